From an optimization exercise on the open Yosys and OpenROAD flow, aimed at small area; shortcuts taken in it are not production practice. The RTL was checked by simulation tests, not by an equivalence proof against the original design. Runs are listed by start time; runs that overlapped did not see each other's results, and the first one shown may already differ from the original design. Some runs may be left out. An edit can pass the tests and still lose a function that they never use. Power is estimated from default activity; no workload was simulated.

==> design/flow/design.v <==
`timescale 1ns/1ps
package spu_isa_pkg;
	localparam int RI10_OPC_W = 8;  
	typedef enum logic [11-1:0] {
		OPC_AH    = 11'b00011001000,  
		OPC_A     = 11'b00011000000,  
		OPC_SFH   = 11'b00001001000,  
		OPC_SF    = 11'b00001000000,  
		OPC_AND   = 11'b00011000001,
		OPC_ANDC  = 11'b01011000001,
		OPC_OR    = 11'b00001000001,
		OPC_ORC   = 11'b01011001001,
		OPC_XOR   = 11'b01001000001,
		OPC_NAND  = 11'b00011001001,
		OPC_NOR   = 11'b00001001001,
		OPC_CEQH  = 11'b01111001000,
		OPC_CEQ   = 11'b01111000000,
		OPC_CGTH  = 11'b01001001000,
		OPC_CGT   = 11'b01001000000,
		OPC_CLGTH = 11'b01011001000,
		OPC_CLGT  = 11'b01011000000,
		OPC_CLZ   = 11'b01010100101,  
		OPC_CLZH  = 11'b01010101101,
		OPC_AHI    = 11'b00011101_000,
		OPC_AI     = 11'b00011100_000,
		OPC_SFHI   = 11'b00001101_000,
		OPC_SFI    = 11'b00001100_000,
		OPC_ANDHI  = 11'b00010101_000,
		OPC_ANDI   = 11'b00010100_000,
		OPC_ORHI   = 11'b00000101_000,
		OPC_ORI    = 11'b00000100_000,
		OPC_XORHI  = 11'b01000101_000,
		OPC_XORI   = 11'b01000100_000,
		OPC_CEQHI  = 11'b01111101_000,
		OPC_CEQI   = 11'b01111100_000,
		OPC_CGTHI  = 11'b01001101_000,
		OPC_CGTI   = 11'b01001100_000,
		OPC_CLGTHI = 11'b01011101_000,
		OPC_CLGTI  = 11'b01011100_000
	} spu_opcode_e;
	typedef enum logic {
		LANE_HW = 1'b0,  
		LANE_W  = 1'b1   
	} lane_size_e;
	typedef enum logic [3:0] {
		ADD, SFROM, AND, ANDC, OR, ORC, XOR, NAND, NOR,
		CEQ, CGT, CLGT, CLZ
	} alu_func_e;
endpackage
`timescale 1ns/1ps
package spu_data_pkg;
	localparam int HW_W = 16;
	localparam int W_W  = 32;
	localparam int HW_LANES = 128 / HW_W;  
	localparam int W_LANES  = 128 / W_W;   
	typedef logic [128-1:0] quadword_t;
	typedef logic [HW_W-1:0]      halfword_t;
	typedef logic [W_W-1:0]       word_t;
	typedef halfword_t [HW_LANES-1:0] hw_vec_t;
	typedef word_t     [W_LANES-1:0]  w_vec_t;
endpackage
`timescale 1ns/1ps
import spu_isa_pkg::*;
import spu_data_pkg::*;
module spu_issue_decode
(
	input  logic                  clk,
	input  logic                  arst_n,
	input  logic                  in_valid,
	input  logic [11-1:0] opcode,
	input  spu_data_pkg::quadword_t ra,
	input  spu_data_pkg::quadword_t rb,
	input  logic [10-1:0] imm,
	output logic                  op_valid,    
	output spu_isa_pkg::alu_func_e op_func,
	output spu_isa_pkg::lane_size_e op_size,
	output spu_data_pkg::quadword_t op_opa,      
	output spu_data_pkg::quadword_t op_opb,      
	output logic                  op_illegal
);
	typedef struct packed {
		logic       known;
		logic       use_imm;
		spu_isa_pkg::lane_size_e size;
		spu_isa_pkg::alu_func_e func;
	} dec_t;
	localparam int RI_PAD = 11 - RI10_OPC_W;
	dec_t                  dec_rr;
	dec_t                  dec_ri;
	dec_t                  dec;
	logic [11-1:0] opc_ri;
	spu_data_pkg::halfword_t imm_hw;
	spu_data_pkg::word_t imm_w;
	spu_data_pkg::quadword_t opb_d;
	assign opc_ri = {opcode[11-1 -: RI10_OPC_W], {RI_PAD{1'b0}}};
	always_comb begin
		case (opcode)
			OPC_AH:    dec_rr = {1'b1, 1'b0, LANE_HW, ADD};
			OPC_A:     dec_rr = {1'b1, 1'b0, LANE_W, ADD};
			OPC_SFH:   dec_rr = {1'b1, 1'b0, LANE_HW, SFROM};
			OPC_SF:    dec_rr = {1'b1, 1'b0, LANE_W, SFROM};
			OPC_AND:   dec_rr = {1'b1, 1'b0, LANE_W, AND};
			OPC_ANDC:  dec_rr = {1'b1, 1'b0, LANE_W, ANDC};
			OPC_OR:    dec_rr = {1'b1, 1'b0, LANE_W, OR};
			OPC_ORC:   dec_rr = {1'b1, 1'b0, LANE_W, ORC};
			OPC_XOR:   dec_rr = {1'b1, 1'b0, LANE_W, XOR};
			OPC_NAND:  dec_rr = {1'b1, 1'b0, LANE_W, NAND};
			OPC_NOR:   dec_rr = {1'b1, 1'b0, LANE_W, NOR};
			OPC_CEQH:  dec_rr = {1'b1, 1'b0, LANE_HW, CEQ};
			OPC_CEQ:   dec_rr = {1'b1, 1'b0, LANE_W, CEQ};
			OPC_CGTH:  dec_rr = {1'b1, 1'b0, LANE_HW, CGT};
			OPC_CGT:   dec_rr = {1'b1, 1'b0, LANE_W, CGT};
			OPC_CLGTH: dec_rr = {1'b1, 1'b0, LANE_HW, CLGT};
			OPC_CLGT:  dec_rr = {1'b1, 1'b0, LANE_W, CLGT};
			OPC_CLZ:   dec_rr = {1'b1, 1'b0, LANE_W, CLZ};
			OPC_CLZH:  dec_rr = {1'b1, 1'b0, LANE_HW, CLZ};  
			default:   dec_rr = {1'b0, 1'b0, LANE_W, ADD};
		endcase
	end
	always_comb begin
		case (opc_ri)
			OPC_AHI:    dec_ri = {1'b1, 1'b1, LANE_HW, ADD};
			OPC_AI:     dec_ri = {1'b1, 1'b1, LANE_W, ADD};
			OPC_SFHI:   dec_ri = {1'b1, 1'b1, LANE_HW, SFROM};
			OPC_SFI:    dec_ri = {1'b1, 1'b1, LANE_W, SFROM};
			OPC_ANDHI:  dec_ri = {1'b1, 1'b1, LANE_HW, AND};
			OPC_ANDI:   dec_ri = {1'b1, 1'b1, LANE_W, AND};
			OPC_ORHI:   dec_ri = {1'b1, 1'b1, LANE_HW, OR};
			OPC_ORI:    dec_ri = {1'b1, 1'b1, LANE_W, OR};
			OPC_XORHI:  dec_ri = {1'b1, 1'b1, LANE_HW, XOR};
			OPC_XORI:   dec_ri = {1'b1, 1'b1, LANE_W, XOR};
			OPC_CEQHI:  dec_ri = {1'b1, 1'b1, LANE_HW, CEQ};
			OPC_CEQI:   dec_ri = {1'b1, 1'b1, LANE_W, CEQ};
			OPC_CGTHI:  dec_ri = {1'b1, 1'b1, LANE_HW, CGT};
			OPC_CGTI:   dec_ri = {1'b1, 1'b1, LANE_W, CGT};
			OPC_CLGTHI: dec_ri = {1'b1, 1'b1, LANE_HW, CLGT};
			OPC_CLGTI:  dec_ri = {1'b1, 1'b1, LANE_W, CLGT};
			default:    dec_ri = {1'b0, 1'b0, LANE_W, ADD};
		endcase
	end
	assign dec = dec_rr.known ? dec_rr : dec_ri;  
	assign imm_hw = {{(HW_W - 10){imm[10-1]}}, imm};
	assign imm_w  = {{(W_W - 10){imm[10-1]}}, imm};
	always_comb begin
		if (!dec.use_imm)
			opb_d = rb;
		else if (dec.size == LANE_HW)
			opb_d = {HW_LANES{imm_hw}};  
		else
			opb_d = {W_LANES{imm_w}};
	end
	always_ff @(posedge clk or negedge arst_n) begin
		if (!arst_n) begin
			op_valid   <= 1'b0;
			op_illegal <= 1'b0;
		end else begin
			op_valid   <= in_valid;
			op_illegal <= in_valid & ~dec.known;
		end
	end
	always_ff @(posedge clk) begin
		if (in_valid) begin
			op_func <= dec.func;
			op_size <= dec.size;
			op_opa  <= ra;
			op_opb  <= opb_d;
		end
	end
endmodule
`timescale 1ns/1ps
import spu_isa_pkg::*;
import spu_data_pkg::*;
module spu_lane_alu
#(
	parameter int LW = 32
) (
	input  spu_isa_pkg::alu_func_e func,
	input  logic [LW-1:0] a,
	input  logic [LW-1:0] b,
	output logic [LW-1:0] y
);
	logic [LW-1:0] clz;
	logic [31:0]   cnt;
	always_comb begin
		cnt = LW;
		for (int i = 0; i < LW; i++) begin
			if (a[i])
				cnt = LW - 1 - i;
		end
		clz = cnt[LW-1:0];
	end
	always_comb begin
		case (func)
			ADD:     y = a + b;  
			SFROM:   y = b - a;  
			AND:     y = a & b;
			ANDC:    y = a & ~b;
			OR:      y = a | b;
			ORC:     y = a | ~b;
			XOR:     y = a ^ b;
			NAND:    y = ~(a & b);
			NOR:     y = ~(a | b);
			CEQ:     y = (a == b) ? '1 : '0;
			CGT:     y = ($signed(a) > $signed(b)) ? '1 : '0;
			CLGT:    y = (a > b) ? '1 : '0;  
			CLZ:     y = clz;
			default: y = '0;
		endcase
	end
endmodule
`timescale 1ns/1ps
import spu_isa_pkg::*;
import spu_data_pkg::*;
module spu_simd_lanes
(
	input  logic       op_valid,
	input  spu_isa_pkg::alu_func_e op_func,
	input  spu_isa_pkg::lane_size_e op_size,
	input  spu_data_pkg::quadword_t op_opa,
	input  spu_data_pkg::quadword_t op_opb,
	input  logic       op_illegal,
	output logic       res_valid,
	output spu_isa_pkg::lane_size_e res_size,     
	output spu_data_pkg::quadword_t res_hw_res,   
	output spu_data_pkg::quadword_t res_w_res,    
	output logic       res_illegal
);
	for (genvar i = 0; i < HW_LANES; i++) begin : g_hw
		spu_lane_alu #(
			.LW(HW_W)
		) u_alu (
			.func(op_func),
			.a   (op_opa[i*HW_W +: HW_W]),
			.b   (op_opb[i*HW_W +: HW_W]),
			.y   (res_hw_res[i*HW_W +: HW_W])
		);
	end
	for (genvar i = 0; i < W_LANES; i++) begin : g_w
		spu_lane_alu #(
			.LW(W_W)
		) u_alu (
			.func(op_func),
			.a   (op_opa[i*W_W +: W_W]),
			.b   (op_opb[i*W_W +: W_W]),
			.y   (res_w_res[i*W_W +: W_W])
		);
	end
	assign res_valid = op_valid;
	assign res_size  = op_size;
	assign res_illegal = op_illegal | (op_func == CLZ && op_size == LANE_HW);
endmodule
`timescale 1ns/1ps
import spu_isa_pkg::*;
import spu_data_pkg::*;
module spu_result_stage
(
	input  logic       clk,
	input  logic       arst_n,
	input  logic       res_valid,
	input  spu_isa_pkg::lane_size_e res_size,
	input  spu_data_pkg::quadword_t res_hw_res,
	input  spu_data_pkg::quadword_t res_w_res,
	input  logic       res_illegal,
	output logic       out_valid,
	output spu_data_pkg::quadword_t result,
	output logic       illegal_op
);
	spu_data_pkg::quadword_t sel;
	always_comb begin
		if (res_illegal)
			sel = '0;  
		else if (res_size == LANE_HW)
			sel = res_hw_res;
		else
			sel = res_w_res;
	end
	always_ff @(posedge clk or negedge arst_n) begin
		if (!arst_n) begin
			out_valid  <= 1'b0;
			illegal_op <= 1'b0;
			result     <= '0;
		end else begin
			out_valid  <= res_valid;
			illegal_op <= res_valid & res_illegal;
			if (res_valid)
				result <= sel;  
		end
	end
endmodule
`timescale 1ns/1ps
module spu_exec_top (
	input  logic                  clk,
	input  logic                  arst_n,
	input  logic                  in_valid,
	input  logic [11-1:0] opcode,
	input  logic [128-1:0]  ra,
	input  logic [128-1:0]  rb,
	input  logic [10-1:0] imm,
	output logic                  out_valid,
	output logic [128-1:0]  result,
	output logic                  illegal_op
);
	logic                             op_valid;
	spu_isa_pkg::alu_func_e           op_func;
	spu_isa_pkg::lane_size_e          op_size;
	logic [128-1:0]             op_opa;
	logic [128-1:0]             op_opb;
	logic                             op_illegal;
	logic                             res_valid;
	spu_isa_pkg::lane_size_e          res_size;
	logic [128-1:0]             res_hw_res;
	logic [128-1:0]             res_w_res;
	logic                             res_illegal;
	spu_issue_decode u_issue (
		.clk     (clk),
		.arst_n  (arst_n),
		.in_valid(in_valid),
		.opcode  (opcode),
		.ra      (ra),
		.rb      (rb),
		.imm     (imm),
		.op_valid  (op_valid),
		.op_func   (op_func),
		.op_size   (op_size),
		.op_opa    (op_opa),
		.op_opb    (op_opb),
		.op_illegal(op_illegal)
	);
	spu_simd_lanes u_lanes (
		.op_valid   (op_valid),
		.op_func    (op_func),
		.op_size    (op_size),
		.op_opa     (op_opa),
		.op_opb     (op_opb),
		.op_illegal (op_illegal),
		.res_valid  (res_valid),
		.res_size   (res_size),
		.res_hw_res (res_hw_res),
		.res_w_res  (res_w_res),
		.res_illegal(res_illegal)
	);
	spu_result_stage u_result (
		.clk        (clk),
		.arst_n     (arst_n),
		.res_valid  (res_valid),
		.res_size   (res_size),
		.res_hw_res (res_hw_res),
		.res_w_res  (res_w_res),
		.res_illegal(res_illegal),
		.out_valid  (out_valid),
		.result     (result),
		.illegal_op (illegal_op)
	);
endmodule
==> design/flow/run.sh <==
#!/bin/bash
# synth_recipe.tcl (not shown) runs the flow's synth.tcl, then flattens the netlist and writes it again
# the make line also repeats each setting of config.mk as NAME=value (left out here)
make -C /OpenROAD-flow-scripts/flow DESIGN_CONFIG=/design/flow/config.mk WORK_HOME=/design/flow/orfs CLKGATE_MAP_FILE= SYNTH_SCRIPT=/design/flow/synth_recipe.tcl finish
==> design/flow/config.mk <==
export PLATFORM = sky130hd
export DESIGN_NAME = spu_exec_top
export DESIGN_NICKNAME = spu_exec_top
export VERILOG_FILES = /design/flow/design.v
export SDC_FILE = /design/flow/constraint.sdc
export NUM_CORES = 4
export LEC_CHECK = 0
export CAP_MARGIN = 20
export CORE_MARGIN = 2
export CORE_UTILIZATION = 40
export SLEW_MARGIN = 20
==> design/flow/constraint.sdc <==
create_clock -name core_clock -period 5.5 [get_ports {clk}]
set_input_delay 1.1000 -clock core_clock [delete_from_list [all_inputs] [get_ports {clk}]]
set_output_delay 1.1000 -clock core_clock [all_outputs]
set_load 0.01 [all_outputs]
==> results of run 1 <==
-- power breakdown --
group,switching [W],internal (W)
clock,0.00168,0.00223
sequential,0.000451,0.00350
combinational,0.00401,0.00226
total,0.00615,0.00799
-- layout make-up --
class / count / area (um^2)
multi-input cells: 4626 / 31400
repair buffers: 554 / 5490
flip-flops and latches: 393 / 11100
fillers: 11300 / 59300
inverters: 413 / 1550
well taps: 1500 / 1880
clock inverters: 44 / 534
clock buffers: 56 / 1350
diodes: 4 / 10.0
-- per-stage QoR --
| stage | cells | hold slack, ps |
|---|---|---|
| global route | 7586 | 509 |
| global placement | 7484 | 470 |
| CTS | 7585 | 490 |
| floorplan | 5830 | 469 |
| detailed placement | 7485 | 473 |
| finish | 7590 | 486 |
-- cell usage after synthesis (all sizes together), types with 20 or more instances --
master / number / share of area [%]
a22o: 33 / 0.64
o31ai: 53 / 0.88
a211oi: 93 / 1.5
nor3: 120 / 1.4
edfxtp: 261 / 17
o211ai: 86 / 1.4
o21bai: 65 / 1.1
nand2: 507 / 4.2
a2111oi: 63 / 1.3
a22oi: 51 / 0.84
a21oi: 546 / 6.0
or2: 22 / 0.30
o2bb2ai: 44 / 0.85
o2111ai: 40 / 0.77
o221ai: 52 / 1.0
clkbuf: 306 / 2.5
nor4: 85 / 1.3
nor2b: 81 / 1.1
ha: 520 / 14
a221o: 75 / 1.7
a311oi: 20 / 0.39
o41ai: 23 / 0.46
a221oi: 109 / 2.1
nor2: 561 / 4.6
nand4: 39 / 0.54
o21a: 56 / 0.92
nand2b: 46 / 0.63
buf: 92 / 0.89
or3: 23 / 0.32
dfrtp: 132 / 7.3
a21o: 125 / 2.1
inv: 403 / 3.3
nand3: 80 / 0.88
a31oi: 53 / 0.73
nor3b: 20 / 0.36
xnor2: 111 / 2.1
o22ai: 74 / 1.0
o21ai: 479 / 5.3
-- cell families after synthesis --
family | count (synthesis) | share of synthesized area (%)
AOI/OAI and AO/OA | 2296 | 34.1
and+or+nand+nor | 1653 | 16.7
DFF | 393 | 24.5
adders and majority gates | 537 | 15.1
xor gates and xnor gates | 124 | 2.39
buffers and inverters | 811 | 6.83
muxes | 16 | 0.363
-- state kept, by name, summed over array words and instances, names as in the netlist --
register             cells
u_issue.op_valid         1
u_issue.op_illegal       1
u_result.result        128
u_issue.op_opa         128
u_issue.op_func          4
u_result.illegal_op      1
u_issue.op_size          1
u_issue.op_opb         128
u_result.out_valid       1
-- worst max-delay path by stage --
stage / from / to / slack, ps / cells after the start
after global placement: opcode[7] / u_issue.op_opb[113] / 820 / 8
after detailed placement: opcode[7] / u_issue.op_opb[113] / 900 / 8
after global routing: u_issue.op_opa[123] / u_result.result[109] / 550 / 14
after CTS: u_issue.op_opa[123] / u_result.result[109] / 970 / 14
after floorplan: u_issue.op_opa[71] / u_result.result[77] / 2090 / 14
final: u_issue.op_opa[26] / u_result.result[10] / 720 / 13
-- metal layers --
layer | GRT usage, % | vias up
li1 | - | 22100
met3 | 9.81 | 678
met5 | 0 | -
met2 | 57.0 | 3491
met4 | 20.2 | 2
met1 | 53.3 | 24500
-- worst max-delay path, cell delays in order (launching register included) --
cell and delay, ps:
edfxtp_1 560, inv_1 170, ha_1 700, inv_1 240
o21ai_0 150, a21oi_1 110, or4_1 430, a31oi_1 610
a41oi_1 250, a211o_1 520, and2_1 220, buf_4 200
nor3_1 390, o2bb2ai_1 100
-- cells in the final DEF, fill, tap and decap left out, types with 20 or more instances in the layout --
cell	synthesis	routed
o21a_1	56	56
a2111oi_0	58	57
nand4_1	39	39
a31oi_1	53	53
clkbuf_16	0	53
a22o_1	33	33
o21ai_0	472	470
o41ai_1	22	21
a211oi_1	93	93
o31ai_1	53	53
o211ai_1	86	86
clkdlybuf4s50_1	0	407
nor3_1	117	111
a22oi_1	51	51
nor2b_1	81	80
or2_2	20	20
inv_1	401	400
o221ai_1	52	52
o2bb2ai_1	44	44
nand3_1	80	79
o21bai_1	65	65
nor4_1	78	73
buf_4	4	120
ha_1	520	520
a311oi_1	20	20
o2111ai_1	40	40
nor2_1	558	555
a221oi_1	109	109
o22ai_1	74	74
buf_12	0	23
nand2_1	506	502
nand2b_1	46	46
xnor2_1	111	111
dfrtp_1	132	131
edfxtp_1	261	261
a21oi_1	545	544
a21o_1	125	125
a221o_1	75	75
==> run summary, run 1 <==
* Status: timing/DRC/antenna clean
* TritonRoute pass-1 iters at 8
* Crit Path Category: reg -> reg
* Die ar. at 116000 um^2
* Post-DP HPWL at 173000 um
* Leakage Power at 21.7 nW
* Max cap viols at 0
* Origin of the critical flop-to-flop path: u_issue.op_opa[26]
* Ports at 410
* Post-synth EDFFs at 261
* GP Congestion at 1.05
* Min-Delay Startpoint: u_result.result[95]
* Post-Syn Nets at 6647
* Top fanout value on the critical path at 16
* CTS max path bufs at 3
* Final ANT Viol Nets at 0
* Worst Skew at 21.5 ps
* Vias at 50800
* Gr usage total at 39.1%
* Routed WL at 237000 um
* DRC at 0
* Reg2reg setup slack at 720 ps
* Met3 Routed Length at 28500 um
* DR WL/cell at 31.2 um
* Initial antenna violation count at 10
* Clock-pin slew on the worst setup and hold paths at 60 ps
* Setup bufs post-CTS at 0
* Die height at 341 um
* Synth cell types at 94
* FF+latch count, synth at 393
* DP Worst Slack at 902 ps
* # setup viols final at 0
* Yosys warning count at 4
* Post-synth top flop: edfxtp_1
* Root Driver: clkbuf_16
* Iteration-0 DRC count of the detailed router at 6679
* Min-Delay Path Class: reg -> reg
* Rows at 123
* Syn Inst Count at 5830
* DP Area at 51400 um^2
* Hold buffer count at CTS at 0
* Worst Tran Pin Value at 1230 ps
* H-tree depth at 2
* Vias per Instance at 6.69
* Gr ovfl total at 0
* Worst slew margin at 17.3%
* Core area at 113000 um^2
* Fin. max-slew vios at 0
* Final Cycle Share at 86.9%
* Nets@finish at 6858
* Port Buffer Count at 409
* Crit start category: flop
* Sink count of the clock tree at 393
* Data arrival time of the worst path at 5340 ps
* P per Cell Area at 265 nW/um^2
* Die W at 341 um
* Met2 WL post-DR at 97500 um
* Setup TNS at 0 ps
* Fraction of layout cells with a size suffix above 1 at 5.55%
* Hold Path Cell Cnt at 1
* Peak VDD IR at 0.000244 V
* Final WS setup at 719 ps
* Max Used Layer: met5
* Worst skew pair latency at 700 ps
* CTS buffer count at 53
* Crit Reg-Reg Endpoint: u_result.result[10]
* Power Total at 0.0141 W
* Critical path capture point type: flop
* Post-CTS sizing at 0
* Final Hold Fails at 0
* Fin crit period at 4780 ps
* WP data required at 6060 ps
* Global-route wire length before repair at 339000 um
* Area grow syn2layout at 17.3%
* Finished Cell Area at 53300 um^2
* Largest net degree at the start of global routing at 96
* Wl on met1 at 96800 um
* Sequential element share of the synthesized area at 24.5%
* Max Clock Freq at 209 MHz
* Synth Cell Area at 45500 um^2
* Core Util, Final at 47.3%
* RSZ-0062 raised after global routing: false
* Initial Util at 40.4%
* CTS tree: built
* Vias in the first global route at 48100
* Fraction of registers with async set/reset at 33.6%
* Post-synthesis average cell area at 7.80 um^2
* Hold endpoint: u_result.result[95]
* Path depth of the worst reg2reg path at 13
==> inputs of run 2 (changes only) <==
==> design/flow/design.v (replaced) <==
`timescale 1ns/1ps
module spu_exec_top (
	input  logic         clk,
	input  logic         arst_n,
	input  logic         in_valid,
	input  logic [10:0]  opcode,
	input  logic [127:0] ra,
	input  logic [127:0] rb,
	input  logic [9:0]   imm,
	output logic         out_valid,
	output logic [127:0] result,
	output logic         illegal_op
);
	logic known, invb, en_p, en_c, en_g, kinv, is_ceq, is_cgt, is_clgt, is_clz;
	logic hw, use_imm;
	assign hw      = opcode[3];  
	assign use_imm = opcode[5];  
	always_comb begin
		{known, invb, en_p, en_c, en_g, kinv, is_ceq, is_cgt, is_clgt, is_clz} = '0;
		casez (opcode)
			11'b00011001000, 11'b00011000000,
			11'b0001110????:                  {known, en_p, en_c} = 3'b111;               
			11'b00001001000, 11'b00001000000,
			11'b0000110????:                  {known, invb, en_p, en_c, kinv} = 5'b11111;  
			11'b00011000001, 11'b0001010????: {known, en_g} = 2'b11;                      
			11'b01011000001:                  {known, invb, en_g} = 3'b111;               
			11'b00001000001, 11'b0000010????: {known, en_p, en_g} = 3'b111;               
			11'b01011001001:                  {known, invb, en_p, en_g} = 4'b1111;        
			11'b01001000001, 11'b0100010????: {known, en_p} = 2'b11;                      
			11'b00011001001:                  {known, en_g, kinv} = 3'b111;               
			11'b00001001001:                  {known, en_p, en_g, kinv} = 4'b1111;        
			11'b01111001000, 11'b01111000000,
			11'b0111110????:                  {known, invb, is_ceq} = 3'b111;             
			11'b01001001000, 11'b01001000000,
			11'b0100110????:                  {known, invb, is_cgt} = 3'b111;             
			11'b01011001000, 11'b01011000000,
			11'b0101110????:                  {known, invb, is_clgt} = 3'b111;            
			11'b01010100101:                  {known, is_clz} = 2'b11;                    
			default: ;
		endcase
	end
	logic [31:0] immx;
	always_comb begin
		immx[9:0]   = imm;
		immx[15:10] = {6{imm[9]}};
		immx[25:16] = hw ? imm : {10{imm[9]}};
		immx[31:26] = {6{imm[9]}};
	end
	logic [127:0] bp, p, g, c;
	for (genvar i = 0; i < 128; i++) begin : g_bit
		assign bp[i] = use_imm ? (immx[i % 32] ^ invb) : (rb[i] ^ invb);
		assign p[i]  = ra[i] ^ bp[i];
		assign g[i]  = ra[i] & bp[i];
	end
	logic [15:0] pg [8];
	logic [15:0] pp [8];
	always_comb begin
		for (int h = 0; h < 8; h++) begin
			pg[h] = g[h*16 +: 16];
			pp[h] = p[h*16 +: 16];
			for (int l = 0; l < 4; l++) begin
				for (int i = 0; i < 16; i++) begin
					if (i & (1 << l)) begin
						pg[h][i] = pg[h][i] | (pp[h][i] & pg[h][((i >> l) << l) - 1]);
						pp[h][i] = pp[h][i] & pp[h][((i >> l) << l) - 1];
					end
				end
			end
		end
	end
	logic [7:0] cin_h;  
	for (genvar h = 0; h < 8; h++) begin : g_half
		if (h % 2 == 0) begin : g_lo
			assign cin_h[h] = 1'b0;
		end else begin : g_hi
			assign cin_h[h] = ~hw & pg[h-1][15];
		end
		assign c[h*16] = cin_h[h];
		for (genvar i = 1; i < 16; i++) begin : g_c
			assign c[h*16 + i] = pg[h][i-1] | (pp[h][i-1] & cin_h[h]);
		end
	end
	logic [7:0] cmp_h;  
	for (genvar w = 0; w < 4; w++) begin : g_cmp
		logic gtu_w, gts_w, eq_w, cmp_w;
		logic [1:0] gtu_hh, gts_hh, eq_hh;
		for (genvar s = 0; s < 2; s++) begin : g_hh
			assign gtu_hh[s] = pg[2*w+s][15];
			assign gts_hh[s] = ~(gtu_hh[s] ^ p[(2*w+s)*16 + 15]);
			assign eq_hh[s]  = pp[2*w+s][15];
		end
		assign gtu_w = pg[2*w+1][15] | (pp[2*w+1][15] & pg[2*w][15]);
		assign gts_w = ~(gtu_w ^ p[w*32 + 31]);
		assign eq_w  = eq_hh[1] & eq_hh[0];
		assign cmp_w = (is_ceq & eq_w) | (is_cgt & gts_w) | (is_clgt & gtu_w);
		for (genvar s = 0; s < 2; s++) begin : g_sel
			assign cmp_h[2*w+s] = hw ? ((is_ceq & eq_hh[s]) | (is_cgt & gts_hh[s]) | (is_clgt & gtu_hh[s]))
			                         : cmp_w;
		end
	end
	logic [5:0] clz [4];
	for (genvar w = 0; w < 4; w++) begin : g_clz
		logic [15:0] z1; logic [15:0] n1;
		logic [7:0]  z2; logic [1:0] n2 [8];
		logic [3:0]  z3; logic [2:0] n3 [4];
		logic [1:0]  z4; logic [3:0] n4 [2];
		logic        z5; logic [4:0] n5;
		logic [31:0] x;
		assign x = ra[w*32 +: 32];
		for (genvar k = 0; k < 16; k++) begin : g_l1
			assign z1[k] = ~(x[2*k+1] | x[2*k]);
			assign n1[k] = ~x[2*k+1];
		end
		for (genvar k = 0; k < 8; k++) begin : g_l2
			assign z2[k] = z1[2*k+1] & z1[2*k];
			assign n2[k] = z1[2*k+1] ? {1'b1, n1[2*k]} : {1'b0, n1[2*k+1]};
		end
		for (genvar k = 0; k < 4; k++) begin : g_l3
			assign z3[k] = z2[2*k+1] & z2[2*k];
			assign n3[k] = z2[2*k+1] ? {1'b1, n2[2*k]} : {1'b0, n2[2*k+1]};
		end
		for (genvar k = 0; k < 2; k++) begin : g_l4
			assign z4[k] = z3[2*k+1] & z3[2*k];
			assign n4[k] = z3[2*k+1] ? {1'b1, n3[2*k]} : {1'b0, n3[2*k+1]};
		end
		assign z5 = z4[1] & z4[0];
		assign n5 = z4[1] ? {1'b1, n4[0]} : {1'b0, n4[1]};
		assign clz[w] = z5 ? 6'd32 : {1'b0, n5};
	end
	logic [127:0] y;
	for (genvar i = 0; i < 128; i++) begin : g_y
		logic k;
		if (i % 32 < 6) begin : g_k_clz
			assign k = (known & kinv) | cmp_h[i / 16] | (is_clz & clz[i / 32][i % 32]);
		end else begin : g_k
			assign k = (known & kinv) | cmp_h[i / 16];
		end
		assign y[i] = (p[i] & en_p) ^ ((c[i] & en_c) | (g[i] & en_g)) ^ k;
	end
	logic         v1, il1;
	logic [127:0] r1;
	always_ff @(posedge clk or negedge arst_n) begin
		if (!arst_n) begin
			v1        <= 1'b0;
			out_valid <= 1'b0;
		end else begin
			v1        <= in_valid;
			out_valid <= v1;
		end
	end
	always_ff @(posedge clk) begin
		r1         <= y;
		il1        <= ~known;
		result     <= r1;
		illegal_op <= il1;
	end
endmodule
==> run summary, run 2 <==
* Status: timing/DRC/antenna clean
* DP Area at 24100 um^2 (-53%)
* Die height at 214 um (-37%)
* Worst Tran Pin Value at 999 ps (-232 ps)
* Top fanout value on the critical path at 11 (-5)
* P per Cell Area at 236 nW/um^2 (-11%)
* Data arrival time of the worst path at 5610 ps (+270 ps)
* Post-Syn Nets at 2471 (-63%)
* Vias at 18200 (-64%)
* GR met3 Demand/Resource at 5.34% (-4.5 points)
* Min-Delay Path Class: reg -> reg
* Max cap viols at 0 (unchanged)
* Hold buffer count at CTS at 0 (unchanged)
* Met1 usage at 40.0% (-13 points)
* Worst slew margin at 32.9% (+16 points)
* Peak VDD IR at 0.000259 V (+6.1%)
* Max Clock Freq at 195 MHz (-7.0%)
* TritonRoute pass-1 iters at 7 (-1)
* Fraction of layout cells with a size suffix above 1 at 12.5% (+7.0 points)
* Gr ovfl total at 0 (unchanged)
* Die ar. at 45800 um^2 (-61%)
* Root Driver: clkbuf_16
* Initial Util at 40.7% (+0.38 points)
* Core area at 43300 um^2 (-62%)
* WP data required at 5970 ps (-90 ps)
* Most frequent cells in the layout: 408 x clkdlybuf4s50_1, 322 x xnor2_1, 258 x dfxtp_1, 229 x buf_4, 211 x nand2_1
* CTS buffer count at 29 (-45%)
* Leakage Power at 9.61 nW (-56%)
* Synth cell count leaders: 322 x xnor2_1, 258 x dfxtp_1, 211 x nand2_1
* Iteration-0 DRC count of the detailed router at 1445 (-78%)
* GP Congestion at 0.953 (-9.1%)
* Worst skew pair latency at 580 ps (-120 ps)
* Final ANT Viol Nets at 0 (unchanged)
* # setup viols final at 0 (unchanged)
* Initial antenna violation count at 18 (+8)
* Synth cell types at 90 (-4.3%)
* Crit start category: input port
* Critical path capture point type: flop
* Vias in the first global route at 17700 (-63%)
* Fraction of registers with async set/reset at 0.769% (-33 points)
* Crit Path Category: in -> reg
* CP top delay family: compound AO/OA/AOI/OAI gates
* Global routing's busiest layer: met2
* DP Worst Slack at -242 ps (-1140 ps)
* Fin. max-slew vios at 0 (unchanged)
* Crit path max-delay cell type: clkdlybuf4s50_1
* Post-synth top area cell: dfxtp_1
* CTS tree: built
* Post-synthesis average cell area at 8.54 um^2 (+9.5%)
* Nets@finish at 3063 (-55%)
* Cells along the critical path: clkdlybuf4s50_1 -> buf_4 -> nor4b_4 -> nand2_1 -> o21ai_0 -> nand3_1 -> a21oi_4 -> buf_12 -> buf_4 -> xnor2_1 -> ha_1 -> a21o_1 -> a31o_2 -> a221oi_2 -> o221a_2 -> a311oi_2 -> o31ai_4 -> nand2_2 -> buf_4 -> xnor2_1
* Routed WL at 70600 um (-70%)
* Final Hold Fails at 0 (unchanged)
* Clock-pin slew on the worst setup and hold paths at 60 ps (about the same)
* FF+latch count, synth at 260 (-34%)
* H-tree depth at 1 (-1)
* Synth Cell Area at 17600 um^2 (-61%)
* Final Cycle Share at 93.5% (+6.5 points)
* Syn Inst Count at 2063 (-65%)
* Max incr delay on CP at 490 ps (-210 ps)
* Global-route wire length before repair at 106000 um (-69%)
* Commonest non-fill, non-tap cell in the layout: clkdlybuf4s50_1
* Rows at 76 (-38%)
* Most frequent cell after synthesis: xnor2_1
* Synth top area cells: dfxtp_1 29%, xnor2_1 16%, ha_1 9.1%, a21oi_1 5.5%, nand2_1 4.5%
* Biggest regs: r1 x128, result x128
* Largest net degree at the start of global routing at 84 (-13%)
* Port Buffer Count at 409 (unchanged)
* Worst hold slack at 322 ps (-164 ps)
* Post-synth EDFFs at 0 (-100%)
* Synth top area share at 29.3% (+12 points)
* Ports at 410 (unchanged)
* Area grow syn2layout at 42.5%
* Final WS setup at 359 ps (-360 ps)
* CTS max path bufs at 3 (unchanged)
* Yosys warning count at 16 (+12)
* Crit path top cell by count: buf_4
* Post-DP HPWL at 56000 um (-68%)
* Sink count of the clock tree at 260 (-34%)
* Die W at 214 um (-37%)
* Vias per Instance at 5.56 (-17%)
* Sequential element share of the synthesized area at 29.6% (+5.1 points)
* DRC at 0 (unchanged)
* Buf+Inv Stages, Crit Path at 5 (+2)
* Finished Cell Area at 25100 um^2 (-53%)
* Gr usage total at 29.7% (-9.5 points)
* RSZ-0062 raised after global routing: false
* Worst Skew at 23.7 ps (+2.23 ps)
* Met2 Use GR at 46.9% (-10 points)
* Post-synth top flop: dfxtp_1
* DR WL/cell at 21.6 um (-31%)
* Fin crit period at 5140 ps (+360 ps)
## run 2: kinds of logic (layout without fill, tap and decap cells)
family                     Yosys count  count (layout)  share of synthesized area, %
AOI/OAI and AO/OA                  591             591                          22.3
xor gates and xnor gates           378             378                          18.9
adders and majority gates          128             128                          9.09
buffers and inverters              138             746                          3.44
DFF                                260             260                          29.6
muxes                               37              37                          2.11
other                                0              14                             0
and+or+nand+nor                    531             531                          14.6
## run 2: per-layer routing
| metal | vias to the layer above | share of wire, % |
|---|---|---|
| met5 | - | 0.10 |
| li1 | 8680 | - |
| met4 | 10 | 4.0 |
| met2 | 810 | 44 |
| met1 | 8543 | 44 |
| met3 | 148 | 7.6 |
## run 2: final timing paths
check / start / endpoint / slack, ps / cells after the start
setup / recovery: opcode[2] / r1[40] / 360 / 20
hold / removal: r1[94] / result[94] / 320 / 0
setup reg to reg: v1 / out_valid / 5030 / 0
hold reg to reg: r1[94] / result[94] / 320 / 0
max in group asynchronous: arst_n / out_valid / 4680 / 1
min in group asynchronous: arst_n / v1 / 710 / 1
## run 2: area by class of cell
type / count / area, um^2
flip-flops and latches: 260 / 5220
fillers: 3942 / 18100
repair buffers: 653 / 6120
clock buffers: 36 / 782
inverters: 46 / 173
diodes: 14 / 35.0
well taps: 585 / 732
clock inverters: 11 / 161
multi-input cells: 1665 / 11900
## run 2: where the power goes
group	switching [W]	internal [W]
Combinational	0.000915	0.000940
Clock	0.000777	0.00118
Sequential	0.0000486	0.00206
## run 2: repair_timing
action / 4_1_cts / 5_1_grt
gates resized for setup: 0 / 6
setup buffers: 0 / 1
setup endpoints to repair: 0 / 37
## run 2: per-stage QoR
stage / cells / util, % / setup TNS (ps) / total power (W)
global placement: 3208 / 55.7 / -11890 / 0.00396
global route: 3268 / 58.0 / 0 / 0.00619
floorplan: 2063 / - / 0 / 0.00304
finish: 3270 / 58.1 / 0 / 0.00592
detailed placement: 3208 / 55.7 / -17970 / 0.00398
CTS: 3255 / 57.9 / 0 / 0.00594
==> inputs of run 3 (changes only) <==
--- a/design/flow/design.v
+++ b/design/flow/design.v
@@ -15,26 +15,27 @@
 	logic hw, use_imm;
 	assign hw      = opcode[3];  
 	assign use_imm = opcode[5];  
+	assign invb = opcode[6] & (opcode[7] ? opcode[9] : (opcode[5] | ~opcode[0]));
 	always_comb begin
-		{known, invb, en_p, en_c, en_g, kinv, is_ceq, is_cgt, is_clgt, is_clz} = '0;
+		{known, en_p, en_c, en_g, kinv, is_ceq, is_cgt, is_clgt, is_clz} = '0;
 		casez (opcode)
 			11'b00011001000, 11'b00011000000,
 			11'b0001110????:                  {known, en_p, en_c} = 3'b111;               
 			11'b00001001000, 11'b00001000000,
-			11'b0000110????:                  {known, invb, en_p, en_c, kinv} = 5'b11111;  
+			11'b0000110????:                  {known, en_p, en_c, kinv} = 4'b1111;  
 			11'b00011000001, 11'b0001010????: {known, en_g} = 2'b11;                      
-			11'b01011000001:                  {known, invb, en_g} = 3'b111;               
+			11'b01011000001:                  {known, en_g} = 2'b11;               
 			11'b00001000001, 11'b0000010????: {known, en_p, en_g} = 3'b111;               
-			11'b01011001001:                  {known, invb, en_p, en_g} = 4'b1111;        
+			11'b01011001001:                  {known, en_p, en_g} = 3'b111;        
 			11'b01001000001, 11'b0100010????: {known, en_p} = 2'b11;                      
 			11'b00011001001:                  {known, en_g, kinv} = 3'b111;               
 			11'b00001001001:                  {known, en_p, en_g, kinv} = 4'b1111;        
 			11'b01111001000, 11'b01111000000,
-			11'b0111110????:                  {known, invb, is_ceq} = 3'b111;             
+			11'b0111110????:                  {known, is_ceq} = 2'b11;             
 			11'b01001001000, 11'b01001000000,
-			11'b0100110????:                  {known, invb, is_cgt} = 3'b111;             
+			11'b0100110????:                  {known, is_cgt} = 2'b11;             
 			11'b01011001000, 11'b01011000000,
-			11'b0101110????:                  {known, invb, is_clgt} = 3'b111;            
+			11'b0101110????:                  {known, is_clgt} = 2'b11;            
 			11'b01010100101:                  {known, is_clz} = 2'b11;                    
 			default: ;
 		endcase
@@ -47,8 +48,10 @@
 		immx[31:26] = {6{imm[9]}};
 	end
 	logic [127:0] bp, p, g, c;
+	logic [31:0] zb;
+	assign zb = (immx & {32{use_imm}}) ^ {32{invb}};
 	for (genvar i = 0; i < 128; i++) begin : g_bit
-		assign bp[i] = use_imm ? (immx[i % 32] ^ invb) : (rb[i] ^ invb);
+		assign bp[i] = (rb[i] & ~use_imm) ^ zb[i % 32];
 		assign p[i]  = ra[i] ^ bp[i];
 		assign g[i]  = ra[i] & bp[i];
 	end
==> design/flow/flow/run.sh (new file) <==
#!/bin/bash
# Own layout flow: the standard ORFS flow (standard.sh) with
#  - an area-oriented ABC mapping script in synthesis (registers untouched),
#  - plain buf_1 cells as the port buffers,
#  - no timing-driven global placement (it buffered on overflowed placements),
#  - small clock buffers without dummy loads in CTS,
# Each tool's full output goes to a log file in this folder.
set -euo pipefail
W=$(pwd)
F=$W/flow

# synthesis script: the standard flow's, with ABC given our script instead of ORFS's
python3 - "$W" "$F" <<'PY'
import sys, os
w, f = sys.argv[1], sys.argv[2]
home = os.environ['FLOW_HOME']
s = open(os.path.join(home, 'scripts', 'synth.tcl')).read()
old = "  log_cmd abc {*}$abc_args\n"
assert s.count(old) == 1
s = s.replace(old, "  set abc_args [lreplace $abc_args 1 1 %s/abc_area.script]\n" % f + old)
open(os.path.join(w, 'own_synth_body.tcl'), 'w').write(s)
b = open(os.path.join(w, 'synth_recipe.tcl')).read()
old = "source $::env(SCRIPTS_DIR)/synth.tcl"
assert b.count(old) == 1
b = b.replace(old, "source %s/own_synth_body.tcl" % w)
open(os.path.join(w, 'own_synth.tcl'), 'w').write(b)
PY
sed "s#SYNTH_SCRIPT=[^ ]*#SYNTH_SCRIPT=$W/own_synth.tcl#" standard.sh > own_standard.sh
grep -q "SYNTH_SCRIPT=$W/own_synth.tcl" own_standard.sh

export BUFFER_PORTS_ARGS="-buffer_cell sky130_fd_sc_hd__buf_1"
export GPL_TIMING_DRIVEN=0
export CTS_ARGS="-sink_clustering_enable -repair_clock_nets -dont_use_dummy_load -buf_list sky130_fd_sc_hd__clkbuf_4"
bash own_standard.sh > flow_make.log 2>&1
==> design/flow/flow/abc_area.script (new file) <==
&get -n
&st
&dch
&nf -a
&put
topo
stime -c
==> design/flow/standard.sh (new file) <==
#!/bin/bash
# synth_recipe.tcl (not shown) runs the flow's synth.tcl, then flattens the netlist and writes it again
# the make line also repeats each setting of config.mk as NAME=value (left out here)
make -C /OpenROAD-flow-scripts/flow DESIGN_CONFIG=/design/flow/config.mk WORK_HOME=/design/flow/orfs CLKGATE_MAP_FILE= SYNTH_SCRIPT=/design/flow/synth_recipe.tcl "${@:-finish}"
removed: design/flow/run.sh
==> run summary, run 3 <==
* Die height at 205 um (-4.3%)
* Synth cell types at 53 (-41%)
* Die W at 205 um (-4.3%)
* Hold buffer count at CTS at 0 (unchanged)
* GP Congestion at 0.908 (-4.7%)
* Synth Cell Area at 16100 um^2 (-8.6%)
* Commonest non-fill, non-tap cell in the layout: buf_1
* Status: timing/DRC/antenna clean
* NetSw at 0.00169 W (-3.0%)
* Biggest regs: r1 x128, result x128
* Post-synth top area cell: dfxtp_1
* P per Cell Area at 244 nW/um^2 (+3.4%)
* Most frequent cell after synthesis: nand2_1
* Crit start category: input port
* Path depth of the worst reg2reg path at 0 (unchanged)
* Sequential element share of the synthesized area at 32.4% (+2.8 points)
* Die ar. at 41900 um^2 (-8.5%)
* Reg2reg setup slack at 5030 ps (about the same)
* Routed WL at 60000 um (-15%)
* Final Hold Fails at 0 (unchanged)
* Vias per Instance at 5.75 (+3.4%)
* Min-Delay Path Class: in -> async
* Leakage Power at 7.21 nW (-25%)
* FF+latch count, synth at 260 (unchanged)
* Nets@finish at 2809 (-8.3%)
* Origin of the critical flop-to-flop path: v1
* Peak VDD IR at 0.000153 V (-41%)
* Post-synth top flop: dfxtp_1
* Final Cycle Share at 96.3% (+2.8 points)
* Max Clock Freq at 189 MHz (-2.9%)
* CTS max path bufs at 3 (unchanged)
* Top fanout value on the critical path at 54 (+43)
* Synth top area cells: dfxtp_1 32%, xnor2_1 14%, ha_1 9.9%, a21oi_1 7.3%, nand2_1 6.1%
* Gr usage total at 27.8% (-1.8 points)
* Post-synthesis average cell area at 8.68 um^2 (+1.6%)
* Flop pwr share at 41.2% (+5.6 points)
* Largest net degree at the start of global routing at 116 (+38%)
* Root Driver: clkbuf_4
* TritonRoute pass-1 iters at 7 (unchanged)
* Int Pwr at 0.00320 W (-23%)
* H-tree depth at 3 (+2)
* Global-route wire length before repair at 89800 um (-15%)
* Post-Syn Nets at 2264 (-8.4%)
* Final Non-Filler Cells at 2931 (-10%)
* Worst Tran Pin Value at 1030 ps (+32.6 ps)
* CTS buffer count at 74 (+160%)
* Crit Reg-Reg Endpoint: out_valid
* Clock power frac at 27.7% (-5.4 points)
* Vias at 16900 (-7.3%)
* DR WL/cell at 20.5 um (-5.1%)
* Rows at 73 (-3.9%)
* Data arrival time of the worst path at 5910 ps (+300 ps)
* Max cap viols at 0 (unchanged)
* Core Util, Final at 50.5% (-7.6 points)
* CTS tree: built
* Fraction of layout cells with a size suffix above 1 at 7.79% (-4.7 points)
* Post-DP HPWL at 46800 um (-16%)
* Area grow syn2layout at 24.5%
* Post-synth EDFFs at 0 (unchanged)
* Critical path capture point type: flop
* Fin crit period at 5300 ps (+155 ps)
* Sink count of the clock tree at 260 (unchanged)
* Initial antenna violation count at 9 (-9)
* Initial Util at 40.5% (-0.20 points)
* Fraction of registers with async set/reset at 0.769% (unchanged)
* Clock-pin slew on the worst setup and hold paths at 50 ps (about the same)
* Fin. max-slew vios at 0 (unchanged)
* Ports at 410 (unchanged)
* Final ANT Viol Nets at 0 (unchanged)
* Crit Path Category: in -> reg
* Gr ovfl total at 0 (unchanged)
* Worst slew margin at 30.3% (-2.6 points)
* Worst skew pair latency at 740 ps (+160 ps)
* RSZ-0062 raised after global routing: false
* DRC at 0 (unchanged)
* WP data required at 6120 ps (+150 ps)
* Placed Cells at 2831 (-12%)
* Worst Skew at 35.2 ps (+11.4 ps)
* Net Sw Frac at 34.5% (+5.2 points)
* Core area at 39700 um^2 (-8.2%)
* # setup viols final at 0 (unchanged)
* Port Buffer Count at 409 (unchanged)
* Synth cell count leaders: 261 x nand2_1, 259 x xnor2_1, 258 x dfxtp_1
* Syn Inst Count at 1856 (-10%)
* Vias in the first global route at 16100 (-9.0%)
* Most frequent cells in the layout: 407 x buf_1, 261 x nand2_1, 258 x dfxtp_1, 254 x xnor2_1, 233 x a21oi_1
* Synth top area share at 32.1% (+2.8 points)
* Combinational power share at 31.1% (-0.2 points)
* Iteration-0 DRC count of the detailed router at 1288 (-11%)
* Yosys warning count at 16 (unchanged)
run 3: changes by cell type in the layout (fill, tap and decap cells not counted), moves of 39 or more:
cell / before / now
a21oi_1: 194 / 233
clkdlybuf4s50_1: 408 / 0
xnor2_1: 322 / 254
clkbuf_4: 0 / 74
buf_1: 0 / 407
inv_1: 45 / 0
nand2_1: 211 / 261
o21ai_0: 104 / 57
a31o_1: 0 / 93
buf_4: 229 / 27
run 3: power groups by stage:
| stage | Combinational, W | Clock [W] | Sequential, W |
|---|---|---|---|
| 6_report | 0.00152 | 0.00135 | 0.00201 |
| 5_1_grt | 0.00167 | 0.00150 | 0.00202 |
| 4_1_cts | 0.00148 | 0.00142 | 0.00201 |
| 3_5_place_dp | 0.00142 | 0 | 0.00205 |
| 3_3_place_gp | 0.00140 | 0 | 0.00205 |
| 2_1_floorplan | 0.000923 | 0 | 0.00207 |
run 3: logic make-up (layout without fill, tap and decap cells):
family          Yosys count  after routing  share of synthesized area (%)
flops                   260            260                           32.4
compound gates          618            618                           25.8
simple gates            519            519                           14.4
fa+ha+maj               128            128                           9.94
buf+inv                  16            559                          0.373
xor+xnor                315            315                           17.1
other cells               0              7                              0
run 3: cell type report:
cell class | instances | area (um^2)
Antenna cell | 7 | 17.5
Clock buffer | 74 | 556
Fill cell | 3920 | 19700
Inverter | 16 | 86.3
Multi-Input combinational cell | 1580 | 11300
Sequential cell | 260 | 5220
Tap cell | 525 | 657
Timing Repair Buffer | 468 | 2230
Timing Repair inverter | 1 | 16.3
run 3: worst max-delay path, stage by stage:
cell and delay [ps]:
buf_8 240, clkinv_16 210, a21oi_2 250, a31oi_4 90, buf_16 230, xnor2_1 600
a21oi_1 80, a31o_1 230, ha_1 310, a21o_1 210, a21oi_1 210, o221ai_1 230
a221o_1 470, o21bai_1 210, a22oi_1 210, a21oi_1 110, and3b_4 540, o21ai_0 170
xnor2_1 160
run 3: metrics by stage:
step / setup WS, ps / cell area, um^2 / total power [W] / hold WS [ps] / TNS, ps
CTS: 27.9 / 19800 / 0.00492 / 81.3 / 0
detailed placement: -2890 / 18900 / 0.00348 / 312 / -329410
global route: 11.5 / 20000 / 0.00519 / 105 / 0
global placement: -20690 / 18300 / 0.00345 / 310 / -2626950
finish: 204 / 20100 / 0.00489 / 169 / 0
floorplan: -7520 / 16100 / 0.00299 / 310 / -954150
run 3: how the worst max path moves through the flow:
stage | end | depth (start not counted) | start | slack (ps)
global route | r1[69] | 18 | opcode[5] | 10
CTS | r1[93] | 22 | opcode[5] | 30
detailed placement | r1[99] | 18 | opcode[5] | -2890
floorplan | r1[111] | 7 | opcode[7] | -7520
finish | r1[5] | 19 | opcode[5] | 200
global placement | r1[32] | 8 | opcode[5] | -20690
run 3: layer usage:
metal | track usage, % | vias to the layer above | wire, um
li1 | - | 8070 | -
met1 | 36.7 | 7779 | 25900
met2 | 43.3 | 872 | 26400
met3 | 6.06 | 128 | 5640
met4 | 12.6 | 6 | 2030
met5 | 0 | - | 41
run 3: timing repair:
| action | 4_1_cts | 5_1_grt |
|---|---|---|
| pin swaps | 2 | 3 |
| gates resized for setup | 40 | 12 |
| setup buffers | 8 | 10 |
| cloned | 1 | 0 |
| setup endpoints to repair | 128 | 119 |
==> inputs of run 4 (changes only) <==
--- a/design/flow/flow/run.sh
+++ b/design/flow/flow/run.sh
@@ -30,5 +30,5 @@
 
 export BUFFER_PORTS_ARGS="-buffer_cell sky130_fd_sc_hd__buf_1"
 export GPL_TIMING_DRIVEN=0
-export CTS_ARGS="-sink_clustering_enable -repair_clock_nets -dont_use_dummy_load -buf_list sky130_fd_sc_hd__clkbuf_4"
+export CTS_ARGS="-sink_clustering_enable -repair_clock_nets -dont_use_dummy_load -buf_list sky130_fd_sc_hd__clkbuf_4 -sink_clustering_size 10 -sink_clustering_max_diameter 50"
 bash own_standard.sh > flow_make.log 2>&1
--- a/design/flow/config.mk
+++ b/design/flow/config.mk
@@ -7,5 +7,7 @@
 export LEC_CHECK = 0
 export CAP_MARGIN = 20
 export CORE_MARGIN = 2
-export CORE_UTILIZATION = 40
+export CORE_UTILIZATION = 60
+export PLACE_DENSITY = 0.7
+export SETUP_SLACK_MARGIN = 0.05
 export SLEW_MARGIN = 20
==> run summary, run 4 <==
* Die W at 168 um (-18%)
* Crit start category: input port
* Area grow syn2layout at 21.3%
* CP top delay family: compound AO/OA/AOI/OAI gates
* Post-synth EDFFs at 0 (unchanged)
* Crit path top cell by count: buf_16
* Final Hold Fails at 0 (unchanged)
* Synth cell types at 53 (unchanged)
* Fraction of registers with async set/reset at 0.769% (unchanged)
* CTS max path bufs at 3 (unchanged)
* Sequential element share of the synthesized area at 32.4% (unchanged)
* Largest net degree at the start of global routing at 107 (-7.8%)
* Post-synth top area cell: dfxtp_1
* Rows at 59 (-19%)
* Critical path capture point type: flop
* Fraction of layout cells with a size suffix above 1 at 6.19% (-1.6 points)
* Peak VDD IR at 0.000197 V (+29%)
* Most frequent cells in the layout: 405 x buf_1, 261 x nand2_1, 258 x dfxtp_1, 253 x xnor2_1, 235 x a21oi_1
* Core Util, Final at 74.6% (+24 points)
* Data arrival time of the worst path at 5910 ps (about the same)
* Finished Cell Area at 19500 um^2 (-2.6%)
* H-tree depth at 2 (-1)
* Setup TNS at 0 ps (unchanged)
* Max incr delay on CP at 520 ps (-80 ps)
* GP Congestion at 0.959 (+5.6%)
* # setup viols final at 0 (unchanged)
* Initial antenna violation count at 11 (+2)
* Synth Cell Area at 16100 um^2 (unchanged)
* Worst Skew at 51.1 ps (+15.9 ps)
* Post-synth top flop: dfxtp_1
* CTS tree: built
* Crit Reg-Reg Endpoint: result[98]
* Post-synthesis average cell area at 8.68 um^2 (unchanged)
* RSZ-0062 raised after global routing: true
* DRC at 0 (unchanged)
* Fill count at 2079 (-47%)
* Final Non-Filler Cells at 2708 (-7.6%)
* DR WL/cell at 20.5 um (+0.26%)
* Leakage Power at 7.04 nW (-2.3%)
* Post-Syn Nets at 2264 (unchanged)
* Yosys warning count at 16 (unchanged)
* Vias in the first global route at 16200 (+0.29%)
* Worst skew pair latency at 670 ps (-70 ps)
* WP data required at 6100 ps (-20 ps)
* Reg2reg setup slack at 4950 ps (-80 ps)
* Syn Inst Count at 1856 (unchanged)
* Origin of the critical flop-to-flop path: r1[98]
* Post-DP HPWL at 43000 um (-8.2%)
* Core area at 26200 um^2 (-34%)
* Final ANT Viol Nets at 0 (unchanged)
* Synth top area share at 32.1% (unchanged)
* DP Area at 18700 um^2 (-1.3%)
* Fin crit period at 5320 ps (+20.6 ps)
* Gr ovfl total at 0 (unchanged)
* Path depth of the worst reg2reg path at 0 (unchanged)
* Power Total at 0.00445 W (-9.1%)
* Iteration-0 DRC count of the detailed router at 1901 (+48%)
* TritonRoute pass-1 iters at 9 (+2)
* Port Buffer Count at 409 (unchanged)
* FF+latch count, synth at 260 (unchanged)
* Synth top area cells: dfxtp_1 32%, xnor2_1 14%, ha_1 9.9%, a21oi_1 7.3%, nand2_1 6.1%
* Die ar. at 28200 um^2 (-33%)
* Routed WL at 55600 um (-7.4%)
* Biggest regs: r1 x128, result x128
* Final Cycle Share at 96.7% (+0.38 points)
* Fin. max-slew vios at 0 (unchanged)
* Status: timing/DRC/antenna clean
* Placed Cells at 2641 (-6.7%)
* Most frequent cell after synthesis: nand2_1
* Global-route wire length before repair at 84700 um (-5.7%)
* Initial Util at 61.5% (+21 points)
* Die height at 168 um (-18%)
* Min-Delay Path Class: in -> async
* Buf+Inv Stages, Crit Path at 6 (+3)
* Ports at 410 (unchanged)
* Vias per Instance at 6.34 (+10%)
* Synth cell count leaders: 261 x nand2_1, 259 x xnor2_1, 258 x dfxtp_1
* Commonest non-fill, non-tap cell in the layout: buf_1
* Cells along the critical path: buf_4 -> inv_8 -> a21oi_1 -> a31oi_4 -> buf_16 -> buf_16 -> buf_16 -> xnor2_4 -> a21oi_1 -> a31o_1 -> ha_1 -> a21o_1 -> a31oi_1 -> o21bai_1 -> a221oi_2 -> o21ai_0 -> a22o_1 -> o21bai_1 -> nand3_2 -> buf_12 -> nor2_1 -> xnor2_1
* Crit Path Category: in -> reg
* Top fanout value on the critical path at 24 (-56%)
* Gr usage total at 37.8% (+9.9 points)
* Worst Tran Pin Value at 1150 ps (+117 ps)
* Vias at 17200 (+1.8%)
* Nets@finish at 2770 (-1.4%)
* Max cap viols at 0 (unchanged)
* Worst slew margin at 22.8% (-7.5 points)
* CTS buffer count at 35 (-53%)
* Sink count of the clock tree at 260 (unchanged)
* Clock-pin slew on the worst setup and hold paths at 110 ps (+60 ps)
* Max Clock Freq at 188 MHz (-0.39%)
* Hold buffer count at CTS at 0 (unchanged)
* Crit path max-delay cell type: a221oi_2
* Root Driver: clkbuf_4
* P per Cell Area at 227 nW/um^2 (-6.7%)
-- run 4: cell counts after synthesis --
Identical to the previous run, type by type.
-- run 4: where the power goes --
part           internal [W]  leakage (nW)  total, W  switching, W
sequential          0.00198          2.12   0.00201     0.0000297
clock              0.000294         0.161  0.000918      0.000624
combinational      0.000612          4.76   0.00152      0.000905
total               0.00289          7.04   0.00445       0.00156
-- run 4: worst max path at each step --
stage	from	to	slack, ps	depth (start not counted)
floorplan	opcode[7]	r1[111]	-7520	7
global placement	opcode[5]	r1[32]	-17210	8
detailed placement	opcode[5]	r1[69]	-3150	20
CTS	opcode[5]	r1[5]	60	20
global route	opcode[5]	r1[37]	-20	22
finish	opcode[5]	r1[37]	180	22
-- run 4: cell families (layout without fill, tap and decap cells) --
logic type / after synthesis / in the layout / synth area share [%]
AOI/OAI and AO/OA: 618 / 618 / 25.8
xor gates and xnor gates: 315 / 315 / 17.1
adders and majority gates: 128 / 128 / 9.94
buffers and inverters: 16 / 520 / 0.373
DFF: 260 / 260 / 32.4
other: 0 / 13 / 0
and+or+nand+nor: 519 / 519 / 14.4
-- run 4: stage by stage --
step           setup slack (ps)  hold slack (ps)
3_3_place_gp             -17210              310
5_1_grt                   -24.7              170
6_report                    183              203
4_1_cts                    57.1              173
3_5_place_dp              -3150              312
2_1_floorplan             -7520              310
-- run 4: routing by layer --
metal	up-vias	global-route usage, %	part of all wire (%)
met2	1053	60.3	44
met4	2	19.5	5.2
met3	181	9.87	12
met5	-	0	0.016
li1	7997	-	-
met1	7924	47.1	39
-- run 4: timing repair --
item | in CTS | in global routing
gates resized for setup | 37 | 15
setup endpoints to repair | 128 | 125
pin swaps | 6 | 9
setup buffers | 11 | 8
-- run 4: layout make-up --
cell class,instances,area [um^2],area share (%)
Multi-Input combinational cell,1580,11300,57.6
Tap cell,335,419,2.14
Sequential cell,260,5220,26.7
Inverter,16,67.6,0.346
Timing Repair Buffer,469,2290,11.7
Antenna cell,13,32.5,0.166
Clock buffer,35,263,1.34
==> inputs of run 5 (changes only) <==
--- a/design/flow/config.mk
+++ b/design/flow/config.mk
@@ -7,7 +7,7 @@
 export LEC_CHECK = 0
 export CAP_MARGIN = 20
 export CORE_MARGIN = 2
-export CORE_UTILIZATION = 60
-export PLACE_DENSITY = 0.7
+export CORE_UTILIZATION = 66
+export PLACE_DENSITY = 0.76
 export SETUP_SLACK_MARGIN = 0.05
 export SLEW_MARGIN = 20
==> run summary, run 5 <==
* Yosys warning count at 16 (unchanged)
* Area grow syn2layout at 22.0%
* H-tree depth at 2 (unchanged)
* Final ANT Viol Nets at 0 (unchanged)
* Status: timing/DRC/antenna clean
* Synth top area cells: dfxtp_1 32%, xnor2_1 14%, ha_1 9.9%, a21oi_1 7.3%, nand2_1 6.1%
* Final Cycle Share at 97.4% (+0.71 points)
* CTS buffer count at 35 (unchanged)
* Routed WL at 56800 um (+2.2%)
* Flip-flop and latch area at 5220 um^2 (unchanged)
* Worst Tran Pin Value at 1130 ps (-19.8 ps)
* Gr ovfl total at 0 (unchanged)
* Crit. Startpoint: opcode[5]
* Commonest non-fill, non-tap cell in the layout: buf_1
* Critical path capture point type: flop
* Data arrival time of the worst path at 5850 ps (-60 ps)
* Synth top area share at 32.1% (unchanged)
* Crit start category: input port
* Root Driver: clkbuf_4
* Post-synthesis mux area share at 0% (unchanged)
* Port Buffer Count at 409 (unchanged)
* Sequential element share of the synthesized area at 32.4% (unchanged)
* Nets@finish at 2778 (+0.29%)
* P per Cell Area at 228 nW/um^2 (+0.24%)
* Fraction of registers with async set/reset at 0.769% (unchanged)
* WP data required at 6000 ps (-100 ps)
* DR WL/cell at 21.0 um (+2.3%)
* Vias in the first global route at 16400 (+1.3%)
* Post-synthesis xor/xnor area fraction at 17.1% (unchanged)
* CTS max path bufs at 3 (unchanged)
* Initial Util at 66.8% (+5.4 points)
* Post-synth top area cell: dfxtp_1
* Synth cell types at 53 (unchanged)
* Core area at 24100 um^2 (-8.0%)
* Largest net degree at the start of global routing at 85 (-21%)
* Max cap viols at 0 (unchanged)
* Rows at 57 (-3.4%)
* TritonRoute pass-1 iters at 9 (unchanged)
* Multi-input gate area at 11300 um^2 (+0.17%)
* Biggest regs: r1 x128, result x128
* Simple-gate share of the synthesized area at 14.4% (unchanged)
* Fin. max-slew vios at 0 (unchanged)
* Min-Delay Path Class: in -> async
* Die W at 160 um (-4.5%)
* Synth cell count leaders: 261 x nand2_1, 259 x xnor2_1, 258 x dfxtp_1
* Fill count at 1630 (-22%)
* Global-route wire length before repair at 86200 um (+1.7%)
* DRC at 0 (unchanged)
* Largest family of logic cells by synthesized area: compound AO/OA/AOI/OAI gates
* Synth Cell Area at 16100 um^2 (unchanged)
* Post-synth EDFFs at 0 (unchanged)
* Peak VDD IR at 0.000224 V (+14%)
* Syn Inst Count at 1856 (unchanged)
* CTS tree: built
* Setup TNS at 0 ps (unchanged)
* Gr usage total at 41.8% (+4.0 points)
* Area fraction in compound gates after synthesis at 25.8% (unchanged)
* Die ar. at 25700 um^2 (-8.9%)
* # setup viols final at 0 (unchanged)
* Initial antenna violation count at 8 (-3)
* Vias at 17500 (+2.2%)
* FF+latch count, synth at 260 (unchanged)
* Crit Path Category: in -> reg
* Max Clock Freq at 187 MHz (-0.73%)
* Fin crit period at 5360 ps (+39.0 ps)
* Post-DP HPWL at 42500 um (-1.1%)
* Vias per Instance at 6.48 (+2.3%)
* Ports at 410 (unchanged)
* Fraction of layout cells with a size suffix above 1 at 6.46% (+0.27 points)
* Top fanout value on the critical path at 39 (+63%)
* Clock-pin slew on the worst setup and hold paths at 110 ps (about the same)
* Sink count of the clock tree at 260 (unchanged)
* Die height at 160 um (-4.5%)
* Final Hold Fails at 0 (unchanged)
* Worst Skew at 44.8 ps (-6.28 ps)
* GP Congestion at 0.951 (-0.86%)
* Origin of the critical flop-to-flop path: v1
* Most frequent cell after synthesis: nand2_1
* Worst hold slack at 189 ps (-14.7 ps)
* Iteration-0 DRC count of the detailed router at 2345 (+23%)
* Worst slew margin at 24.1% (+1.3 points)
* Crit Reg-Reg Endpoint: out_valid
* Crit path max-delay cell type: xor2_2
* Cells along the critical path: buf_8 -> clkinv_16 -> buf_16 -> a21oi_2 -> a31oi_4 -> buf_16 -> xor2_2 -> xnor2_1 -> ha_1 -> a21o_1 -> a21o_1 -> a221o_1 -> a211oi_4 -> buf_4 -> o21ai_0 -> a22o_1 -> o21bai_1 -> nand3_2 -> a31oi_1 -> xnor2_1
* Adder-cell area share of the yosys netlist at 9.94% (unchanged)
* Worst skew pair latency at 670 ps (about the same)
* Post-Syn Nets at 2264 (unchanged)
* Most frequent cells in the layout: 407 x buf_1, 261 x nand2_1, 258 x dfxtp_1, 253 x xnor2_1, 231 x a21oi_1
* Max incr delay on CP at 560 ps (+40 ps)
* Post-synth top flop: dfxtp_1
* Leakage Power at 7.09 nW (+0.75%)
* Path depth of the worst reg2reg path at 0 (unchanged)
* Post-synthesis average cell area at 8.68 um^2 (unchanged)
* Reg2reg setup slack at 5030 ps (+80 ps)
==> run 5: cell types whose count changed in the layout (fill, tap and decap cells not counted), moves of 2 or more <==
cell / change
a21oi_2: +4
buf_8: +3
buf_1: +2
buf_2: -2
a21oi_1: -4
buf_4: +4
buf_16: -2
==> run 5: repair_timing <==
action | in CTS | in global routing
resized for setup | 52 | 9
gates cloned | 0 | 2
setup buffers | 20 | 6
endpoints found under the setup margin | 128 | 128
hold buffers | 0 | 0
pin swaps | 9 | 7
==> run 5: cell families after synthesis <==
group,Yosys count
compound gates,618
simple gates,519
flops,260
buf+inv,16
xor+xnor,315
fa+ha+maj,128
==> run 5: per-stage QoR <==
step | util [%] | setup WS, ps | instances | cell area (um^2) | power (W)
finish | 81.5 | 144 | 2706 | 19600 | 0.00448
global route | 81.5 | -9.65 | 2701 | 19600 | 0.00468
CTS | 80.8 | 77.7 | 2683 | 19500 | 0.00441
detailed placement | 77.3 | -3400 | 2628 | 18600 | 0.00345
global placement | 75.0 | -16720 | 2589 | 18100 | 0.00340
floorplan | - | -7520 | 1856 | 16100 | 0.00299
==> run 5: cell type report <==
| cell class | count | area share [%] |
|---|---|---|
| flip-flops and latches | 260 | 26.5 |
| clock buffers | 35 | 1.34 |
| well taps | 324 | 2.06 |
| inverters | 16 | 0.439 |
| multi-input cells | 1580 | 57.4 |
| diodes | 14 | 0.178 |
| repair buffers | 476 | 12.0 |
| repair inverters | 1 | 0.0573 |
==> run 5: where the power goes <==
| group | leakage (nW) | switching [W] | internal (W) |
|---|---|---|---|
| sequential | 2.12 | 0.0000297 | 0.00198 |
| clock | 0.161 | 0.000625 | 0.000294 |
| combinational | 4.82 | 0.000928 | 0.000623 |
| total | 7.09 | 0.00158 | 0.00290 |
==> run 5: worst max-delay path by stage <==
stage / end / cells after the start
finish: r1[35] / 20
global route: r1[35] / 20
CTS: r1[47] / 21
detailed placement: r1[69] / 20
global placement: r1[32] / 8
floorplan: r1[111] / 7
==> run 5: metal layers <==
layer	part of all wire (%)	global-route usage [%]	wire (um)
met1	37	52.6	21100
met2	44	66.4	25200
met3	13	10.8	7260
met4	5.7	21.7	3240
met5	0	0	0
==> run 5: critical path, delay by kind of cell <==
kind                     cells  cell delay [ps]
AO/OA/AOI/OAI               10             2260
buffers and inverters        5             1050
adder cells (fa/ha/maj)      1              350
AND/OR/NAND/NOR              1              220
XOR/XNOR                     3              830
==> inputs of run 6 (changes only) <==
--- a/design/flow/config.mk
+++ b/design/flow/config.mk
@@ -7,7 +7,7 @@
 export LEC_CHECK = 0
 export CAP_MARGIN = 20
 export CORE_MARGIN = 2
-export CORE_UTILIZATION = 66
-export PLACE_DENSITY = 0.76
+export CORE_UTILIZATION = 55
+export PLACE_DENSITY = 0.65
 export SETUP_SLACK_MARGIN = 0.05
 export SLEW_MARGIN = 20
==> run summary, run 6 <==
* Clock-pin slew on the worst setup and hold paths at 100 ps (about the same)
* Global-route wire length before repair at 84300 um (-2.1%)
* Fraction of registers with async set/reset at 0.769% (unchanged)
* Max Clock Freq at 188 MHz (+0.85%)
* Core area at 28800 um^2 (+19%)
* Rows at 62 (+8.8%)
* Syn Inst Count at 1856 (unchanged)
* Setup TNS at 0 ps (unchanged)
* CTS max path bufs at 3 (unchanged)
* Nets@finish at 2771 (-0.25%)
* Met1 usage at 44.6% (-7.9 points)
* Worst skew pair latency at 690 ps (+20 ps)
* Leakage Power at 7.04 nW (-0.80%)
* Hold buffer count at CTS at 0 (unchanged)
* Max cap viols at 0 (unchanged)
* DP Area at 18800 um^2 (+0.71%)
* Synth cell count leaders: 261 x nand2_1, 259 x xnor2_1, 258 x dfxtp_1
* Die ar. at 30700 um^2 (+19%)
* Placed Cells at 2689 (+2.3%)
* Gr usage total at 34.6% (-7.2 points)
* Crit path top cell by count: buf_16
* Iteration-0 DRC count of the detailed router at 1826 (-22%)
* Synth top area cells: dfxtp_1 32%, xnor2_1 14%, ha_1 9.9%, a21oi_1 7.3%, nand2_1 6.1%
* Yosys warning count at 16 (unchanged)
* Post-synth top area cell: dfxtp_1
* Largest net degree at the start of global routing at 88 (+3.5%)
* Synth Cell Area at 16100 um^2 (unchanged)
* Biggest regs: r1 x128, result x128
* Commonest non-fill, non-tap cell in the layout: buf_1
* RSZ-0062 raised after global routing: true
* DR WL/cell at 20.0 um (-4.6%)
* Fin. max-slew vios at 0 (unchanged)
* Finished Cell Area at 19600 um^2 (-0.27%)
* Min-Delay Path Class: in -> async
* Worst Tran Pin Value at 877 ps (-251 ps)
* Post-synth EDFFs at 0 (unchanged)
* Root Driver: clkbuf_4
* Vias in the first global route at 15800 (-3.2%)
* Worst slew margin at 40.7% (+17 points)
* Cells along the critical path: buf_6 -> clkinv_16 -> a21oi_2 -> a31oi_4 -> buf_16 -> buf_16 -> buf_16 -> xor2_4 -> buf_4 -> xnor2_1 -> ha_1 -> a21oi_1 -> o21a_1 -> o211ai_1 -> a211oi_4 -> nor3_1 -> a22o_1 -> a21o_1 -> a222oi_1 -> xor2_1 -> xnor2_1
* Gr ovfl total at 0 (unchanged)
* Power Total at 0.00443 W (-1.2%)
* Vias at 16800 (-4.4%)
* Max incr delay on CP at 530 ps (-30 ps)
* P per Cell Area at 226 nW/um^2 (-0.92%)
* Crit Path Category: in -> reg
* Initial antenna violation count at 11 (+3)
* CTS buffer count at 36 (+2.9%)
* Met2 Use GR at 55.0% (-11 points)
* Synth top area share at 32.1% (unchanged)
* Most frequent cells in the layout: 406 x buf_1, 261 x nand2_1, 258 x dfxtp_1, 253 x xnor2_1, 234 x a21oi_1
* CP top delay family: compound AO/OA/AOI/OAI gates
* GP Congestion at 0.962 (+1.2%)
* Port Buffer Count at 409 (unchanged)
* Die W at 175 um (+9.3%)
* Post-synth top flop: dfxtp_1
* Initial Util at 56.0% (-11 points)
* Fraction of layout cells with a size suffix above 1 at 6.23% (-0.23 points)
* Fin crit period at 5310 ps (-45.4 ps)
* Most frequent cell after synthesis: nand2_1
* # setup viols final at 0 (unchanged)
* GR met3 Demand/Resource at 8.88% (-1.9 points)
* CTS tree: built
* Crit path max-delay cell type: a211oi_4
* Critical path capture point type: flop
* Post-synthesis average cell area at 8.68 um^2 (unchanged)
* Worst Skew at 73.6 ps (+28.7 ps)
* Peak VDD IR at 0.000167 V (-26%)
* Status: timing/DRC/antenna clean
* Die height at 175 um (+9.3%)
* Crit start category: input port
* Sink count of the clock tree at 260 (unchanged)
* DRC at 0 (unchanged)
* Vias per Instance at 6.08 (-6.1%)
* H-tree depth at 2 (unchanged)
* Buf+Inv Stages, Crit Path at 6 (+1)
* WP data required at 6030 ps (+30 ps)
* TritonRoute pass-1 iters at 8 (-1)
* Top fanout value on the critical path at 33 (-15%)
* Data arrival time of the worst path at 5840 ps (about the same)
* Post-Syn Nets at 2264 (unchanged)
* Sequential element share of the synthesized area at 32.4% (unchanged)
* Final Cycle Share at 96.6% (-0.83 points)
* Worst hold slack at 227 ps (+38.6 ps)
* Post-DP HPWL at 43000 um (+1.2%)
* Final ANT Viol Nets at 0 (unchanged)
* Global routing's busiest layer: met2
* Synth cell types at 53 (unchanged)
* Final Hold Fails at 0 (unchanged)
* FF+latch count, synth at 260 (unchanged)
* Final Non-Filler Cells at 2755 (+1.8%)
* Fill count at 2500 (+53%)
* Ports at 410 (unchanged)
* Area grow syn2layout at 21.7%
* Routed WL at 55200 um (-2.9%)
## run 6: cell families after synthesis
| family | after synthesis | synth area share [%] |
|---|---|---|
| compound gates | 618 | 25.8 |
| xor+xnor | 315 | 17.1 |
| fa+ha+maj | 128 | 9.94 |
| buf+inv | 16 | 0.373 |
| flops | 260 | 32.4 |
| simple gates | 519 | 14.4 |
## run 6: cell type report
cell class | count | area, um^2 | share of cell area (%)
multi-input cells | 1580 | 11200 | 57.3
flip-flops and latches | 260 | 5220 | 26.6
repair buffers | 468 | 2270 | 11.6
well taps | 384 | 480 | 2.45
clock buffers | 36 | 270 | 1.38
inverters | 16 | 86.3 | 0.441
diodes | 10 | 25.0 | 0.128
repair inverters | 1 | 11.3 | 0.0575
## run 6: routing by layer
metal / part of all wire (%) / vias up
met5: 0.087 / -
met2: 44 / 892
met1: 41 / 7758
li1: - / 7967
met3: 10 / 140
met4: 4.2 / 6
## run 6: through the flow
step,setup WS (ps),util [%]
6_report,190,68.1
3_3_place_gp,-17930,63.1
5_1_grt,25.1,68.1
3_5_place_dp,-3410,65.2
2_1_floorplan,-7520,-
4_1_cts,139,67.6
## run 6: final timing paths
path                       startpoint     endpoint  slack (ps)  depth (start not counted)
max                         opcode[5]       r1[29]         190                         21
max reg2reg                        v1    out_valid        5030                          0
max in group asynchronous      arst_n    out_valid        5150                          1
min                            arst_n           v1         230                          1
min in group core_clock       r1[101]  result[101]         260                          0
min reg2reg                   r1[101]  result[101]         260                          0
## run 6: timing repair
| action | in CTS | in global routing |
|---|---|---|
| cloned | 0 | 1 |
| setup buffers | 16 | 3 |
| pin swaps | 6 | 4 |
| resized for setup | 41 | 9 |
| endpoints found under the setup margin | 128 | 94 |
## run 6: power breakdown
group / switching, W / leakage [nW] / internal, W / total [W]
Combinational: 0.000898 / 4.75 / 0.000600 / 0.00150
Sequential: 0.0000285 / 2.12 / 0.00198 / 0.00201
Clock: 0.000619 / 0.166 / 0.000301 / 0.000920
==> inputs of run 7 (changes only) <==
--- a/design/flow/config.mk
+++ b/design/flow/config.mk
@@ -9,5 +9,4 @@
 export CORE_MARGIN = 2
 export CORE_UTILIZATION = 55
 export PLACE_DENSITY = 0.65
-export SETUP_SLACK_MARGIN = 0.05
 export SLEW_MARGIN = 20
==> run summary, run 7 <==
* Routed WL at 54900 um (-0.47%)
* Die height at 175 um (unchanged)
* Biggest regs: r1 x128, result x128
* RSZ-0062 raised after global routing: false
* Synth top area share at 32.1% (unchanged)
* Gr usage total at 34.6% (unchanged)
* Peak VDD IR at 0.000165 V (-0.92%)
* Fin crit period at 5320 ps (+6.45 ps)
* Max incr delay on CP at 540 ps (about the same)
* Area fraction in compound gates after synthesis at 25.8% (unchanged)
* Fraction of registers with async set/reset at 0.769% (unchanged)
* Commonest non-fill, non-tap cell in the layout: buf_1
* Synth Cell Area at 16100 um^2 (unchanged)
* Min-Delay Path Class: in -> async
* Worst skew pair latency at 680 ps (about the same)
* CTS tree: built
* CTS max path bufs at 3 (unchanged)
* Worst Tran Pin Value at 976 ps (+98.4 ps)
* Sequential element share of the synthesized area at 32.4% (unchanged)
* Data arrival time of the worst path at 5840 ps (about the same)
* Reg2reg setup slack at 5030 ps (about the same)
* DRC at 0 (unchanged)
* Power Total at 0.00442 W (about the same)
* Vias at 16700 (-0.11%)
* H-tree depth at 2 (unchanged)
* CTS buffer count at 36 (unchanged)
* Crit Path Category: in -> reg
* Rows at 62 (unchanged)
* Post-Syn Nets at 2264 (unchanged)
* Max cap viols at 0 (unchanged)
* Final ANT Viol Nets at 0 (unchanged)
* WP data required at 6030 ps (about the same)
* Yosys warning count at 16 (unchanged)
* Synth top area cells: dfxtp_1 32%, xnor2_1 14%, ha_1 9.9%, a21oi_1 7.3%, nand2_1 6.1%
* Area grow syn2layout at 21.4%
* Status: timing/DRC/antenna clean
* DR WL/cell at 19.9 um (-0.47%)
* Hold buffer count at CTS at 0 (unchanged)
* Adder-cell area share of the yosys netlist at 9.94% (unchanged)
* Die ar. at 30700 um^2 (unchanged)
* Clock-pin slew on the worst setup and hold paths at 100 ps (about the same)
* Vias per Instance at 6.08 (-0.11%)
* Largest family of logic cells by synthesized area: compound AO/OA/AOI/OAI gates
* Die W at 175 um (unchanged)
* Nets@finish at 2770 (-0.036%)
* Post-synth EDFFs at 0 (unchanged)
* Max Clock Freq at 188 MHz (-0.12%)
* Port Buffer Count at 409 (unchanged)
* Top fanout value on the critical path at 66 (+100%)
* Sink count of the clock tree at 260 (unchanged)
* Fraction of layout cells with a size suffix above 1 at 6.14% (-0.082 points)
* Worst Skew at 68.9 ps (-4.74 ps)
* Post-synthesis mux area share at 0% (unchanged)
* Synth cell types at 53 (unchanged)
* FF+latch count, synth at 260 (unchanged)
* Worst slew margin at 34.7% (-6.0 points)
* Post-synth top flop: dfxtp_1
* Vias in the first global route at 15800 (unchanged)
* Synth cell count leaders: 261 x nand2_1, 259 x xnor2_1, 258 x dfxtp_1
* GP Congestion at 0.962 (unchanged)
* TritonRoute pass-1 iters at 8 (unchanged)
* Crit start category: input port
* Simple-gate share of the synthesized area at 14.4% (unchanged)
* Initial antenna violation count at 11 (unchanged)
* P per Cell Area at 226 nW/um^2 (+0.12%)
* Syn Inst Count at 1856 (unchanged)
* Leakage Power at 7.03 nW (-0.16%)
* Most frequent cells in the layout: 406 x buf_1, 261 x nand2_1, 258 x dfxtp_1, 253 x xnor2_1, 234 x a21oi_1
* Root Driver: clkbuf_4
* Crit path max-delay cell type: a211oi_4
* Initial Util at 56.0% (unchanged)
* Most frequent cell after synthesis: nand2_1
* Post-DP HPWL at 43000 um (unchanged)
* Iteration-0 DRC count of the detailed router at 1878 (+2.8%)
* Core area at 28800 um^2 (unchanged)
* Gr ovfl total at 0 (unchanged)
* Crit path top cell by count: buf_16
* Global-route wire length before repair at 84300 um (unchanged)
* Ports at 410 (unchanged)
* Post-synthesis xor/xnor area fraction at 17.1% (unchanged)
* Cells along the critical path: buf_6 -> clkinv_16 -> a21oi_2 -> a31oi_4 -> buf_16 -> buf_16 -> buf_16 -> xor2_4 -> buf_4 -> xnor2_1 -> ha_1 -> a21oi_1 -> o21a_1 -> o211ai_1 -> a211oi_4 -> nor3_1 -> a22o_1 -> a21o_1 -> a222oi_1 -> xor2_1 -> xnor2_1
* Critical path capture point type: flop
* Final Hold Fails at 0 (unchanged)
* Fin. max-slew vios at 0 (unchanged)
* Post-synthesis average cell area at 8.68 um^2 (unchanged)
* # setup viols final at 0 (unchanged)
* Final Cycle Share at 96.7% (+0.12 points)
* Core Util, Final at 68.0% (-0.13 points)
* Post-synth top area cell: dfxtp_1
* Largest net degree at the start of global routing at 88 (unchanged)
## run 7: per-stage QoR
stage	TNS (ps)	hold WS (ps)	std cells	setup WS (ps)	area, um^2
floorplan	-954150	310	1856	-7520	16100
global placement	-2278830	310	2649	-17930	18200
detailed placement	-398430	312	2689	-3410	18800
CTS	0	188	2741	22.1	19500
global route	0	196	2750	1.44	19500
finish	0	218	2755	183	19600
## run 7: final cells by class
type                       count  area [um^2]
fill                        2511         9220
sequential                   260         5220
tap                          384          480
clock buffer                  36          270
antenna                       11         27.5
inverter                      16         86.3
timing repair buffer         468         2270
multi-input combinational   1580        11200
## run 7: final timing paths
check	start	to	cells after the start
hold / removal	arst_n	v1	1
max in group asynchronous	arst_n	out_valid	1
setup reg to reg	v1	out_valid	0
setup / recovery	opcode[5]	r1[29]	21
hold reg to reg	r1[101]	result[101]	0
min in group core_clock	r1[101]	result[101]	0
## run 7: what timing repair did
| item | CTS | global route |
|---|---|---|
| gates resized for setup | 40 | 7 |
| endpoints found under the setup margin | 128 | 118 |
| setup buffers | 16 | 3 |
| pin swaps | 6 | 2 |
## run 7: cell families (layout without fill, tap and decap cells)
kind of cell / count (synthesis) / after routing
AOI/OAI and AO/OA: 618 / 618
xor gates and xnor gates: 315 / 315
adders and majority gates: 128 / 128
buffers and inverters: 16 / 520
DFF: 260 / 260
other: 0 / 11
and+or+nand+nor: 519 / 519
## run 7: worst max-delay path, delay by kind of cell
kind / cells / cell delay [ps]
adders and majority gates: 1 / 280
xor gates and xnor gates: 4 / 710
and+or+nand+nor: 1 / 150
buffers and inverters: 6 / 1190
AOI/OAI and AO/OA: 9 / 2340
## run 7: power by group
group | internal (W) | total (W) | leakage, nW | switching (W)
sequential | 0.00198 | 0.00201 | 2.12 | 0.0000285
clock | 0.000301 | 0.000923 | 0.166 | 0.000621
combinational | 0.000597 | 0.00149 | 4.74 | 0.000895
total | 0.00288 | 0.00442 | 7.03 | 0.00154
## run 7: metal layers
metal / GRT usage [%] / vias up / routed length [um]
li1: - / 7975 / -
met1: 44.6 / 7788 / 22500
met2: 55.0 / 838 / 24400
met3: 8.88 / 137 / 5750
met4: 14.1 / 6 / 2210
met5: 0 / - / 48
==> inputs of run 8 (changes only) <==
--- a/design/flow/design.v
+++ b/design/flow/design.v
@@ -15,7 +15,7 @@
 	logic hw, use_imm;
 	assign hw      = opcode[3];  
 	assign use_imm = opcode[5];  
-	assign invb = opcode[6] & (opcode[7] ? opcode[9] : (opcode[5] | ~opcode[0]));
+	assign invb = opcode[9] | (opcode[6] & ~opcode[7] & (opcode[5] | ~opcode[0]));
 	always_comb begin
 		{known, en_p, en_c, en_g, kinv, is_ceq, is_cgt, is_clgt, is_clz} = '0;
 		casez (opcode)
@@ -27,7 +27,7 @@
 			11'b01011000001:                  {known, en_g} = 2'b11;               
 			11'b00001000001, 11'b0000010????: {known, en_p, en_g} = 3'b111;               
 			11'b01011001001:                  {known, en_p, en_g} = 3'b111;        
-			11'b01001000001, 11'b0100010????: {known, en_p} = 2'b11;                      
+			11'b01001000001, 11'b0100010????: {known, en_p, kinv} = 3'b111;                
 			11'b00011001001:                  {known, en_g, kinv} = 3'b111;               
 			11'b00001001001:                  {known, en_p, en_g, kinv} = 4'b1111;        
 			11'b01111001000, 11'b01111000000,
--- a/design/flow/config.mk
+++ b/design/flow/config.mk
@@ -7,6 +7,7 @@
 export LEC_CHECK = 0
 export CAP_MARGIN = 20
 export CORE_MARGIN = 2
-export CORE_UTILIZATION = 55
-export PLACE_DENSITY = 0.65
+export CORE_UTILIZATION = 60
+export PLACE_DENSITY = 0.7
+export SETUP_SLACK_MARGIN = 0.05
 export SLEW_MARGIN = 20
==> run summary, run 8 <==
* CTS buffer count at 35 (-2.8%)
* Setup TNS at 0 ps (unchanged)
* Syn Inst Count at 1867 (+0.59%)
* Peak VDD IR at 0.000188 V (+14%)
* Initial Util at 61.4% (+5.5 points)
* Yosys warning count at 16 (unchanged)
* Biggest regs: r1 x128, result x128
* Routed WL at 55400 um (+0.78%)
* Root Driver: clkbuf_4
* Top fanout value on the critical path at 65 (-1.5%)
* Core area at 26100 um^2 (-9.2%)
* Die ar. at 28100 um^2 (-8.4%)
* Synth Cell Area at 16100 um^2 (-0.33%)
* Worst Tran Pin Value at 866 ps (-110 ps)
* DR WL/cell at 20.4 um (+2.5%)
* Area grow syn2layout at 20.8%
* CTS tree: built
* Core Util, Final at 74.2% (+6.3 points)
* Vias in the first global route at 16300 (+3.1%)
* Die W at 168 um (-4.3%)
* Synth cell count leaders: 291 x a21oi_1, 258 x dfxtp_1, 239 x xnor2_1
* Critical path capture point type: flop
* Worst Skew at 53.7 ps (-15.1 ps)
* Power Total at 0.00441 W (-0.38%)
* Ports at 410 (unchanged)
* Gr usage total at 37.5% (+2.9 points)
* Crit start category: input port
* Most frequent cell after synthesis: a21oi_1
* Clock-pin slew on the worst setup and hold paths at 90 ps (about the same)
* Largest net degree at the start of global routing at 129 (+47%)
* Fin crit period at 5290 ps (-28.2 ps)
* FF+latch count, synth at 260 (unchanged)
* WP data required at 6050 ps (+20 ps)
* TritonRoute pass-1 iters at 8 (unchanged)
* DRC at 0 (unchanged)
* Sink count of the clock tree at 260 (unchanged)
* Final Cycle Share at 96.2% (-0.51 points)
* Sequential element share of the synthesized area at 32.5% (+0.11 points)
* Synth top area share at 32.2% (+0.10 points)
* Max Clock Freq at 189 MHz (+0.53%)
* P per Cell Area at 227 nW/um^2 (+0.44%)
* Worst skew pair latency at 680 ps (about the same)
* Vias at 17200 (+2.5%)
* Worst hold slack at 228 ps (+10.5 ps)
* Status: timing/DRC/antenna clean
* Hold buffer count at CTS at 0 (unchanged)
* H-tree depth at 2 (unchanged)
* Global-route wire length before repair at 84400 um (about the same)
* Data arrival time of the worst path at 5840 ps (about the same)
* Worst slew margin at 42.1% (+7.3 points)
* Post-synthesis average cell area at 8.60 um^2 (-0.91%)
* CTS max path bufs at 3 (unchanged)
* Initial antenna violation count at 15 (+4)
* Port Buffer Count at 409 (unchanged)
* Rows at 59 (-4.8%)
* Post-synth top flop: dfxtp_1
* Final ANT Viol Nets at 0 (unchanged)
* GP Congestion at 0.949 (-1.3%)
* Crit Path Category: in -> reg
* Synth cell types at 47 (-11%)
* Gr ovfl total at 0 (unchanged)
* Commonest non-fill, non-tap cell in the layout: buf_1
* Final Hold Fails at 0 (unchanged)
* Min-Delay Path Class: in -> async
* RSZ-0062 raised after global routing: false
* Fraction of registers with async set/reset at 0.769% (unchanged)
* Fin. max-slew vios at 0 (unchanged)
* # setup viols final at 0 (unchanged)
* Post-synth EDFFs at 0 (unchanged)
* Most frequent cells in the layout: 407 x buf_1, 283 x a21oi_1, 258 x dfxtp_1, 233 x xnor2_1, 226 x nand2_1
* Post-synth top area cell: dfxtp_1
* Post-Syn Nets at 2275 (+0.49%)
* DP Area at 18800 um^2 (+0.11%)
* Synth top area cells: dfxtp_1 32%, xnor2_1 13%, ha_1 10%, a21oi_1 9.1%, nand2_1 5.3%
* Finished Cell Area at 19400 um^2 (-0.81%)
* Nets@finish at 2768 (-0.072%)
* Leakage Power at 6.87 nW (-2.3%)
* Iteration-0 DRC count of the detailed router at 1805 (-3.9%)
* Die height at 168 um (-4.3%)
* Vias per Instance at 6.34 (+4.2%)
* Max cap viols at 0 (unchanged)
* Post-DP HPWL at 41600 um (-3.4%)
* Fraction of layout cells with a size suffix above 1 at 5.94% (-0.21 points)
==> run 8: per-layer routing <==
metal	GRT usage, %	vias to the layer above	share of wire (%)
met5	0	-	0.022
met4	22.9	2	6.4
met3	8.53	229	9.9
met2	62.1	990	46
met1	44.4	7847	38
li1	-	8094	-
==> run 8: metrics by stage <==
step / worst slack (ps) / cells
finish: 211 / 2709
global route: 19.4 / 2707
CTS: 61.3 / 2682
detailed placement: -1720 / 2642
global placement: -6520 / 2611
floorplan: -1910 / 1867
==> run 8: path summary, 6_finish.rpt <==
check	start	end	slack [ps]	cells after the start
worst min-delay path	arst_n	out_valid	230	1
worst min register to register	r1[27]	result[27]	280	0
max in group asynchronous	arst_n	v1	5150	1
worst max-delay path	opcode[5]	r1[38]	210	21
worst max register to register	v1	out_valid	5020	0
min in group core_clock	r1[27]	result[27]	280	0
==> run 8: logic make-up after synthesis <==
kind of cell,count (synthesis),synth area share (%)
xor+xnor,279,15.2
buf+inv,12,0.281
flops,260,32.5
simple gates,480,13.4
compound gates,708,28.7
fa+ha+maj,128,9.98
==> run 8: where the power goes <==
group	internal [W]	switching [W]
sequential	0.00199	0.0000316
combinational	0.000582	0.000877
clock	0.000294	0.000629
==> run 8: layout make-up <==
type / count / area (um^2)
Sequential cell: 260 / 5220
Timing Repair inverter: 2 / 32.5
Antenna cell: 16 / 40.0
Fill cell: 2072 / 6740
Tap cell: 335 / 419
Inverter: 12 / 71.3
Timing Repair Buffer: 454 / 2080
Clock buffer: 35 / 263
Multi-Input combinational cell: 1595 / 11300
==> run 8: what timing repair did <==
action,4_1_cts,5_1_grt
setup endpoints to repair,128,126
gates resized for setup,11,13
pin swaps,2,5
cloned,2,0
setup buffers,3,11
==> run 8: critical path, cell delays in order <==
cell	delay, ps
buf_6	280
clkinv_16	230
a21oi_4	200
nor2_4	80
buf_16	190
buf_16	180
xor2_1	290
a21oi_1	70
a31oi_1	210
ha_1	300
a21oi_1	150
o21ai_0	170
a221o_1	480
a211oi_4	400
o21a_1	180
o32ai_1	90
o21ai_1	300
o211ai_1	270
buf_4	280
buf_4	180
xnor2_1	130
==> inputs of run 9 (changes only) <==
--- a/design/flow/config.mk
+++ b/design/flow/config.mk
@@ -7,7 +7,6 @@
 export LEC_CHECK = 0
 export CAP_MARGIN = 20
 export CORE_MARGIN = 2
-export CORE_UTILIZATION = 60
-export PLACE_DENSITY = 0.7
-export SETUP_SLACK_MARGIN = 0.05
+export CORE_UTILIZATION = 55
+export PLACE_DENSITY = 0.65
 export SLEW_MARGIN = 20
==> run summary, run 9 <==
* Iteration-0 DRC count of the detailed router at 1489 (-18%)
* Port Buffer Count at 409 (unchanged)
* Setup TNS at 0 ps (unchanged)
* Global-route wire length before repair at 84300 um (-0.11%)
* Int Pwr at 0.00288 W (+0.21%)
* Vias in the first global route at 15900 (-2.2%)
* Critical path capture point type: flop
* Most frequent cells in the layout: 407 x buf_1, 283 x a21oi_1, 258 x dfxtp_1, 234 x xnor2_1, 226 x nand2_1
* Fraction of layout cells with a size suffix above 1 at 5.73% (-0.20 points)
* Final Cycle Share at 96.7% (+0.53 points)
* Area grow syn2layout at 21.2%
* Routed WL at 55500 um (+0.24%)
* Commonest non-fill, non-tap cell in the layout: buf_1
* Crit start category: input port
* Top fanout value on the critical path at 65 (unchanged)
* Peak VDD IR at 0.000198 V (+5.3%)
* DP Worst Slack at -1890 ps (-163 ps)
* Largest net degree at the start of global routing at 129 (unchanged)
* Most frequent cell after synthesis: a21oi_1
* Flop pwr share at 45.9% (about the same)
* Synth cell types at 47 (unchanged)
* Vias at 16900 (-1.3%)
* Min-Delay Path Class: in -> async
* Worst slew margin at 34.6% (-7.4 points)
* Fraction of registers with async set/reset at 0.769% (unchanged)
* Root Driver: clkbuf_4
* CTS max path bufs at 3 (unchanged)
* Status: timing/DRC/antenna clean
* Combinational power share at 32.7% (-0.4 points)
* TritonRoute pass-1 iters at 7 (-1)
* Final Non-Filler Cells at 2762 (+2.0%)
* Post-DP HPWL at 41900 um (+0.94%)
* P per Cell Area at 227 nW/um^2 (-0.18%)
* Crit Path Category: in -> reg
* Syn Inst Count at 1867 (unchanged)
* Synth cell count leaders: 291 x a21oi_1, 258 x dfxtp_1, 239 x xnor2_1
* GP Congestion at 0.939 (-1.1%)
* WP data required at 6080 ps (+30 ps)
* Worst Tran Pin Value at 978 ps (+112 ps)
* Sink count of the clock tree at 260 (unchanged)
* Worst Skew at 82.0 ps (+28.2 ps)
* Clock-pin slew on the worst setup and hold paths at 100 ps (about the same)
* # setup viols final at 0 (unchanged)
* Met2 Use GR at 57.7% (-4.4 points)
* H-tree depth at 2 (unchanged)
* Fin crit period at 5320 ps (+29.1 ps)
* Ports at 410 (unchanged)
* Die W at 175 um (+4.3%)
* Biggest regs: r1 x128, result x128
* Net Sw Frac at 34.8% (-0.082 points)
* Core area at 28700 um^2 (+9.8%)
* Final ANT Viol Nets at 0 (unchanged)
* DRC at 0 (unchanged)
* Post-synth top area cell: dfxtp_1
* Vias per Instance at 6.13 (-3.2%)
* Placed Cells at 2693 (+1.9%)
* Post-Syn Nets at 2275 (unchanged)
* Max Clock Freq at 188 MHz (-0.55%)
* Clock power frac at 21.4% (+0.5 points)
* GR met3 Demand/Resource at 8.36% (-0.18 points)
* NetSw at 0.00153 W (-0.15%)
* Die ar. at 30600 um^2 (+8.9%)
* DR WL/cell at 20.1 um (-1.7%)
* Gr usage total at 34.6% (-2.9 points)
* Data arrival time of the worst path at 5900 ps (+60 ps)
* Final Hold Fails at 0 (unchanged)
* Max cap viols at 0 (unchanged)
* Leakage Power at 6.82 nW (-0.72%)
* Met1 usage at 41.6% (-2.8 points)
* Yosys warning count at 16 (unchanged)
* CTS tree: built
* Nets@finish at 2765 (-0.11%)
* Post-synth top flop: dfxtp_1
* Global routing's busiest layer: met2
* Rows at 62 (+5.1%)
* CTS buffer count at 37 (+5.7%)
* Synth top area share at 32.2% (unchanged)
* Worst skew pair latency at 690 ps (about the same)
* Initial antenna violation count at 24 (+9)
* Synth Cell Area at 16100 um^2 (unchanged)
* Post-synth EDFFs at 0 (unchanged)
* Initial Util at 55.9% (-5.5 points)
* Die height at 175 um (+4.3%)
* Gr ovfl total at 0 (unchanged)
* Sequential element share of the synthesized area at 32.5% (unchanged)
* Post-synthesis average cell area at 8.60 um^2 (unchanged)
* Fin. max-slew vios at 0 (unchanged)
* Final WS setup at 182 ps (-29.1 ps)
* Synth top area cells: dfxtp_1 32%, xnor2_1 13%, ha_1 10%, a21oi_1 9.1%, nand2_1 5.3%
* FF+latch count, synth at 260 (unchanged)
run 9: layer usage:
| layer | wire, um | vias to the layer above | share of wire [%] |
|---|---|---|---|
| met5 | 48 | - | 0.086 |
| met4 | 2850 | 8 | 5.1 |
| met2 | 25700 | 854 | 46 |
| met1 | 21700 | 7790 | 39 |
| li1 | - | 8098 | - |
| met3 | 5240 | 187 | 9.4 |
run 9: layout make-up:
| class | count | area (um^2) |
|---|---|---|
| Timing Repair inverter | 2 | 32.5 |
| Tap cell | 384 | 480 |
| Clock buffer | 37 | 278 |
| Fill cell | 2511 | 9250 |
| Multi-Input combinational cell | 1595 | 11300 |
| Sequential cell | 260 | 5220 |
| Timing Repair Buffer | 449 | 2040 |
| Antenna cell | 23 | 57.6 |
| Inverter | 12 | 71.3 |
run 9: path summary, 6_finish.rpt:
kind	from	to	slack (ps)	cells after the start
max	opcode[5]	r1[108]	180	19
min	arst_n	out_valid	220	1
max reg2reg	v1	out_valid	5030	0
min reg2reg	r1[33]	result[33]	250	0
max in group asynchronous	arst_n	v1	5140	1
min in group core_clock	r1[33]	result[33]	250	0
run 9: repair_timing:
item / 4_1_cts / 5_1_grt
pin swaps: 3 / 3
cloned: 2 / 0
hold buffers: 0 / 0
gates resized for setup: 7 / 16
setup buffers: 3 / 4
endpoints found under the setup margin: 128 / 123
run 9: cell families (layout without fill, tap and decap cells):
kind of cell	Yosys count	in the layout	share of synthesized area, %
fa+ha+maj	128	128	9.98
xor+xnor	279	279	15.2
buf+inv	12	500	0.281
flops	260	260	32.5
simple gates	480	480	13.4
compound gates	708	708	28.7
other cells	0	23	0
run 9: power groups by stage:
stage | Clock, W | Sequential, W | Combinational, W
2_1_floorplan | 0 | 0.00209 | 0.000898
3_3_place_gp | 0 | 0.00206 | 0.00134
3_5_place_dp | 0 | 0.00207 | 0.00137
4_1_cts | 0.000975 | 0.00202 | 0.00140
6_report | 0.000942 | 0.00202 | 0.00144
5_1_grt | 0.00104 | 0.00203 | 0.00158
run 9: metrics by stage:
step,util (%),hold slack (ps),total power [W],cell area (um^2)
after floorplan,-,310,0.00298,16400
after global placement,64.0,310,0.00340,18400
after detailed placement,65.7,312,0.00344,18900
after CTS,67.0,195,0.00440,19200
after global routing,67.7,194,0.00466,19400
final,67.8,218,0.00441,19400
run 9: critical path, stage by stage:
cell and delay [ps]:
buf_6 290, clkinv_16 230, a21oi_4 190, nor2_4 60, buf_12 180, xor2_2 310, a21oi_1 70, a31oi_1 310
ha_1 330, a21oi_1 180, o21ai_0 200, a221o_1 510, a211oi_4 480, xor2_1 300, a21oi_1 110, o211ai_1 410
buf_4 260, buf_4 190, xnor2_1 130

[separate check: timing with driven ports]
No port has a modelled driver above. Below, the same layouts with a new extraction and two added sets of constraints.
Step 1 sets driving cells, clkbuf_16 on the clock port and buf_2 on the other inputs (assumed; they add their load-dependent delay and slew).
Step 2, shift: input delay + t, output delay - t, t = (earliest + latest rising clock arrival at the registers) / 2. This alone moves slack from input paths to output paths.
Slacks: ideal / step 1 / step 2; pairs: ideal / step 1.
run	t (ns)	setup slack, ns	hold slack, ns
run 1	0.763	0.719 / 0.719 / 0.719	0.486 / 0.476 / 0.486
run 2	0.619	0.359 / 0.358 / -0.261	0.322 / 0.322 / 0.322
run 3	0.774	0.204 / 0.193 / -0.581	0.169 / 0.148 / 0.304
run 4	0.693	0.183 / 0.181 / -0.511	0.203 / 0.180 / 0.278
run 5	0.698	0.144 / 0.107 / -0.591	0.189 / 0.160 / 0.307
run 6	0.703	0.190 / 0.152 / -0.550	0.227 / 0.204 / 0.257
run 7	0.697	0.183 / 0.142 / -0.555	0.218 / 0.196 / 0.262
run 8	0.699	0.211 / 0.215 / -0.484	0.228 / 0.204 / 0.278
run 9	0.691	0.182 / 0.168 / -0.523	0.218 / 0.194 / 0.254
Met with ideal ports but missed after step 2: setup timing in 8 of these runs. For run 3, which loses most, drivers alone change the setup slack by -0.011 ns; drivers and shift together by -0.785 ns.
